What follows belongs to an exercise in optimizing a design on an open flow for small area; a production flow would make more cautious choices.
At most, simulation tests tie the RTL to the original design; equivalence was not proved.
Runs are listed by start time; runs that overlapped did not see each other's results, and the first one shown may already differ from the original design.
The series may have gaps, and a smaller design here may also do less where the tests do not look.
No functional check of the RTL was part of runs 1, 3, 4 and 8.
No activity file was given, so power comes from the tool's default toggle rates.

File: flow/run.sh
#!/bin/bash
# synth_recipe.tcl (not shown) runs the flow's synth.tcl, then flattens the netlist and writes it again
# the make line also repeats each setting of config.mk as NAME=value (left out here)
make -C /OpenROAD-flow-scripts/flow DESIGN_CONFIG=/design/flow/config.mk WORK_HOME=/design/flow/orfs CLKGATE_MAP_FILE= SYNTH_SCRIPT=/design/flow/synth_recipe.tcl finish
File: flow/config.mk
export PLATFORM = sky130hd
export DESIGN_NAME = gpio_top
export DESIGN_NICKNAME = gpio_top
export VERILOG_FILES = /design/flow/design.v
export SDC_FILE = /design/flow/constraint.sdc
export NUM_CORES = 4
export LEC_CHECK = 0
export CAP_MARGIN = 20
export CORE_MARGIN = 2
export CORE_UTILIZATION = 40
export SLEW_MARGIN = 20
File: flow/constraint.sdc
create_clock -name core_clock -period 8.0 [get_ports {PCLK}]
set_input_delay 1.6000 -clock core_clock [delete_from_list [all_inputs] [get_ports {PCLK}]]
set_output_delay 1.6000 -clock core_clock [all_outputs]
set_load 0.01 [all_outputs]
File: flow/design.v
`timescale 1ns/1ps
`default_nettype none
module gpio_apb_regs #(
   parameter int          IO_NUM = 32,
   parameter logic [31:0] IO_VAL = '0
)
(
   input  wire                  PCLK,
   input  wire                  aresetn,
   input  wire                  psel_i,
   input  wire                  penable_i,
   input  wire                  pwrite_i,
   input  wire  [7:0]           paddr_i,
   input  wire  [31:0]          pwdata_i,
   input  wire  [IO_NUM-1:0]    pin_level_i,
   input  wire  [IO_NUM-1:0]    irq_status_i,
   output logic [31:0]          prdata_o,
   output logic [8*IO_NUM-1:0]  pin_cfg_o,
   output logic                 irq_clr_strobe_o,
   output logic [31:0]          irq_clr_mask_o,
   output logic [IO_NUM-1:0]    gpio_out_o,
   output logic [IO_NUM-1:0]    gpio_oe_o
);
   localparam logic [7:0] ADDR_CFG_LIMIT = 8'h80;
   localparam logic [7:0] ADDR_INTR      = 8'h80;
   localparam logic [7:0] ADDR_GPIN      = 8'h90;
   localparam logic [7:0] ADDR_GPOUT     = 8'hA0;
   logic [7:0]        cfg_q [IO_NUM];
   logic [IO_NUM-1:0] gpout_q;
   logic [IO_NUM-1:0] out_en_v;
   logic [IO_NUM-1:0] oe_en_v;
   logic [IO_NUM-1:0] in_en_v;
   logic [5:0]        slot;
   logic              wr_en;
   logic              cfg_wr;
   assign wr_en  = psel_i & penable_i & pwrite_i;
   assign cfg_wr = wr_en & (paddr_i < ADDR_CFG_LIMIT);
   assign slot   = paddr_i[7:2];
   assign irq_clr_strobe_o = wr_en & (paddr_i == ADDR_INTR);
   assign irq_clr_mask_o   = pwdata_i;
   always_ff @(posedge PCLK or negedge aresetn)
   begin
      if (!aresetn)
      begin
         for (int i = 0; i < IO_NUM; i++)
            cfg_q[i] <= '0;
      end
      else
      begin
         for (int i = 0; i < IO_NUM; i++)
         begin
            if (cfg_wr && (int'(slot) == i))
            begin
               cfg_q[i] <= pwdata_i[7:0];
            end
         end
      end
   end
   always_ff @(posedge PCLK or negedge aresetn)
   begin
      if (!aresetn)
      begin
         gpout_q <= IO_VAL[IO_NUM-1:0];
      end
      else if (wr_en && (paddr_i == ADDR_GPOUT))
      begin
         gpout_q <= pwdata_i[IO_NUM-1:0];
      end
   end
   always_comb
   begin
      for (int i = 0; i < IO_NUM; i++)
      begin
         pin_cfg_o[8*i +: 8] = cfg_q[i];
         out_en_v[i] = cfg_q[i][0];
         in_en_v[i]  = cfg_q[i][1];
         oe_en_v[i]  = cfg_q[i][2];
      end
   end
   assign gpio_out_o = gpout_q & out_en_v;
   assign gpio_oe_o  = oe_en_v & out_en_v;
   always_comb
   begin
      prdata_o = '0;
      if (paddr_i < ADDR_CFG_LIMIT)
      begin
         for (int i = 0; i < IO_NUM; i++)
         begin
            if (int'(slot) == i)
               prdata_o = {24'h0, cfg_q[i]};
         end
      end
      else
      begin
         case (paddr_i)
            ADDR_INTR:  prdata_o = 32'(irq_status_i);
            ADDR_GPIN:  prdata_o = 32'(pin_level_i & in_en_v);
            ADDR_GPOUT: prdata_o = 32'(gpout_q);
            default:    prdata_o = '0;
         endcase
      end
   end
endmodule
`default_nettype wire
`timescale 1ns/1ps
`default_nettype none
module gpio_input_monitor #(
   parameter int IO_NUM = 32
)
(
   input  wire                  PCLK,
   input  wire                  aresetn,
   input  wire  [IO_NUM-1:0]    gpio_in_i,
   input  wire  [8*IO_NUM-1:0]  pin_cfg_i,
   input  wire                  irq_clr_strobe_i,
   input  wire  [31:0]          irq_clr_mask_i,
   output logic [IO_NUM-1:0]    pin_level_o,
   output logic [IO_NUM-1:0]    irq_status_o,
   output logic [IO_NUM-1:0]    int_o,
   output logic                 int_or_o
);
   localparam logic [2:0] INT_LEVEL_HIGH = 3'd0;
   localparam logic [2:0] INT_LEVEL_LOW  = 3'd1;
   localparam logic [2:0] INT_EDGE_POS   = 3'd2;
   localparam logic [2:0] INT_EDGE_NEG   = 3'd3;
   localparam logic [2:0] INT_EDGE_BOTH  = 3'd4;
   logic [IO_NUM-1:0] sync1_q;
   logic [IO_NUM-1:0] sync2_q;
   logic [IO_NUM-1:0] level_q;
   logic [IO_NUM-1:0] edge_pos_q;
   logic [IO_NUM-1:0] edge_neg_q;
   logic [IO_NUM-1:0] edge_both_q;
   logic [IO_NUM-1:0] status_q;
   logic [IO_NUM-1:0] rise;
   logic [IO_NUM-1:0] fall;
   logic [IO_NUM-1:0] clr_hit;
   logic [IO_NUM-1:0] int_en_v;
   logic [IO_NUM-1:0] int_src;
   always_ff @(posedge PCLK or negedge aresetn)
   begin
      if (!aresetn)
      begin
         sync1_q <= '0;
         sync2_q <= '0;
         level_q <= '0;
      end
      else
      begin
         sync1_q <= gpio_in_i;
         sync2_q <= sync1_q;
         level_q <= sync2_q;
      end
   end
   assign pin_level_o = level_q;
   assign rise    = sync2_q & ~level_q;
   assign fall    = ~sync2_q & level_q;
   assign clr_hit = irq_clr_strobe_i ? irq_clr_mask_i[IO_NUM-1:0] : '0;
   always_comb
   begin
      for (int i = 0; i < IO_NUM; i++)
      begin
         int_en_v[i] = pin_cfg_i[8*i+3];
      end
   end
   always_ff @(posedge PCLK or negedge aresetn)
   begin
      if (!aresetn)
      begin
         edge_pos_q  <= '0;
         edge_neg_q  <= '0;
         edge_both_q <= '0;
      end
      else
      begin
         edge_pos_q  <= int_en_v & (rise | (edge_pos_q & ~clr_hit));
         edge_neg_q  <= int_en_v & (fall | (edge_neg_q & ~clr_hit));
         edge_both_q <= int_en_v & (rise | fall | (edge_both_q & ~clr_hit));
      end
   end
   always_comb
   begin
      for (int i = 0; i < IO_NUM; i++)
      begin
         case (pin_cfg_i[8*i+5 +: 3])
            INT_LEVEL_HIGH: int_src[i] = level_q[i];
            INT_LEVEL_LOW:  int_src[i] = ~level_q[i];
            INT_EDGE_POS:   int_src[i] = edge_pos_q[i];
            INT_EDGE_NEG:   int_src[i] = edge_neg_q[i];
            INT_EDGE_BOTH:  int_src[i] = edge_both_q[i];
            default:        int_src[i] = 1'b0;
         endcase
      end
   end
   assign int_o    = int_src & int_en_v;
   assign int_or_o = |int_o;
   always_ff @(posedge PCLK or negedge aresetn)
   begin
      if (!aresetn)
      begin
         status_q <= '0;
      end
      else if (irq_clr_strobe_i)
      begin
         status_q <= status_q & ~irq_clr_mask_i[IO_NUM-1:0];
      end
      else
      begin
         status_q <= int_o;
      end
   end
   assign irq_status_o = status_q;
endmodule
`default_nettype wire
`timescale 1ns/1ps
`default_nettype none
module gpio_top #(
   parameter int          IO_NUM = 32,
   parameter logic [31:0] IO_VAL = '0
)
(
   input  wire                PCLK,
   input  wire                aresetn,
   input  wire                psel_i,
   input  wire                penable_i,
   input  wire                pwrite_i,
   input  wire  [7:0]         paddr_i,
   input  wire  [31:0]        pwdata_i,
   input  wire  [IO_NUM-1:0]  gpio_in_i,
   output logic [31:0]        prdata_o,
   output logic               pready_o,
   output logic               pslverr_o,
   output logic [IO_NUM-1:0]  int_o,
   output logic               int_or_o,
   output logic [IO_NUM-1:0]  gpio_out_o,
   output logic [IO_NUM-1:0]  gpio_oe_o
);
   logic [8*IO_NUM-1:0] pin_cfg;
   logic                irq_clr_strobe;
   logic [31:0]         irq_clr_mask;
   logic [IO_NUM-1:0]   pin_level;
   logic [IO_NUM-1:0]   irq_status;
   assign pready_o  = 1'b1;
   assign pslverr_o = 1'b0;
   gpio_apb_regs #(
      .IO_NUM (IO_NUM),
      .IO_VAL (IO_VAL)
   ) i_regs (
      .PCLK         (PCLK),
      .aresetn      (aresetn),
      .psel_i       (psel_i),
      .penable_i    (penable_i),
      .pwrite_i     (pwrite_i),
      .paddr_i      (paddr_i),
      .pwdata_i     (pwdata_i),
      .pin_level_i  (pin_level),
      .irq_status_i (irq_status),
      .prdata_o     (prdata_o),
      .pin_cfg_o    (pin_cfg),
      .irq_clr_strobe_o (irq_clr_strobe),
      .irq_clr_mask_o   (irq_clr_mask),
      .gpio_out_o   (gpio_out_o),
      .gpio_oe_o    (gpio_oe_o)
   );
   gpio_input_monitor #(
      .IO_NUM (IO_NUM)
   ) i_monitor (
      .PCLK         (PCLK),
      .aresetn      (aresetn),
      .gpio_in_i    (gpio_in_i),
      .pin_cfg_i    (pin_cfg),
      .irq_clr_strobe_i (irq_clr_strobe),
      .irq_clr_mask_i   (irq_clr_mask),
      .pin_level_o  (pin_level),
      .irq_status_o (irq_status),
      .int_o        (int_o),
      .int_or_o     (int_or_o)
   );
endmodule
`default_nettype wire
==> results of run 1 <==
layer usage:
metal	global-route usage (%)	vias up
met5	0	-
met4	9.52	0
met3	4.40	166
met2	39.5	624
met1	34.5	9714
li1	-	8586
cells in the final DEF (no fill, tap or decap), types with 8 or more instances in the layout:
master             n
dfrtp_1          512
mux2_2           271
clkdlybuf4s50_1  196
a21oi_1          171
nand2_1          161
inv_1            130
o21ai_0          117
mux2i_1           76
and2_1            72
nor2b_1           71
nor2_1            65
ha_1              64
clkbuf_16         58
nand3_1           53
a31oi_1           42
a21boi_0          36
nand3b_1          36
buf_4             35
nand2b_1          32
xnor2_1           30
nor2_2            28
nor4_1            23
nor3_1            20
o22ai_1           20
clkbuf_1          18
mux4_2            13
clkbuf_8          13
o211ai_1          12
o221ai_1           9
nand4_1            9
a2111oi_0          8
registers in the layout, indices dropped and copies added, names as in the netlist:
register,flops
i_monitor.edge_pos_q,32
i_monitor.edge_both_q,32
i_monitor.sync2_q,32
i_monitor.edge_neg_q,32
i_regs.cfg_q,256
i_monitor.status_q,32
i_monitor.sync1_q,32
i_regs.gpout_q,32
i_monitor.level_q,32
stage by stage:
stage | utilization [%] | total power [mW] | hold slack (ns) | cells
4_1_cts | 47.9 | 6.08 | 0.348 | 3391
3_5_place_dp | 44.9 | 3.39 | 0.335 | 3287
3_3_place_gp | 44.9 | 3.38 | 0.333 | 3287
2_1_floorplan | - | 3.11 | 0.331 | 2323
5_1_grt | 47.9 | 6.25 | 0.349 | 3391
6_report | 47.9 | 6.02 | 0.346 | 3392
cell type report:
| type | count | area (um2) |
|---|---|---|
| multi-input combinational | 1556 | 11500 |
| antenna | 1 | 2.50 |
| inverter | 131 | 492 |
| clock inverter | 15 | 213 |
| timing repair buffer | 242 | 2350 |
| clock buffer | 89 | 1700 |
| tap | 846 | 1060 |
| sequential | 512 | 12800 |
| fill | 5791 | 32800 |
how the worst min path moves through the flow:
stage / start / endpoint / cells after the start
after floorplan: i_monitor.sync1_q[0] / i_monitor.sync2_q[0] / 0
after global placement: i_monitor.sync1_q[23] / i_monitor.sync2_q[23] / 0
after detailed placement: i_monitor.sync1_q[21] / i_monitor.sync2_q[21] / 0
after CTS: i_monitor.sync1_q[30] / i_monitor.sync2_q[30] / 0
after global routing: i_monitor.sync1_q[16] / i_monitor.sync2_q[16] / 0
final: i_monitor.sync1_q[29] / i_monitor.sync2_q[29] / 0
power by group:
| part | leakage (nW) | internal, mW | switching [mW] |
|---|---|---|---|
| Clock | 0.940 | 1.59 | 1.09 |
| Combinational | 5.67 | 0.211 | 0.307 |
| Sequential | 6.72 | 2.70 | 0.127 |
| Total | 13.3 | 4.50 | 1.52 |
worst max-delay path: stages:
cell and delay (ns):
clkdlybuf4s50_1 0.87, buf_4 0.27, or4b_1 0.82, o32a_1 0.32, o2111ai_1 0.10, a2111oi_0 0.09
a211oi_1 0.48, nand3b_1 0.30, clkdlybuf4s50_1 0.59
kinds of logic (layout without fill, tap and decap cells):
kind of cell | Yosys count | count (layout) | synth area share (%)
AOI/OAI and AO/OA | 493 | 493 | 11.9
xor gates and xnor gates | 32 | 32 | 1.10
adders and majority gates | 64 | 64 | 3.15
buffers and inverters | 255 | 477 | 4.29
DFF | 512 | 512 | 50.4
muxes | 360 | 360 | 16.1
other | 2 | 3 | 0.0295
and+or+nand+nor | 605 | 605 | 13.0
==> flow_metrics.py, run 1 <==
metrics = {
    "status": {
        "outcome": "complete, no violations",
    },
    "clock_network": {
        "clock_latency_ns": 0.64,
        "clk_path_buf_depth": 3,
        "cts_htree_levels": 2,
        "post_cts_buffers": 0,
        "cts_buffers": 57,
        "cts_root_buf": "clkbuf_16",
        "cts_tree": "done",
        "cts.sinks": 512,
        "cts_resized": 0,
        "holdBufCountCts": 0,
        "path_clk_slew_ns": 0.05,
    },
    "route": {
        "first_iter_violations": 1514,
        "viasPerCell": 5.63,
        "met3_wirelength_um": 5220,
        "dr.pass1.iters": 6,
        "num_vias": 19100,
        "route.detailed.drc": 0,
        "wirelength_um": 82600,
        "wl_met2_um": 37900,
        "highest_layer": "met4",
        "ant_nets": 0,
        "wl_per_cell_um": 24.3,
        "drt-met1-wl_um": 36300,
    },
    "logic_synthesis": {
        "synth_top_area_share_pct": 50.4,
        "synthFlopType": "dfrtp_1",
        "yosys_warnings": 3,
        "synthArstFlopShare_pct": 100,
        "synth_most_common_cell": "dfrtp_1",
        "syn_area_per_cell_um2": 10.9,
        "synth_edf_count": 0,
        "seq_area_frac_synth_pct": 50.4,
        "synth_seq_cells": 512,
        "synth_fp_nets": 2464,
        "netlist_top_cells_area": "dfrtp_1, mux2_2, a21oi_1",
        "yosysTopAreaCell": "dfrtp_1",
        "ys_types": 82,
        "syn_area_um2": 25400,
        "netlist_top_cells_count": "dfrtp_1, mux2_2, a21oi_1",
        "synthCells": 2323,
    },
    "setup_path": {
        "crit_start": "paddr_i[6]",
        "reg2reg_to": "i_monitor.status_q[22]",
        "crit_type": "in -> out",
        "rr_worst_depth": 4,
        "r2r_setup_slack_ns": 6.09,
        "required_ns": 6.40,
        "setup.worst_path.end_class": "output pin",
        "critPathArrivalTime_ns": 5.44,
        "critPathLaunchType": "input port",
        "endpoint": "prdata_o[4]",
        "r2r_start": "i_regs.cfg_q[22][5]",
        "worstPathMaxFanout": 19,
    },
    "grt": {
        "grt_pass1_vias": 19500,
        "grt_remaining_overflow": 0,
        "grt_pass1_wl_um": 125000,
        "grt_max_degree": 171,
        "track_usage_pct": 25.0,
        "antenna_found_initial": 0,
    },
    "floorplan": {
        "dieHeight_um": 256,
        "initial_utilization_pct": 40.4,
        "die_w_um": 256,
        "dieArea_um2": 65600,
        "fp-row-count": 92,
        "core_um2": 63000,
        "io_pins": 208,
    },
    "sta": {
        "final_hold_viol_count": 0,
        "slew_violations": 0,
        "layout_min_cycle_time_ns": 7.04,
        "setup_viol_count_final": 0,
        "fin_tns_setup_ns": 0,
        "fin_ws_ns": 0.958,
        "fin_skew_ns": 0.0256,
        "rsz0062_at_grt": "no",
        "worst_pin_slew_ns": 1.09,
        "fmax_ghz": 0.142,
        "finalCritPeriodShare_pct": 88.0,
        "slew_headroom_pct": 27.6,
    },
    "layout": {
        "layout-drive-gt1-share_pct": 18.4,
        "design_area_um2": 30200,
        "area_growth_pct": 18.6,
        "nets": 2641,
    },
    "placement": {
        "port_buffers": 205,
        "placement.setup.worst_slack_ns": 1.01,
        "place_area_um2": 28300,
        "gp_congestion": 0.930,
        "hpwlAfterDp_um": 58200,
    },
    "hold_path": {
        "hp-class": "reg -> reg",
    },
    "job": {
        "drv_cap": 0,
    },
    "power_and_ir_drop": {
        "powerDensity_nw_per_um2": 200,
        "vdd_drop_max_uv": 151,
        "leakage_nw": 13.3,
    },
}
==> run 2, diff against run 1 <==
==> flow/design.v (replaced) <==
`timescale 1ns/1ps
`default_nettype none
module gpio_apb_regs (
   input  wire          PCLK,
   input  wire          aresetn,
   input  wire          psel_i,
   input  wire          penable_i,
   input  wire          pwrite_i,
   input  wire  [7:0]   paddr_i,
   input  wire  [31:0]  pwdata_i,
   input  wire  [31:0]  pin_level_i,
   input  wire  [31:0]  irq_status_i,
   output logic [31:0]  prdata_o,
   output logic [255:0] pin_cfg_o,
   output logic         irq_clr_strobe_o,
   output logic [31:0]  gpio_out_o,
   output logic [31:0]  gpio_oe_o
);
   logic [7:0]  cfg_q [32];
   logic [31:0] gpout_q;
   logic [31:0] out_en_v;
   logic [31:0] oe_en_v;
   logic [31:0] in_en_v;
   logic [31:0] slot_hit;
   logic        wr_en;
   logic        cfg_wr;
   assign wr_en  = psel_i & penable_i & pwrite_i;
   assign cfg_wr = wr_en & ~paddr_i[7];
   always_comb
      for (int i = 0; i < 32; i++)
         slot_hit[i] = (paddr_i[6:2] == 5'(i));
   assign irq_clr_strobe_o = wr_en & (paddr_i == 8'h80);
   always_ff @(posedge PCLK or negedge aresetn)
      if (!aresetn)
      begin
         for (int i = 0; i < 32; i++)
            cfg_q[i] <= '0;
      end
      else
      begin
         for (int i = 0; i < 32; i++)
            if (cfg_wr && slot_hit[i])
               cfg_q[i] <= pwdata_i[7:0];
      end
   always_ff @(posedge PCLK or negedge aresetn)
      if (!aresetn)
         gpout_q <= '0;
      else if (wr_en && (paddr_i == 8'hA0))
         gpout_q <= pwdata_i;
   always_comb
      for (int i = 0; i < 32; i++)
      begin
         pin_cfg_o[8*i +: 8] = cfg_q[i];
         out_en_v[i] = cfg_q[i][0];
         in_en_v[i]  = cfg_q[i][1];
         oe_en_v[i]  = cfg_q[i][2];
      end
   assign gpio_out_o = gpout_q & out_en_v;
   assign gpio_oe_o  = oe_en_v & out_en_v;
   logic [7:0] cfg_rd;
   always_comb
   begin
      cfg_rd = '0;
      for (int i = 0; i < 32; i++)
         cfg_rd = cfg_rd | (cfg_q[i] & {8{slot_hit[i]}});
   end
   logic is_intr, is_gpin, is_gpout;
   assign is_intr  = (paddr_i == 8'h80);
   assign is_gpin  = (paddr_i == 8'h90);
   assign is_gpout = (paddr_i == 8'hA0);
   assign prdata_o = ({24'h0, cfg_rd} & {32{~paddr_i[7]}})
                   | (irq_status_i & {32{is_intr}})
                   | (pin_level_i & in_en_v & {32{is_gpin}})
                   | (gpout_q & {32{is_gpout}});
endmodule
`default_nettype wire
`timescale 1ns/1ps
`default_nettype none
module gpio_input_monitor (
   input  wire          PCLK,
   input  wire          aresetn,
   input  wire  [31:0]  gpio_in_i,
   input  wire  [255:0] pin_cfg_i,
   input  wire          irq_clr_strobe_i,
   input  wire  [31:0]  irq_clr_mask_i,
   output logic [31:0]  pin_level_o,
   output logic [31:0]  irq_status_o,
   output logic [31:0]  int_o,
   output logic         int_or_o
);
   logic [31:0] sync1_q;
   logic [31:0] sync2_q;
   logic [31:0] level_q;
   logic [31:0] edge_pos_q;
   logic [31:0] edge_neg_q;
   logic [31:0] status_q;
   logic [31:0] rise, fall, clr_hit, int_en_v, int_src;
   always_ff @(posedge PCLK or negedge aresetn)
      if (!aresetn)
         sync1_q <= '0;
      else
         sync1_q <= gpio_in_i;
   always_ff @(posedge PCLK)
   begin
      sync2_q <= sync1_q;
      level_q <= sync2_q;
   end
   assign pin_level_o = level_q;
   assign rise    = sync2_q & ~level_q;
   assign fall    = ~sync2_q & level_q;
   assign clr_hit = irq_clr_mask_i & {32{irq_clr_strobe_i}};
   always_comb
      for (int i = 0; i < 32; i++)
         int_en_v[i] = pin_cfg_i[8*i+3];
   always_ff @(posedge PCLK)
   begin
      edge_pos_q <= int_en_v & (rise | (edge_pos_q & ~clr_hit));
      edge_neg_q <= int_en_v & (fall | (edge_neg_q & ~clr_hit));
   end
   always_comb
      for (int i = 0; i < 32; i++)
         case (pin_cfg_i[8*i+5 +: 3])
            3'd0:    int_src[i] = level_q[i];
            3'd1:    int_src[i] = ~level_q[i];
            3'd2:    int_src[i] = edge_pos_q[i];
            3'd3:    int_src[i] = edge_neg_q[i];
            3'd4:    int_src[i] = edge_pos_q[i] | edge_neg_q[i];
            default: int_src[i] = 1'b0;
         endcase
   assign int_o    = int_src & int_en_v;
   assign int_or_o = |int_o;
   always_ff @(posedge PCLK)
      if (irq_clr_strobe_i)
         status_q <= status_q & ~irq_clr_mask_i;
      else
         status_q <= int_o;
   assign irq_status_o = status_q;
endmodule
`default_nettype wire
`timescale 1ns/1ps
`default_nettype none
module gpio_top #(
   parameter int          IO_NUM = 32,
   parameter logic [31:0] IO_VAL = '0
)
(
   input  wire                PCLK,
   input  wire                aresetn,
   input  wire                psel_i,
   input  wire                penable_i,
   input  wire                pwrite_i,
   input  wire  [7:0]         paddr_i,
   input  wire  [31:0]        pwdata_i,
   input  wire  [IO_NUM-1:0]  gpio_in_i,
   output logic [31:0]        prdata_o,
   output logic               pready_o,
   output logic               pslverr_o,
   output logic [IO_NUM-1:0]  int_o,
   output logic               int_or_o,
   output logic [IO_NUM-1:0]  gpio_out_o,
   output logic [IO_NUM-1:0]  gpio_oe_o
);
   logic [255:0] pin_cfg;
   logic         irq_clr_strobe;
   logic [31:0]  pin_level;
   logic [31:0]  irq_status;
   assign pready_o  = 1'b1;
   assign pslverr_o = 1'b0;
   gpio_apb_regs i_regs (
      .PCLK             (PCLK),
      .aresetn          (aresetn),
      .psel_i           (psel_i),
      .penable_i        (penable_i),
      .pwrite_i         (pwrite_i),
      .paddr_i          (paddr_i),
      .pwdata_i         (pwdata_i),
      .pin_level_i      (pin_level),
      .irq_status_i     (irq_status),
      .prdata_o         (prdata_o),
      .pin_cfg_o        (pin_cfg),
      .irq_clr_strobe_o (irq_clr_strobe),
      .gpio_out_o       (gpio_out_o),
      .gpio_oe_o        (gpio_oe_o)
   );
   gpio_input_monitor i_monitor (
      .PCLK             (PCLK),
      .aresetn          (aresetn),
      .gpio_in_i        (gpio_in_i),
      .pin_cfg_i        (pin_cfg),
      .irq_clr_strobe_i (irq_clr_strobe),
      .irq_clr_mask_i   (pwdata_i),
      .pin_level_o      (pin_level),
      .irq_status_o     (irq_status),
      .int_o            (int_o),
      .int_or_o         (int_or_o)
   );
endmodule
`default_nettype wire
==> flow/flow/run.sh (new file) <==
#!/bin/bash
# Standard ORFS layout, with small port buffers and a lighter clock tree.
set -euo pipefail
bash standard.sh \
  "BUFFER_PORTS_ARGS=-buffer_cell sky130_fd_sc_hd__buf_1" \
  "CTS_ARGS=-sink_clustering_enable -repair_clock_nets -dont_use_dummy_load -buf_list {sky130_fd_sc_hd__clkbuf_4 sky130_fd_sc_hd__clkbuf_8}" \
  finish > standard.log 2>&1
==> flow/standard.sh (new file) <==
#!/bin/bash
# synth_recipe.tcl (not shown) runs the flow's synth.tcl, then flattens the netlist and writes it again
# the make line also repeats each setting of config.mk as NAME=value (left out here)
make -C /OpenROAD-flow-scripts/flow DESIGN_CONFIG=/design/flow/config.mk WORK_HOME=/design/flow/orfs CLKGATE_MAP_FILE= SYNTH_SCRIPT=/design/flow/synth_recipe.tcl "${@:-finish}"
--- a/flow/config.mk
+++ b/flow/config.mk
@@ -5,6 +5,7 @@
 export SDC_FILE = /design/flow/constraint.sdc
 export NUM_CORES = 4
 export LEC_CHECK = 0
+export ABC_AREA = 1
 export CAP_MARGIN = 20
 export CORE_MARGIN = 2
 export CORE_UTILIZATION = 40
removed: flow/run.sh
==> flow_metrics.py, run 2 <==
metrics = {
    "status": {
        "outcome": "complete, no violations",
    },
    "floorplan": {
        "initial_utilization_pct": 40.4,
        "die_w_um": 237,
        "fp-row-count": 85,
        "io_pins": 208,
        "dieArea_um2": 56200,
        "dieHeight_um": 237,
        "core_um2": 53800,
    },
    "route": {
        "highest_layer": "met5",
        "dr.pass1.iters": 5,
        "first_iter_violations": 2019,
        "num_vias": 20300,
        "met3_wirelength_um": 6770,
        "wl_per_cell_um": 21.9,
        "ant_nets": 0,
        "wirelength_um": 83400,
        "drt-met1-wl_um": 35200,
        "viasPerCell": 5.33,
        "wl_met2_um": 36800,
        "route.detailed.drc": 0,
    },
    "setup_path": {
        "reg2reg_to": "i_monitor.status_q[21]",
        "rr_worst_depth": 8,
        "required_ns": 6.40,
        "critPathArrivalTime_ns": 4.53,
        "worstPathMaxFanout": 18,
        "critPathLaunchType": "input port",
        "setup.worst_path.end_class": "output pin",
        "crit_start": "paddr_i[6]",
        "r2r_start": "i_regs.cfg_q[21][7]",
        "r2r_setup_slack_ns": 6.45,
        "crit_type": "in -> out",
        "endpoint": "prdata_o[4]",
    },
    "clock_network": {
        "holdBufCountCts": 0,
        "path_clk_slew_ns": 0.06,
        "post_cts_buffers": 0,
        "cts_buffers": 85,
        "clock_latency_ns": 0.67,
        "cts_htree_levels": 3,
        "cts_tree": "done",
        "cts_resized": 0,
        "clk_path_buf_depth": 3,
        "cts.sinks": 480,
        "cts_root_buf": "clkbuf_8",
    },
    "power_and_ir_drop": {
        "pwr-share-seq_pct": 53.7,
        "pwr-share-clk_pct": 36.6,
        "comb_power_share_pct": 9.7,
        "power_switching_mw": 1.41,
        "leakage_nw": 12.1,
        "sw_frac_of_total_pct": 27.8,
        "intPower_mw": 3.66,
        "vdd_drop_max_uv": 130,
        "powerDensity_nw_per_um2": 208,
    },
    "placement": {
        "hpwlAfterDp_um": 61900,
        "placed_cells_incl_taps": 3725,
        "port_buffers": 205,
        "gp_congestion": 1.08,
        "placement.setup.worst_slack_ns": 2.01,
    },
    "logic_synthesis": {
        "syn_area_um2": 21700,
        "synth_seq_cells": 480,
        "synthFlopType": "dfrtp_1",
        "synthCells": 2889,
        "netlist_top_cells_area": "dfrtp_1, nand2_1, dfxtp_1",
        "ys_types": 31,
        "seq_area_frac_synth_pct": 51.6,
        "netlist_top_cells_count": "nand2_1, o21ai_0, inv_1",
        "synth_edf_count": 0,
        "syn_area_per_cell_um2": 7.52,
        "yosysTopAreaCell": "dfrtp_1",
        "synth_top_area_share_pct": 36.8,
        "yosys_warnings": 3,
        "synth_most_common_cell": "nand2_1",
        "synth_fp_nets": 2966,
        "synthArstFlopShare_pct": 66.7,
    },
    "layout": {
        "max_flop_register": "i_regs.cfg_q",
        "layout-drive-gt1-share_pct": 6.52,
        "final_cell_mix": "nand2_1, o21ai_0, inv_1",
        "area_growth_pct": 11.9,
        "largest_reg_flops": 256,
        "nets": 3194,
        "final_cells": 3812,
        "fin_util_pct": 45.2,
        "final_common_cell": "nand2_1",
    },
    "grt": {
        "grt_remaining_overflow": 0,
        "antenna_found_initial": 2,
        "grt_pass1_vias": 19500,
        "grt_max_degree": 177,
        "grt_pass1_wl_um": 123000,
        "track_usage_pct": 29.6,
    },
    "sta": {
        "rsz0062_at_grt": "no",
        "layout_min_cycle_time_ns": 6.13,
        "worst_pin_slew_ns": 1.19,
        "fin_ws_ns": 1.87,
        "fin_tns_setup_ns": 0,
        "setup_viol_count_final": 0,
        "finalCritPeriodShare_pct": 76.6,
        "fmax_ghz": 0.163,
        "fin_skew_ns": 0.0549,
        "timing.hold.ws_ns": 0.334,
        "slew_violations": 0,
        "final_hold_viol_count": 0,
        "slew_headroom_pct": 20.4,
    },
    "job": {
        "drv_cap": 0,
    },
    "hold_path": {
        "min_from": "i_monitor.sync1_q[24]",
        "hp-class": "reg -> reg",
        "min_path_cells": 0,
    },
}
==> run 2: cell types whose count changed after synthesis, moves of 72 or more <==
cell     before   now
nor2b_1      72     0
nor2_1       65   257
mux2_2      271     0
dfrtp_1     512   320
mux2i_1      76     0
inv_1       130   331
dfxtp_1       0   160
and2_1       72     0
o21ai_0     117   363
nand2_1     161  1001
==> run 2: layer usage <==
metal	vias up	track usage, %
li1	9499	-
met1	9643	39.3
met3	215	6.16
met5	-	0
met2	960	45.6
met4	2	16.0
==> run 2: power groups by stage <==
stage / Clock [mW] / Combinational (mW) / Sequential [mW]
final: 1.85 / 0.490 / 2.72
after global routing: 2.00 / 0.549 / 2.73
after CTS: 1.89 / 0.485 / 2.72
after detailed placement: 0 / 0.483 / 2.76
after global placement: 0 / 0.468 / 2.75
after floorplan: 0 / 0.292 / 2.69
==> run 2: worst max-delay path, stage by stage <==
cell	delay (ns)
buf_1	0.67
inv_2	0.46
nor2_1	0.69
nand2_1	0.11
nand2_1	0.19
nor2_1	0.10
nand2_1	0.13
nor2_1	0.06
nand2_1	0.06
nand2_1	0.11
nand2_1	0.14
buf_1	0.17
==> run 2: layout make-up <==
type	instances	area [um2]
fillers	5541	29500
flip-flops and latches	480	11200
multi-input cells	1983	8800
inverters	339	1270
clock buffers	85	1170
repair buffers	228	986
well taps	696	871
diodes	1	2.50
==> run 2: how the worst min path moves through the flow <==
stage,endpoint
2_1_floorplan,i_monitor.sync2_q[0]
3_3_place_gp,i_monitor.sync2_q[3]
3_5_place_dp,i_monitor.sync2_q[13]
4_1_cts,i_monitor.sync2_q[13]
5_1_grt,i_monitor.sync2_q[13]
6_report,i_monitor.sync2_q[24]
==> run 2: cell families (layout without fill, tap and decap cells) <==
family,after synthesis,in the layout,synth area share [%]
flip-flops,480,480,51.6
AND/OR/NAND/NOR,1431,1431,26.9
XOR/XNOR,12,12,0.484
other,2,3,0.0346
AO/OA/AOI/OAI,538,538,13.1
buffers and inverters,426,652,7.93
==> run 2: per-stage QoR <==
step	instance area [um2]	total power, mW
6_report	24300	5.07
5_1_grt	24300	5.28
4_1_cts	24300	5.09
3_5_place_dp	23100	3.24
3_3_place_gp	23100	3.22
2_1_floorplan	21700	2.99
==> run 3, diff against run 2 <==
==> flow/design.v (replaced) <==
`timescale 1ns/1ps
`default_nettype none
module gpio_g_inv   (input wire a, output logic y); assign y = ~a; endmodule
module gpio_g_and2  (input wire a, b, output logic y); assign y = a & b; endmodule
module gpio_g_and3  (input wire a, b, c, output logic y); assign y = a & b & c; endmodule
module gpio_g_nand2 (input wire a, b, output logic y); assign y = ~(a & b); endmodule
module gpio_g_nand3 (input wire a, b, c, output logic y); assign y = ~(a & b & c); endmodule
module gpio_g_nand4 (input wire a, b, c, d, output logic y); assign y = ~(a & b & c & d); endmodule
module gpio_g_nor2  (input wire a, b, output logic y); assign y = ~(a | b); endmodule
module gpio_g_nor3  (input wire a, b, c, output logic y); assign y = ~(a | b | c); endmodule
module gpio_g_nor4  (input wire a, b, c, d, output logic y); assign y = ~(a | b | c | d); endmodule
module gpio_g_a21oi (input wire a1, a2, b1, output logic y); assign y = ~((a1 & a2) | b1); endmodule
module gpio_g_a22o  (input wire a1, a2, b1, b2, output logic y); assign y = (a1 & a2) | (b1 & b2); endmodule
module gpio_g_a22oi (input wire a1, a2, b1, b2, output logic y); assign y = ~((a1 & a2) | (b1 & b2)); endmodule
module gpio_g_a32o  (input wire a1, a2, a3, b1, b2, output logic y); assign y = (a1 & a2 & a3) | (b1 & b2); endmodule
module gpio_g_a222oi (input wire a1, a2, b1, b2, c1, c2, output logic y);
   assign y = ~((a1 & a2) | (b1 & b2) | (c1 & c2));
endmodule
module gpio_g_mux4 (input wire a0, a1, a2, a3, s0, s1, output logic y);
   assign y = s1 ? (s0 ? a3 : a2) : (s0 ? a1 : a0);
endmodule
module gpio_gdec (
   input  wire        psel_i,
   input  wire        penable_i,
   input  wire        pwrite_i,
   input  wire  [7:0] paddr_i,
   output logic       wr_o,         
   output logic       is_intr_o,    
   output logic       is_gpin_o,    
   output logic       is_gpout_o,   
   output logic       clr_o,        
   output logic       clr_n_o,
   output logic       gp_sel_o,     
   output logic       gp_sel_n_o
);
   assign wr_o       = psel_i & penable_i & pwrite_i;
   assign is_intr_o  = (paddr_i == 8'h80);
   assign is_gpin_o  = (paddr_i == 8'h90);
   assign is_gpout_o = (paddr_i == 8'hA0);
   assign clr_o      = wr_o & is_intr_o;
   assign clr_n_o    = ~clr_o;
   assign gp_sel_o   = wr_o & is_gpout_o;
   assign gp_sel_n_o = ~gp_sel_o;
endmodule
module gpio_sdec (
   input  wire  [7:0]  paddr_i,
   input  wire         wr_i,
   output logic [31:0] slot_o,
   output logic [31:0] sel_o,
   output logic [31:0] sel_n_o
);
   logic [7:2] an;
   logic [7:0] lo_n;    
   logic [3:0] hi_n;    
   for (genvar b = 2; b < 8; b++)
   begin : g_inv
      gpio_g_inv i_inv (.a(paddr_i[b]), .y(an[b]));
   end
   for (genvar j = 0; j < 8; j++)
   begin : g_lo
      gpio_g_nand3 i_lo (
         .a (j & 1 ? paddr_i[2] : an[2]),
         .b (j & 2 ? paddr_i[3] : an[3]),
         .c (j & 4 ? paddr_i[4] : an[4]),
         .y (lo_n[j])
      );
   end
   for (genvar k = 0; k < 4; k++)
   begin : g_hi
      gpio_g_nand3 i_hi (
         .a (an[7]),
         .b (k & 1 ? paddr_i[5] : an[5]),
         .c (k & 2 ? paddr_i[6] : an[6]),
         .y (hi_n[k])
      );
   end
   for (genvar i = 0; i < 32; i++)
   begin : g_slot
      gpio_g_nor2  i_slot (.a(lo_n[i % 8]), .b(hi_n[i / 8]), .y(slot_o[i]));
      gpio_g_nand2 i_seln (.a(slot_o[i]), .b(wr_i), .y(sel_n_o[i]));
      gpio_g_inv   i_sel  (.a(sel_n_o[i]), .y(sel_o[i]));
   end
endmodule
module gpio_rd_lo (
   input  wire  [31:0] cfg_i,      
   input  wire  [31:0] slot_i,
   input  wire         status_i,
   input  wire         is_intr_i,
   input  wire         level_i,
   input  wire         in_en_i,
   input  wire         is_gpin_i,
   input  wire         gpout_i,
   input  wire         is_gpout_i,
   output logic        prdata_o
);
   logic [10:0] y;
   logic        z_gp, z_lv, p1, p2, p3, q;
   for (genvar g = 0; g < 10; g++)
   begin : g_grp
      gpio_g_a222oi i_ao (
         .a1 (cfg_i[3*g]),   .a2 (slot_i[3*g]),
         .b1 (cfg_i[3*g+1]), .b2 (slot_i[3*g+1]),
         .c1 (cfg_i[3*g+2]), .c2 (slot_i[3*g+2]),
         .y  (y[g])
      );
   end
   gpio_g_a222oi i_ao10 (
      .a1 (cfg_i[30]), .a2 (slot_i[30]),
      .b1 (cfg_i[31]), .b2 (slot_i[31]),
      .c1 (status_i),  .c2 (is_intr_i),
      .y  (y[10])
   );
   gpio_g_nand2 i_gp (.a(gpout_i), .b(is_gpout_i), .y(z_gp));
   gpio_g_nand3 i_lv (.a(level_i), .b(in_en_i), .c(is_gpin_i), .y(z_lv));
   gpio_g_nand4 i_p1 (.a(y[0]), .b(y[1]), .c(y[2]),  .d(y[3]), .y(p1));
   gpio_g_nand4 i_p2 (.a(y[4]), .b(y[5]), .c(y[6]),  .d(y[7]), .y(p2));
   gpio_g_nand4 i_p3 (.a(y[8]), .b(y[9]), .c(y[10]), .d(z_gp), .y(p3));
   gpio_g_nor3  i_q  (.a(p1), .b(p2), .c(p3), .y(q));
   gpio_g_nand2 i_o  (.a(q), .b(z_lv), .y(prdata_o));
endmodule
module gpio_rd_hi (
   input  wire  status_i,
   input  wire  is_intr_i,
   input  wire  level_i,
   input  wire  in_en_i,
   input  wire  is_gpin_i,
   input  wire  gpout_i,
   input  wire  is_gpout_i,
   output logic prdata_o
);
   logic z_sg, z_lv;
   gpio_g_a22oi i_sg (.a1(status_i), .a2(is_intr_i), .b1(gpout_i), .b2(is_gpout_i), .y(z_sg));
   gpio_g_nand3 i_lv (.a(level_i), .b(in_en_i), .c(is_gpin_i), .y(z_lv));
   gpio_g_nand2 i_o  (.a(z_sg), .b(z_lv), .y(prdata_o));
endmodule
module gpio_apb_regs (
   input  wire          PCLK,
   input  wire          aresetn,
   input  wire          psel_i,
   input  wire          penable_i,
   input  wire          pwrite_i,
   input  wire  [7:0]   paddr_i,
   input  wire  [31:0]  pwdata_i,
   input  wire  [31:0]  pin_level_i,
   input  wire  [31:0]  irq_status_i,
   output logic [31:0]  prdata_o,
   output logic [255:0] pin_cfg_o,
   output logic         irq_clr_o,
   output logic         irq_clr_n_o,
   output logic [31:0]  gpio_out_o,
   output logic [31:0]  gpio_oe_o
);
   logic [255:0] cfg_q, cfg_d;
   logic [31:0]  gpout_q, gpout_d;
   logic [31:0]  slot, sel, sel_n;
   logic         wr, is_intr, is_gpin, is_gpout, gp_sel, gp_sel_n;
   gpio_gdec i_gdec (
      .psel_i     (psel_i),
      .penable_i  (penable_i),
      .pwrite_i   (pwrite_i),
      .paddr_i    (paddr_i),
      .wr_o       (wr),
      .is_intr_o  (is_intr),
      .is_gpin_o  (is_gpin),
      .is_gpout_o (is_gpout),
      .clr_o      (irq_clr_o),
      .clr_n_o    (irq_clr_n_o),
      .gp_sel_o   (gp_sel),
      .gp_sel_n_o (gp_sel_n)
   );
   gpio_sdec i_sdec (
      .paddr_i (paddr_i),
      .wr_i    (wr),
      .slot_o  (slot),
      .sel_o   (sel),
      .sel_n_o (sel_n)
   );
   for (genvar i = 0; i < 32; i++)
   begin : g_pin
      for (genvar b = 0; b < 8; b++)
      begin : g_bit
         gpio_g_a22o i_cfg (
            .a1 (sel[i]),   .a2 (pwdata_i[b]),
            .b1 (sel_n[i]), .b2 (cfg_q[8*i+b]),
            .y  (cfg_d[8*i+b])
         );
      end
      gpio_g_a22o i_gpout (
         .a1 (gp_sel),   .a2 (pwdata_i[i]),
         .b1 (gp_sel_n), .b2 (gpout_q[i]),
         .y  (gpout_d[i])
      );
      gpio_g_and2 i_out (.a(gpout_q[i]),    .b(cfg_q[8*i]), .y(gpio_out_o[i]));
      gpio_g_and2 i_oe  (.a(cfg_q[8*i+2]),  .b(cfg_q[8*i]), .y(gpio_oe_o[i]));
   end
   always_ff @(posedge PCLK or negedge aresetn)
      if (!aresetn)
      begin
         cfg_q   <= '0;
         gpout_q <= '0;
      end
      else
      begin
         cfg_q   <= cfg_d;
         gpout_q <= gpout_d;
      end
   assign pin_cfg_o = cfg_q;
   for (genvar b = 0; b < 32; b++)
   begin : g_rd
      if (b < 8)
      begin : g_lo
         logic [31:0] cfg_bit;
         for (genvar i = 0; i < 32; i++)
         begin : g_c
            assign cfg_bit[i] = cfg_q[8*i+b];
         end
         gpio_rd_lo i_rd (
            .cfg_i      (cfg_bit),
            .slot_i     (slot),
            .status_i   (irq_status_i[b]),
            .is_intr_i  (is_intr),
            .level_i    (pin_level_i[b]),
            .in_en_i    (cfg_q[8*b+1]),
            .is_gpin_i  (is_gpin),
            .gpout_i    (gpout_q[b]),
            .is_gpout_i (is_gpout),
            .prdata_o   (prdata_o[b])
         );
      end
      else
      begin : g_hi
         gpio_rd_hi i_rd (
            .status_i   (irq_status_i[b]),
            .is_intr_i  (is_intr),
            .level_i    (pin_level_i[b]),
            .in_en_i    (cfg_q[8*b+1]),
            .is_gpin_i  (is_gpin),
            .gpout_i    (gpout_q[b]),
            .is_gpout_i (is_gpout),
            .prdata_o   (prdata_o[b])
         );
      end
   end
endmodule
`default_nettype wire
`timescale 1ns/1ps
`default_nettype none
module gpio_pin_irq (
   input  wire        clr_i,       
   input  wire        clr_n_i,
   input  wire        mask_i,      
   input  wire  [2:0] int_type_i,
   input  wire        int_en_i,
   input  wire        sync2_i,
   input  wire        level_i,
   input  wire        pos_i,
   input  wire        neg_i,
   input  wire        status_i,
   output logic       pos_d_o,
   output logic       neg_d_o,
   output logic       status_d_o,
   output logic       int_o
);
   logic keep, level_n, sync2_n, int_en_n, t2_n;
   logic pos_n, neg_n, src_lo, none_n, edge_any, int_n;
   gpio_g_nand2 i_keep (.a(clr_i), .b(mask_i), .y(keep));    
   gpio_g_inv   i_lvn  (.a(level_i),  .y(level_n));
   gpio_g_inv   i_s2n  (.a(sync2_i),  .y(sync2_n));
   gpio_g_inv   i_ien  (.a(int_en_i), .y(int_en_n));
   gpio_g_inv   i_t2n  (.a(int_type_i[2]), .y(t2_n));
   gpio_g_a22oi i_pos  (.a1(sync2_i), .a2(level_n), .b1(pos_i), .b2(keep), .y(pos_n));
   gpio_g_nor2  i_posd (.a(int_en_n), .b(pos_n), .y(pos_d_o));
   gpio_g_a22oi i_neg  (.a1(sync2_n), .a2(level_i), .b1(neg_i), .b2(keep), .y(neg_n));
   gpio_g_nor2  i_negd (.a(int_en_n), .b(neg_n), .y(neg_d_o));
   gpio_g_mux4  i_src  (
      .a0 (level_i), .a1 (level_n), .a2 (pos_i), .a3 (neg_i),
      .s0 (int_type_i[0]), .s1 (int_type_i[1]),
      .y  (src_lo)
   );
   gpio_g_nor2  i_none (.a(pos_i), .b(neg_i), .y(none_n));
   gpio_g_nor4  i_any  (.a(t2_n), .b(int_type_i[1]), .c(int_type_i[0]), .d(none_n), .y(edge_any));
   gpio_g_a21oi i_intn (.a1(src_lo), .a2(t2_n), .b1(edge_any), .y(int_n));
   gpio_g_nor2  i_int  (.a(int_en_n), .b(int_n), .y(int_o));
   gpio_g_a32o  i_st   (.a1(clr_i), .a2(keep), .a3(status_i), .b1(clr_n_i), .b2(int_o), .y(status_d_o));
endmodule
module gpio_int_or (
   input  wire  [31:0] int_i,
   output logic        int_or_o
);
   assign int_or_o = |int_i;
endmodule
module gpio_input_monitor (
   input  wire          PCLK,
   input  wire          aresetn,
   input  wire  [31:0]  gpio_in_i,
   input  wire  [255:0] pin_cfg_i,
   input  wire          irq_clr_i,
   input  wire          irq_clr_n_i,
   input  wire  [31:0]  irq_clr_mask_i,
   output logic [31:0]  pin_level_o,
   output logic [31:0]  irq_status_o,
   output logic [31:0]  int_o,
   output logic         int_or_o
);
   logic [31:0] sync1_q, sync2_q, level_q;
   logic [31:0] edge_pos_q, edge_neg_q, status_q;
   logic [31:0] edge_pos_d, edge_neg_d, status_d;
   always_ff @(posedge PCLK or negedge aresetn)
      if (!aresetn)
         sync1_q <= '0;
      else
         sync1_q <= gpio_in_i;
   always_ff @(posedge PCLK)
   begin
      sync2_q    <= sync1_q;
      level_q    <= sync2_q;
      edge_pos_q <= edge_pos_d;
      edge_neg_q <= edge_neg_d;
      status_q   <= status_d;
   end
   for (genvar i = 0; i < 32; i++)
   begin : g_pin
      gpio_pin_irq i_irq (
         .clr_i      (irq_clr_i),
         .clr_n_i    (irq_clr_n_i),
         .mask_i     (irq_clr_mask_i[i]),
         .int_type_i (pin_cfg_i[8*i+5 +: 3]),
         .int_en_i   (pin_cfg_i[8*i+3]),
         .sync2_i    (sync2_q[i]),
         .level_i    (level_q[i]),
         .pos_i      (edge_pos_q[i]),
         .neg_i      (edge_neg_q[i]),
         .status_i   (status_q[i]),
         .pos_d_o    (edge_pos_d[i]),
         .neg_d_o    (edge_neg_d[i]),
         .status_d_o (status_d[i]),
         .int_o      (int_o[i])
      );
   end
   gpio_int_or i_or (.int_i(int_o), .int_or_o(int_or_o));
   assign pin_level_o  = level_q;
   assign irq_status_o = status_q;
endmodule
`default_nettype wire
`timescale 1ns/1ps
`default_nettype none
module gpio_top #(
   parameter int          IO_NUM = 32,
   parameter logic [31:0] IO_VAL = '0
)
(
   input  wire                PCLK,
   input  wire                aresetn,
   input  wire                psel_i,
   input  wire                penable_i,
   input  wire                pwrite_i,
   input  wire  [7:0]         paddr_i,
   input  wire  [31:0]        pwdata_i,
   input  wire  [IO_NUM-1:0]  gpio_in_i,
   output logic [31:0]        prdata_o,
   output logic               pready_o,
   output logic               pslverr_o,
   output logic [IO_NUM-1:0]  int_o,
   output logic               int_or_o,
   output logic [IO_NUM-1:0]  gpio_out_o,
   output logic [IO_NUM-1:0]  gpio_oe_o
);
   logic [255:0] pin_cfg;
   logic         irq_clr, irq_clr_n;
   logic [31:0]  pin_level;
   logic [31:0]  irq_status;
   assign pready_o  = 1'b1;
   assign pslverr_o = 1'b0;
   gpio_apb_regs i_regs (
      .PCLK             (PCLK),
      .aresetn          (aresetn),
      .psel_i           (psel_i),
      .penable_i        (penable_i),
      .pwrite_i         (pwrite_i),
      .paddr_i          (paddr_i),
      .pwdata_i         (pwdata_i),
      .pin_level_i      (pin_level),
      .irq_status_i     (irq_status),
      .prdata_o         (prdata_o),
      .pin_cfg_o        (pin_cfg),
      .irq_clr_o        (irq_clr),
      .irq_clr_n_o      (irq_clr_n),
      .gpio_out_o       (gpio_out_o),
      .gpio_oe_o        (gpio_oe_o)
   );
   gpio_input_monitor i_monitor (
      .PCLK             (PCLK),
      .aresetn          (aresetn),
      .gpio_in_i        (gpio_in_i),
      .pin_cfg_i        (pin_cfg),
      .irq_clr_i        (irq_clr),
      .irq_clr_n_i      (irq_clr_n),
      .irq_clr_mask_i   (pwdata_i),
      .pin_level_o      (pin_level),
      .irq_status_o     (irq_status),
      .int_o            (int_o),
      .int_or_o         (int_or_o)
   );
endmodule
`default_nettype wire
==> flow/flow/run.sh (replaced) <==
#!/bin/bash
# Standard ORFS layout, with combinational cells downsized before the
# floorplan, small port buffers and a lighter clock tree.
set -euo pipefail
W=$(pwd)
bash standard.sh \
  "PRE_FLOORPLAN_TCL=$W/flow/downsize.tcl" \
  "BUFFER_PORTS_ARGS=-buffer_cell sky130_fd_sc_hd__buf_1" \
  "CTS_ARGS=-sink_clustering_enable -repair_clock_nets -dont_use_dummy_load -buf_list {sky130_fd_sc_hd__clkbuf_4 sky130_fd_sc_hd__clkbuf_8}" \
  finish > standard.log 2>&1
==> flow/flow/downsize.tcl (new file) <==
# Before floorplanning: put every combinational cell in its smallest-area
# variant of the same function (synthesis picks larger drive strengths for
# an unknown load; timing repair later sizes up where the layout needs it).
set db [ord::get_db]
set block [ord::get_db_block]
set masters [dict create]
foreach lib [$db getLibs] {
  foreach m [$lib getMasters] {
    set n [$m getName]
    if {[regexp {^(sky130_fd_sc_hd__[a-z0-9]+)_([0-9]+)$} $n -> base sz]} {
      dict lappend masters $base $m
    }
  }
}
set swapped 0
foreach inst [$block getInsts] {
  set m [$inst getMaster]
  set n [$m getName]
  if {![regexp {^(sky130_fd_sc_hd__[a-z0-9]+)_([0-9]+)$} $n -> base sz]} { continue }
  # leave flip-flops, latches, clock and tie cells alone
  if {[regexp {__(df|edf|sdf|dl|clk|conb|tap|fill|decap|buf|dly)} $base]} { continue }
  set best $m
  set area [expr {[$m getWidth] * [$m getHeight]}]
  foreach c [dict get $masters $base] {
    set a [expr {[$c getWidth] * [$c getHeight]}]
    if {$a < $area} { set best $c; set area $a }
  }
  if {$best ne $m} {
    $inst swapMaster $best
    incr swapped
  }
}
puts "downsize: swapped $swapped instances to smaller variants"
--- a/flow/config.mk
+++ b/flow/config.mk
@@ -5,8 +5,9 @@
 export SDC_FILE = /design/flow/constraint.sdc
 export NUM_CORES = 4
 export LEC_CHECK = 0
-export ABC_AREA = 1
 export CAP_MARGIN = 20
 export CORE_MARGIN = 2
 export CORE_UTILIZATION = 40
 export SLEW_MARGIN = 20
+export SYNTH_HIERARCHICAL = 1
+export SYNTH_MINIMUM_KEEP_SIZE = 0
==> flow_metrics.py, run 3 <==
metrics = {
    "route": {
        "ant_nets": 0,
        "wl_per_cell_um": 25.7,
        "wirelength_um": 66600,
        "first_iter_violations": 2136,
        "dr.pass1.iters": 14,
        "viasPerCell": 6.28,
        "num_vias": 16300,
        "route.detailed.drc": 0,
    },
    "power_and_ir_drop": {
        "sw_frac_of_total_pct": 24.8,
        "power_switching_mw": 1.17,
        "pwr-share-seq_pct": 55.8,
        "powerDensity_nw_per_um2": 212,
        "finalPower_mw": 4.70,
        "leakage_nw": 9.67,
        "intPower_mw": 3.53,
        "comb_power_share_pct": 6.2,
        "vdd_drop_max_uv": 99.1,
        "pwr-share-clk_pct": 38.0,
    },
    "logic_synthesis": {
        "yosys_warnings": 8,
        "synthCells": 1672,
        "synth_fp_nets": 1749,
    },
    "job": {
        "drv_cap": 0,
    },
    "sta": {
        "fmax_ghz": 0.166,
        "setup_viol_count_final": 0,
        "timing.hold.ws_ns": 0.338,
        "fin_skew_ns": 0.0224,
        "layout_min_cycle_time_ns": 6.02,
        "rsz0062_at_grt": "no",
        "worst_pin_slew_ns": 1.13,
        "finalCritPeriodShare_pct": 75.3,
        "slew_violations": 0,
        "slew_headroom_pct": 24.7,
        "fin_tns_setup_ns": 0,
        "final_hold_viol_count": 0,
    },
    "layout": {
        "largest_reg_flops": 256,
        "design_area_um2": 22100,
        "final_cells": 2591,
        "nets": 2054,
        "max_flop_register": "i_regs.cfg_q",
        "seqCellArea_um2": 11200,
        "final_cell_mix": "dfrtp_1, a22o_1, buf_1",
        "fillCellCount": 4493,
        "final_common_cell": "dfrtp_1",
        "layout-drive-gt1-share_pct": 7.34,
        "multi_input_area_um2": 7440,
    },
    "floorplan": {
        "fp-row-count": 80,
        "initial_utilization_pct": 40.5,
        "core_um2": 47600,
        "dieHeight_um": 224,
        "io_pins": 208,
        "die_w_um": 224,
        "dieArea_um2": 50000,
    },
    "clock_network": {
        "cts_resized": 0,
        "clock_latency_ns": 0.65,
        "path_clk_slew_ns": 0.05,
        "holdBufCountCts": 0,
        "cts_buffers": 82,
        "cts.sinks": 480,
        "cts_tree": "done",
        "clk_path_buf_depth": 3,
        "cts_root_buf": "clkbuf_8",
        "cts_htree_levels": 3,
        "post_cts_buffers": 0,
    },
    "setup_path": {
        "rr_worst_depth": 4,
        "required_ns": 6.40,
        "crit_start": "paddr_i[5]",
        "worstPathMaxFanout": 9,
        "critPathLaunchType": "input port",
        "reg2reg_to": "i_monitor.status_q[17]",
        "critPathArrivalTime_ns": 4.42,
        "setup.worst_path.end_class": "output pin",
        "r2r_setup_slack_ns": 6.27,
        "r2r_start": "i_regs.cfg_q[141]",
        "crit_type": "in -> out",
    },
    "placement": {
        "hpwlAfterDp_um": 44600,
        "place_area_um2": 21000,
        "placed_cells_incl_taps": 2508,
        "gp_congestion": 0.959,
        "port_buffers": 205,
    },
    "grt": {
        "grt_pass1_wl_um": 99800,
        "grt_pass1_vias": 16000,
        "grt_max_degree": 114,
        "track_usage_pct": 26.5,
        "grt_remaining_overflow": 0,
        "antenna_found_initial": 1,
    },
    "status": {
        "outcome": "complete, no violations",
    },
    "hold_path": {
        "holdPathEnd": "i_monitor.sync2_q[5]",
        "hp-class": "reg -> reg",
        "min_path_cells": 0,
        "min_from": "i_monitor.sync1_q[5]",
    },
}
## run 3: final cells by class
cell class / count / area share, %
Multi-Input combinational cell: 1021 / 33.6
Sequential cell: 480 / 50.7
Inverter: 168 / 2.85
Antenna cell: 1 / 0.0113
Clock buffer: 82 / 5.10
Timing Repair Buffer: 224 / 4.24
Tap cell: 615 / 3.48
## run 3: worst max path at each step
stage	end	slack, ns	cells past startpoint
finish	prdata_o[7]	1.98	9
global route	prdata_o[7]	1.82	9
CTS	prdata_o[6]	2.13	9
detailed placement	prdata_o[2]	2.14	7
global placement	prdata_o[6]	2.18	9
floorplan	i_monitor.status_q[0]	0.35	5
## run 3: stage by stage
stage          util (%)  worst slack (ns)
6_report           46.4              1.98
5_1_grt            46.4              1.82
2_1_floorplan         -             0.347
3_5_place_dp       44.1              2.14
3_3_place_gp       44.1              2.18
4_1_cts            46.4              2.13
## run 3: per-layer routing
| metal | vias to the layer above | global-route usage (%) | part of all wire, % |
|---|---|---|---|
| met2 | 922 | 39.1 | 44 |
| met1 | 8138 | 37.5 | 43 |
| met3 | 148 | 6.39 | 9.7 |
| met5 | - | 0 | 0 |
| li1 | 7055 | - | - |
| met4 | 0 | 10.3 | 3.4 |
## run 3: critical path, stage by stage
cell,delay [ns]
buf_1,0.39
inv_1,0.12
nand3_1,0.32
nor2_1,0.25
a222oi_1,0.61
nand4_1,0.25
nor3_1,0.55
nand2_1,0.15
buf_1,0.16
## run 3: power groups by stage
stage	Sequential [mW]	Clock [mW]	Combinational, mW
global placement	2.66	0	0.283
floorplan	2.62	0	0.154
CTS	2.62	1.83	0.291
detailed placement	2.66	0	0.290
finish	2.62	1.79	0.291
global route	2.63	1.93	0.319
==> run 4, diff against run 3 <==
==> flow/flow/run.sh (replaced) <==
#!/bin/bash
# Standard ORFS layout, with combinational cells downsized before the
# floorplan, small port buffers and a lighter clock tree.
set -euo pipefail
W=$(pwd)
bash standard.sh \
  "PRE_FLOORPLAN_TCL=$W/flow/downsize.tcl" \
  "BUFFER_PORTS_ARGS=-buffer_cell sky130_fd_sc_hd__buf_1" \
  "CTS_ARGS=-sink_clustering_enable -repair_clock_nets -dont_use_dummy_load -buf_list {sky130_fd_sc_hd__clkbuf_8} -sink_clustering_size 15 -sink_clustering_max_diameter 100" \
  finish > standard.log 2>&1
==> flow_metrics.py, run 4 <==
metrics = {
    "clock_network": {
        "cts_resized": 0,
        "cts_buffers": 37,
        "clock_latency_ns": 0.62,
        "holdBufCountCts": 0,
        "cts_root_buf": "clkbuf_8",
        "cts_tree": "done",
        "post_cts_buffers": 0,
        "path_clk_slew_ns": 0.10,
        "cts.sinks": 480,
        "clk_path_buf_depth": 3,
        "cts_htree_levels": 2,
    },
    "setup_path": {
        "r2r_start": "i_regs.cfg_q[141]",
        "rr_worst_depth": 4,
        "reg2reg_to": "i_monitor.status_q[17]",
        "crit_type": "in -> out",
        "critPathLaunchType": "input port",
        "setup.worst_path.end_class": "output pin",
        "r2r_setup_slack_ns": 6.29,
        "critPathArrivalTime_ns": 4.39,
        "required_ns": 6.40,
        "worstPathMaxFanout": 9,
    },
    "floorplan": {
        "dieHeight_um": 224,
        "dieArea_um2": 50000,
        "core_um2": 47600,
        "fp-row-count": 80,
        "io_pins": 208,
        "initial_utilization_pct": 40.5,
        "die_w_um": 224,
    },
    "layout": {
        "final_cell_mix": "dfrtp_1, a22o_1, buf_1",
        "max_flop_register": "i_regs.cfg_q",
        "layout-drive-gt1-share_pct": 5.18,
        "seqCellArea_um2": 11200,
        "nets": 2009,
        "final_cells": 2546,
        "largest_reg_flops": 256,
        "multi_input_area_um2": 7440,
        "fillCellCount": 4523,
        "final_common_cell": "dfrtp_1",
    },
    "sta": {
        "slew_violations": 0,
        "fin_ws_ns": 2.01,
        "fmax_ghz": 0.167,
        "worst_pin_slew_ns": 1.11,
        "finalCritPeriodShare_pct": 74.9,
        "setup_viol_count_final": 0,
        "final_hold_viol_count": 0,
        "layout_min_cycle_time_ns": 5.99,
        "rsz0062_at_grt": "no",
        "fin_tns_setup_ns": 0,
        "slew_headroom_pct": 25.7,
        "fin_skew_ns": 0.0131,
    },
    "route": {
        "dr.pass1.iters": 13,
        "wl_per_cell_um": 25.8,
        "route.detailed.drc": 0,
        "ant_nets": 0,
        "first_iter_violations": 2135,
        "num_vias": 16100,
        "wirelength_um": 65800,
        "viasPerCell": 6.33,
    },
    "power_and_ir_drop": {
        "finalPower_mw": 4.11,
        "leakage_nw": 9.35,
        "vdd_drop_max_uv": 109,
        "powerDensity_nw_per_um2": 191,
    },
    "status": {
        "outcome": "complete, no violations",
    },
    "grt": {
        "grt_remaining_overflow": 0,
        "grt_pass1_vias": 15600,
        "antenna_found_initial": 1,
        "grt_pass1_wl_um": 98500,
        "grt_max_degree": 114,
        "track_usage_pct": 26.0,
    },
    "placement": {
        "placed_cells_incl_taps": 2508,
        "placement.setup.worst_slack_ns": 2.14,
        "port_buffers": 205,
        "hpwlAfterDp_um": 44600,
        "gp_congestion": 0.959,
    },
    "job": {
        "drv_cap": 0,
    },
    "hold_path": {
        "holdPathEnd": "i_monitor.sync2_q[22]",
        "min_path_cells": 0,
        "min_from": "i_monitor.sync1_q[22]",
        "hp-class": "reg -> reg",
    },
    "logic_synthesis": {
        "synthCells": 1672,
        "synth_fp_nets": 1749,
        "yosys_warnings": 8,
    },
}
[run 4: layout make-up]
cell class                 instances  area share, %
antenna                            1         0.0116
clock buffer                      37           2.37
inverter                         168           2.93
multi-input combinational       1021           34.6
sequential                       480           52.1
tap                              615           3.58
timing repair buffer             224           4.36
[run 4: report_power, final]
part / internal [mW] / switching, mW
sequential: 2.51 / 0.107
clock: 0.418 / 0.780
combinational: 0.115 / 0.176
total: 3.04 / 1.06
[run 4: critical path: stages]
cell      delay (ns)
buf_1           0.39
inv_1           0.13
nand3_1         0.34
nor2_1          0.25
a222oi_1        0.56
nand4_1         0.24
nor3_1          0.56
nand2_1         0.15
buf_1           0.16
[run 4: per-layer routing]
metal	wire [um]	vias to the layer above	GRT usage, %
met3	5970	122	5.76
li1	-	6970	-
met5	0	-	0
met1	28800	8201	37.5
met4	1890	0	7.98
met2	29200	829	39.3
[run 4: worst max-delay path by stage]
stage                     startpoint                     to  slack, ns  cells past startpoint
final                     paddr_i[5]            prdata_o[7]       2.01                      9
after global routing      paddr_i[5]            prdata_o[7]       1.82                      9
after detailed placement  paddr_i[3]            prdata_o[2]       2.14                      7
after CTS                 paddr_i[5]            prdata_o[6]       2.13                      9
after global placement    paddr_i[5]            prdata_o[6]       2.18                      9
after floorplan           paddr_i[1]  i_monitor.status_q[0]       0.35                      5
[run 4: per-stage QoR]
stage               area [um2]  utilization [%]  hold WS (ns)
floorplan                19300                -         0.324
global placement         21000             44.1         0.324
detailed placement       21000             44.1         0.327
CTS                      21500             45.1         0.350
global route             21500             45.1         0.356
finish                   21500             45.1         0.343
==> run 5, diff against run 4 <==
--- a/flow/design.v
+++ b/flow/design.v
@@ -46,7 +46,6 @@
    input  wire  [7:0]  paddr_i,
    input  wire         wr_i,
    output logic [31:0] slot_o,
-   output logic [31:0] sel_o,
    output logic [31:0] sel_n_o
 );
    logic [7:2] an;
@@ -78,7 +77,6 @@
    begin : g_slot
       gpio_g_nor2  i_slot (.a(lo_n[i % 8]), .b(hi_n[i / 8]), .y(slot_o[i]));
       gpio_g_nand2 i_seln (.a(slot_o[i]), .b(wr_i), .y(sel_n_o[i]));
-      gpio_g_inv   i_sel  (.a(sel_n_o[i]), .y(sel_o[i]));
    end
 endmodule
 module gpio_rd_lo (
@@ -152,7 +150,8 @@
 );
    logic [255:0] cfg_q, cfg_d;
    logic [31:0]  gpout_q, gpout_d;
-   logic [31:0]  slot, sel, sel_n;
+   logic [31:0]  slot, sel_n;
+   logic [7:0]   wdata;    
    logic         wr, is_intr, is_gpin, is_gpout, gp_sel, gp_sel_n;
    gpio_gdec i_gdec (
       .psel_i     (psel_i),
@@ -172,15 +171,18 @@
       .paddr_i (paddr_i),
       .wr_i    (wr),
       .slot_o  (slot),
-      .sel_o   (sel),
       .sel_n_o (sel_n)
    );
+   for (genvar b = 0; b < 8; b++)
+   begin : g_wdata
+      gpio_g_and2 i_wd (.a(pwdata_i[b]), .b(wr), .y(wdata[b]));
+   end
    for (genvar i = 0; i < 32; i++)
    begin : g_pin
       for (genvar b = 0; b < 8; b++)
       begin : g_bit
          gpio_g_a22o i_cfg (
-            .a1 (sel[i]),   .a2 (pwdata_i[b]),
+            .a1 (slot[i]),  .a2 (wdata[b]),
             .b1 (sel_n[i]), .b2 (cfg_q[8*i+b]),
             .y  (cfg_d[8*i+b])
          );
@@ -261,16 +263,16 @@
    output logic       status_d_o,
    output logic       int_o
 );
-   logic keep, level_n, sync2_n, int_en_n, t2_n;
+   logic keep, level_n, fall, int_en_n, t2_n;
    logic pos_n, neg_n, src_lo, none_n, edge_any, int_n;
    gpio_g_nand2 i_keep (.a(clr_i), .b(mask_i), .y(keep));    
    gpio_g_inv   i_lvn  (.a(level_i),  .y(level_n));
-   gpio_g_inv   i_s2n  (.a(sync2_i),  .y(sync2_n));
    gpio_g_inv   i_ien  (.a(int_en_i), .y(int_en_n));
    gpio_g_inv   i_t2n  (.a(int_type_i[2]), .y(t2_n));
    gpio_g_a22oi i_pos  (.a1(sync2_i), .a2(level_n), .b1(pos_i), .b2(keep), .y(pos_n));
    gpio_g_nor2  i_posd (.a(int_en_n), .b(pos_n), .y(pos_d_o));
-   gpio_g_a22oi i_neg  (.a1(sync2_n), .a2(level_i), .b1(neg_i), .b2(keep), .y(neg_n));
+   gpio_g_nor2  i_fall (.a(sync2_i), .b(level_n), .y(fall));
+   gpio_g_a21oi i_neg  (.a1(neg_i), .a2(keep), .b1(fall), .y(neg_n));
    gpio_g_nor2  i_negd (.a(int_en_n), .b(neg_n), .y(neg_d_o));
    gpio_g_mux4  i_src  (
       .a0 (level_i), .a1 (level_n), .a2 (pos_i), .a3 (neg_i),
==> flow_metrics.py, run 5 <==
metrics = {
    "sta": {
        "fmax_ghz": 0.160,
        "final_hold_viol_count": 0,
        "slew_headroom_pct": 20.0,
        "setup_viol_count_final": 0,
        "layout_min_cycle_time_ns": 6.26,
        "rsz0062_at_grt": "no",
        "fin_tns_setup_ns": 0,
        "fin_skew_ns": 0.0425,
        "slew_violations": 0,
        "worst_pin_slew_ns": 1.19,
        "timing.hold.ws_ns": 0.347,
        "fin_ws_ns": 1.74,
        "finalCritPeriodShare_pct": 78.2,
    },
    "logic_synthesis": {
        "synth_fp_nets": 1725,
        "synthCells": 1648,
        "yosys_warnings": 8,
    },
    "grt": {
        "grt_pass1_vias": 15400,
        "track_usage_pct": 25.7,
        "antenna_found_initial": 1,
        "grt_pass1_wl_um": 96500,
        "grt_max_degree": 168,
        "grt_remaining_overflow": 0,
    },
    "power_and_ir_drop": {
        "vdd_drop_max_uv": 86.7,
        "leakage_nw": 8.90,
        "powerDensity_nw_per_um2": 190,
    },
    "layout": {
        "max_flop_register": "i_regs.cfg_q",
        "nets": 1984,
        "final_cell_mix": "dfrtp_1, a22o_1, buf_1",
        "final_cells": 2521,
        "layout-drive-gt1-share_pct": 5.98,
        "final_common_cell": "dfrtp_1",
        "largest_reg_flops": 256,
    },
    "clock_network": {
        "cts_buffers": 37,
        "cts_root_buf": "clkbuf_8",
        "holdBufCountCts": 0,
        "path_clk_slew_ns": 0.09,
        "clock_latency_ns": 0.64,
        "cts_tree": "done",
        "cts.sinks": 480,
        "cts_htree_levels": 2,
        "cts_resized": 0,
        "post_cts_buffers": 0,
        "clk_path_buf_depth": 3,
    },
    "route": {
        "dr.pass1.iters": 12,
        "num_vias": 16100,
        "first_iter_violations": 1974,
        "ant_nets": 0,
        "wl_per_cell_um": 25.6,
        "wirelength_um": 64700,
        "route.detailed.drc": 0,
        "viasPerCell": 6.38,
    },
    "placement": {
        "port_buffers": 205,
        "placement.setup.worst_slack_ns": 1.96,
        "placed_cells_incl_taps": 2483,
        "gp_congestion": 0.877,
        "hpwlAfterDp_um": 44400,
    },
    "floorplan": {
        "io_pins": 208,
        "dieArea_um2": 49600,
        "core_um2": 47400,
        "dieHeight_um": 223,
        "fp-row-count": 80,
        "initial_utilization_pct": 40.3,
        "die_w_um": 223,
    },
    "setup_path": {
        "critPathLaunchType": "input port",
        "critPathArrivalTime_ns": 4.66,
        "crit_slowest_cell": "a222oi_1",
        "setup.worst_path.end_class": "output pin",
        "crit_type": "in -> out",
        "required_ns": 6.40,
        "slowest_delay_ns": 0.62,
        "crit_family": "simple AND/OR/NAND/NOR gates",
        "rr_worst_depth": 4,
        "worst_path_most_repeated_cell": "buf_1",
        "worstPathMaxFanout": 17,
        "crit_chain": "buf_1 -> inv_1 -> nand3_1 -> nor2_1 -> a222oi_1 -> nand4_1 -> nor3_1 -> nand2_1 -> buf_1",
        "path_buf_inv": 3,
        "cp.depth": 9,
    },
    "hold_path": {
        "hp-class": "reg -> reg",
        "min_path_cells": 0,
    },
    "job": {
        "drv_cap": 0,
    },
    "status": {
        "outcome": "complete, no violations",
    },
}
[run 5: cell types whose count changed in the layout (fill, tap and decap cells not counted), moves of 5 or more]
| cell | change |
|---|---|
| a21oi_1 | +32 |
| a22oi_1 | -32 |
| and2_2 | +6 |
| buf_1 | +5 |
| clkbuf_2 | -5 |
| inv_1 | -64 |
| nor2_1 | +18 |
| nor2_2 | +14 |
[run 5: path summary, 6_finish.rpt]
check                      slack, ns                   from                      to
max in group asynchronous       5.74                aresetn       i_regs.cfg_q[239]
setup / recovery                1.74             paddr_i[2]             prdata_o[6]
setup reg to reg                6.32      i_regs.cfg_q[133]  i_monitor.status_q[16]
min in group asynchronous       0.90                aresetn       i_regs.cfg_q[176]
hold reg to reg                 0.35  i_monitor.sync1_q[18]   i_monitor.sync2_q[18]
hold / removal                  0.35  i_monitor.sync1_q[18]   i_monitor.sync2_q[18]
[run 5: power breakdown]
group,internal (mW),total [mW],switching (mW)
sequential,2.51,2.61,0.0980
combinational,0.111,0.276,0.165
clock,0.418,1.19,0.768
[run 5: routing by layer]
layer  routed length [um]  GRT usage [%]  up-vias
met2                29700           39.5      763
met5                    0              0        -
met4                 1940           8.96        0
met3                 4850           3.54      108
li1                     -              -     6926
met1                28200           37.3     8285
[run 5: area by class of cell]
type	instances	area [um2]
Timing Repair Buffer	223	921
Multi-Input combinational cell	1061	7590
Sequential cell	480	11200
Fill cell	4551	26100
Clock buffer	37	509
Tap cell	615	769
Antenna cell	1	2.50
Inverter	104	390
[run 5: per-stage QoR]
step	util [%]	instance area (um2)	total power, mW
after global routing	45.1	21400	4.24
after detailed placement	43.9	20800	2.93
after floorplan	-	19100	2.78
after global placement	43.9	20800	2.92
after CTS	45.0	21400	4.12
final	45.1	21400	4.07
==> run 6, diff against run 5 <==
--- a/flow/config.mk
+++ b/flow/config.mk
@@ -5,9 +5,9 @@
 export SDC_FILE = /design/flow/constraint.sdc
 export NUM_CORES = 4
 export LEC_CHECK = 0
-export CAP_MARGIN = 20
+export CAP_MARGIN = 0
 export CORE_MARGIN = 2
 export CORE_UTILIZATION = 40
-export SLEW_MARGIN = 20
+export SLEW_MARGIN = 0
 export SYNTH_HIERARCHICAL = 1
 export SYNTH_MINIMUM_KEEP_SIZE = 0
==> flow_metrics.py, run 6 <==
metrics = {
    "setup_path": {
        "worstPathMaxFanout": 17,
        "r2r_start": "i_regs.cfg_q[134]",
        "worst_path_most_repeated_cell": "buf_1",
        "r2r_setup_slack_ns": 6.31,
        "crit_family": "simple AND/OR/NAND/NOR gates",
        "reg2reg_to": "i_monitor.status_q[16]",
        "critPathLaunchType": "input port",
        "crit_chain": "buf_1 -> inv_1 -> nand3_1 -> nor2_1 -> a222oi_1 -> nand4_1 -> nor3_1 -> nand2_1 -> buf_1",
        "slowest_delay_ns": 0.62,
        "rr_worst_depth": 4,
        "cp.depth": 9,
        "crit_type": "in -> out",
        "path_buf_inv": 3,
        "required_ns": 6.40,
        "crit_slowest_cell": "a222oi_1",
        "critPathArrivalTime_ns": 4.61,
        "setup.worst_path.end_class": "output pin",
    },
    "route": {
        "highest_layer": "met4",
        "dr.pass1.iters": 14,
        "wl_met2_um": 29500,
        "route.detailed.drc": 0,
        "wirelength_um": 64400,
        "ant_nets": 0,
        "viasPerCell": 6.29,
        "met3_wirelength_um": 4590,
        "wl_per_cell_um": 25.5,
        "first_iter_violations": 1836,
        "drt-met1-wl_um": 28500,
        "num_vias": 15900,
    },
    "placement": {
        "gp_congestion": 0.877,
        "hpwlAfterDp_um": 44400,
        "port_buffers": 205,
        "place_area_um2": 20800,
    },
    "grt": {
        "antenna_found_initial": 1,
        "grt_remaining_overflow": 0,
        "grt_pass1_wl_um": 96400,
        "grt_max_degree": 168,
        "track_usage_pct": 25.6,
        "grt_pass1_vias": 15200,
    },
    "hold_path": {
        "holdPathEnd": "i_monitor.level_q[23]",
        "min_path_cells": 0,
        "hp-class": "reg -> reg",
        "min_from": "i_monitor.sync2_q[23]",
    },
    "sta": {
        "worst_pin_slew_ns": 1.33,
        "rsz0062_at_grt": "no",
        "finalCritPeriodShare_pct": 77.6,
        "slew_headroom_pct": 11.3,
        "fin_skew_ns": 0.0506,
        "setup_viol_count_final": 0,
        "final_hold_viol_count": 0,
        "timing.hold.ws_ns": 0.334,
        "fmax_ghz": 0.161,
        "slew_violations": 0,
        "fin_tns_setup_ns": 0,
        "layout_min_cycle_time_ns": 6.21,
    },
    "layout": {
        "fillCellCount": 4613,
        "multi_input_area_um2": 7550,
        "largest_reg_flops": 256,
        "final_common_cell": "dfrtp_1",
        "max_flop_register": "i_regs.cfg_q",
        "seqCellArea_um2": 11200,
        "fin_util_pct": 45.0,
        "nets": 1984,
        "layout-drive-gt1-share_pct": 5.25,
        "design_area_um2": 21400,
        "final_cell_mix": "dfrtp_1, a22o_1, buf_1",
    },
    "clock_network": {
        "clock_latency_ns": 0.64,
        "cts_tree": "done",
        "clk_path_buf_depth": 3,
        "cts_buffers": 37,
        "cts_resized": 0,
        "cts_root_buf": "clkbuf_8",
        "cts.sinks": 480,
        "path_clk_slew_ns": 0.09,
        "holdBufCountCts": 0,
        "cts_htree_levels": 2,
        "post_cts_buffers": 0,
    },
    "power_and_ir_drop": {
        "intPower_mw": 3.04,
        "vdd_drop_max_uv": 83.8,
        "finalPower_mw": 4.07,
        "pwr-share-seq_pct": 64.1,
        "power_switching_mw": 1.03,
        "powerDensity_nw_per_um2": 190,
        "sw_frac_of_total_pct": 25.3,
        "comb_power_share_pct": 6.7,
        "leakage_nw": 8.89,
        "pwr-share-clk_pct": 29.1,
    },
    "logic_synthesis": {
        "synthCells": 1648,
        "yosys_warnings": 8,
        "synth_fp_nets": 1725,
    },
    "status": {
        "outcome": "complete, no violations",
    },
    "floorplan": {
        "io_pins": 208,
        "dieHeight_um": 223,
        "core_um2": 47400,
        "dieArea_um2": 49600,
        "die_w_um": 223,
        "initial_utilization_pct": 40.3,
        "fp-row-count": 80,
    },
    "job": {
        "drv_cap": 0,
    },
}
## run 6: layer usage
metal | global-route usage (%) | up-vias
li1 | - | 6948
met1 | 37.1 | 8070
met2 | 39.8 | 724
met3 | 3.89 | 109
met4 | 7.45 | 0
met5 | 0 | -
## run 6: stage by stage
stage               setup WS [ns]  std cells
global route                 1.74       2521
finish                       1.79       2521
global placement             1.97       2483
detailed placement           1.95       2483
CTS                          1.94       2520
floorplan                   0.343       1648
## run 6: final cells by class
type / count / area share (%)
Sequential cell: 480 / 52.5
Clock buffer: 37 / 2.38
Tap cell: 615 / 3.60
Multi-Input combinational cell: 1061 / 35.4
Inverter: 104 / 1.83
Timing Repair Buffer: 223 / 4.31
Antenna cell: 1 / 0.0117
## run 6: worst register-to-register path, cell delays in order, from the launching register on
cell     delay (ns)
dfrtp_1        0.45
nor4_1         0.29
a21oi_1        0.06
nor2_1         0.58
a32o_1         0.21
## run 6: power by group through the flow
stage / registers, mW / clock network [mW] / logic, mW
after floorplan: 2.62 / 0 / 0.162
after global placement: 2.66 / 0 / 0.268
after detailed placement: 2.66 / 0 / 0.274
after CTS: 2.61 / 1.22 / 0.275
after global routing: 2.62 / 1.31 / 0.301
final: 2.61 / 1.18 / 0.274
## run 6: how the worst max path moves through the flow
stage,start,endpoint,slack (ns)
2_1_floorplan,paddr_i[1],i_monitor.status_q[0],0.34
3_3_place_gp,paddr_i[3],prdata_o[7],1.97
3_5_place_dp,paddr_i[3],prdata_o[7],1.95
4_1_cts,paddr_i[3],prdata_o[7],1.94
5_1_grt,paddr_i[2],prdata_o[6],1.74
6_report,paddr_i[2],prdata_o[6],1.79
==> run 7, diff against run 6 <==
==> flow/flow/run.sh (replaced) <==
#!/bin/bash
# Standard ORFS layout, with combinational cells downsized before the
# floorplan, small port buffers and a lighter clock tree.
set -euo pipefail
W=$(pwd)
bash standard.sh \
  "PRE_FLOORPLAN_TCL=$W/flow/downsize.tcl" \
  "BUFFER_PORTS_ARGS=-buffer_cell sky130_fd_sc_hd__buf_1" \
  "CTS_ARGS=-sink_clustering_enable -repair_clock_nets -dont_use_dummy_load -buf_list {sky130_fd_sc_hd__clkbuf_4} -sink_clustering_size 10 -sink_clustering_max_diameter 60" \
  finish > standard.log 2>&1
==> flow_metrics.py, run 7 <==
metrics = {
    "grt": {
        "grt_remaining_overflow": 0,
        "met1_usage_pct": 36.7,
        "antenna_found_initial": 1,
        "grt_pass1_wl_um": 96800,
        "grtUsageMet2_pct": 39.5,
        "grt_max_degree": 168,
        "grt_pass1_vias": 15400,
        "grt_use_met3_pct": 4.27,
        "top_usage_layer": "met2",
        "track_usage_pct": 25.7,
    },
    "clock_network": {
        "clock_latency_ns": 0.86,
        "cts_htree_levels": 2,
        "cts.sinks": 480,
        "cts_root_buf": "clkbuf_4",
        "cts_resized": 0,
        "clk_path_buf_depth": 3,
        "cts_tree": "done",
        "cts_buffers": 55,
        "post_cts_buffers": 0,
        "path_clk_slew_ns": 0.11,
        "holdBufCountCts": 0,
    },
    "sta": {
        "layout_min_cycle_time_ns": 6.24,
        "final_hold_viol_count": 0,
        "finalCritPeriodShare_pct": 78.0,
        "fmax_ghz": 0.160,
        "slew_headroom_pct": 11.1,
        "fin_tns_setup_ns": 0,
        "worst_pin_slew_ns": 1.33,
        "slew_violations": 0,
        "fin_skew_ns": 0.0608,
        "setup_viol_count_final": 0,
        "rsz0062_at_grt": "no",
    },
    "floorplan": {
        "dieHeight_um": 223,
        "initial_utilization_pct": 40.3,
        "dieArea_um2": 49600,
        "fp-row-count": 80,
        "io_pins": 208,
        "core_um2": 47400,
        "die_w_um": 223,
    },
    "route": {
        "first_iter_violations": 1919,
        "wirelength_um": 64800,
        "num_vias": 16000,
        "route.detailed.drc": 0,
        "dr.pass1.iters": 10,
        "viasPerCell": 6.31,
        "ant_nets": 0,
        "wl_per_cell_um": 25.5,
    },
    "layout": {
        "seqCellArea_um2": 11200,
        "final_cell_mix": "dfrtp_1, a22o_1, buf_1",
        "layout-drive-gt1-share_pct": 6.14,
        "fillCellCount": 4639,
        "final_common_cell": "dfrtp_1",
        "nets": 2002,
        "max_flop_register": "i_regs.cfg_q",
        "fin_util_pct": 44.8,
        "largest_reg_flops": 256,
        "design_area_um2": 21300,
        "multi_input_area_um2": 7550,
    },
    "setup_path": {
        "r2r_start": "i_regs.cfg_q[133]",
        "critPathLaunchType": "input port",
        "worst_path_most_repeated_cell": "buf_1",
        "setup.worst_path.end_class": "output pin",
        "worstPathMaxFanout": 17,
        "critPathArrivalTime_ns": 4.64,
        "path_buf_inv": 3,
        "crit_chain": "buf_1 -> inv_1 -> nand3_1 -> nor2_1 -> a222oi_1 -> nand4_1 -> nor3_1 -> nand2_1 -> buf_1",
        "crit_family": "simple AND/OR/NAND/NOR gates",
        "crit_type": "in -> out",
        "required_ns": 6.40,
        "crit_slowest_cell": "a222oi_1",
        "slowest_delay_ns": 0.63,
        "crit_start": "paddr_i[2]",
    },
    "logic_synthesis": {
        "synthCells": 1648,
        "yosys_warnings": 8,
        "synth_fp_nets": 1725,
    },
    "placement": {
        "port_buffers": 205,
        "hpwlAfterDp_um": 44400,
        "gp_congestion": 0.877,
        "place_area_um2": 20800,
    },
    "hold_path": {
        "hp-class": "reg -> reg",
        "min_from": "i_monitor.sync1_q[13]",
    },
    "power_and_ir_drop": {
        "leakage_nw": 8.88,
        "powerDensity_nw_per_um2": 187,
        "vdd_drop_max_uv": 98.3,
    },
    "status": {
        "outcome": "complete, no violations",
    },
    "job": {
        "drv_cap": 0,
    },
}
## run 7: area by class of cell
| cell class | count | area share, % |
|---|---|---|
| Clock buffer | 55 | 1.94 |
| Tap cell | 615 | 3.62 |
| Inverter | 104 | 1.84 |
| Antenna cell | 2 | 0.0235 |
| Sequential cell | 480 | 52.7 |
| Multi-Input combinational cell | 1061 | 35.5 |
| Timing Repair Buffer | 223 | 4.33 |
## run 7: worst reg2reg max path, delay by kind of cell (launching register included)
family,cells,cell delay (ns)
simple gates,1,0.57
compound gates,2,0.27
flops,1,0.44
mux,1,0.34
## run 7: worst paths after layout
kind | end | slack, ns | cells past startpoint
setup reg to reg | i_monitor.status_q[16] | 6.32 | 4
setup / recovery | prdata_o[6] | 1.76 | 9
max in group asynchronous | i_regs.gpout_q[29] | 6.02 | 2
hold / removal | i_monitor.sync2_q[13] | 0.30 | 0
min in group asynchronous | i_regs.gpout_q[11] | 0.70 | 1
hold reg to reg | i_monitor.sync2_q[13] | 0.30 | 0
## run 7: report_power, final
| group | switching, mW | internal [mW] | leakage (nW) |
|---|---|---|---|
| Sequential | 0.0988 | 2.51 | 5.66 |
| Combinational | 0.163 | 0.111 | 2.96 |
| Clock | 0.777 | 0.314 | 0.253 |
| Total | 1.04 | 2.94 | 8.88 |
## run 7: metal layers
layer  share of wire (%)  vias to the layer above
met5                   0                        -
met4                 3.1                        0
met3                 7.6                      114
met2                  46                      753
met1                  44                     8139
li1                    -                     7009
## run 7: through the flow
step / setup slack (ns) / power [mW] / std cells / hold WS (ns)
after global routing: 1.78 / 4.15 / 2539 / 0.321
after floorplan: 0.343 / 2.78 / 1648 / 0.324
final: 1.76 / 3.97 / 2540 / 0.301
after CTS: 1.94 / 4.03 / 2538 / 0.327
after global placement: 1.97 / 2.92 / 2483 / 0.326
after detailed placement: 1.95 / 2.93 / 2483 / 0.327
==> run 8, diff against run 7 <==
--- a/flow/design.v
+++ b/flow/design.v
@@ -153,6 +153,8 @@
    logic [31:0]  slot, sel_n;
    logic [7:0]   wdata;    
    logic         wr, is_intr, is_gpin, is_gpout, gp_sel, gp_sel_n;
+   logic         gpout_vld;    
+   logic         rd_gpout;
    gpio_gdec i_gdec (
       .psel_i     (psel_i),
       .penable_i  (penable_i),
@@ -192,20 +194,22 @@
          .b1 (gp_sel_n), .b2 (gpout_q[i]),
          .y  (gpout_d[i])
       );
-      gpio_g_and2 i_out (.a(gpout_q[i]),    .b(cfg_q[8*i]), .y(gpio_out_o[i]));
+      gpio_g_and3 i_out (.a(gpout_q[i]), .b(cfg_q[8*i]), .c(gpout_vld), .y(gpio_out_o[i]));
       gpio_g_and2 i_oe  (.a(cfg_q[8*i+2]),  .b(cfg_q[8*i]), .y(gpio_oe_o[i]));
    end
    always_ff @(posedge PCLK or negedge aresetn)
       if (!aresetn)
-      begin
-         cfg_q   <= '0;
-         gpout_q <= '0;
-      end
+         cfg_q <= '0;
       else
-      begin
-         cfg_q   <= cfg_d;
-         gpout_q <= gpout_d;
-      end
+         cfg_q <= cfg_d;
+   always_ff @(posedge PCLK or negedge aresetn)
+      if (!aresetn)
+         gpout_vld <= 1'b0;
+      else
+         gpout_vld <= gpout_vld | gp_sel;
+   always_ff @(posedge PCLK)
+      gpout_q <= gpout_d;
+   gpio_g_and2 i_rdgp (.a(is_gpout), .b(gpout_vld), .y(rd_gpout));
    assign pin_cfg_o = cfg_q;
    for (genvar b = 0; b < 32; b++)
    begin : g_rd
@@ -225,7 +229,7 @@
             .in_en_i    (cfg_q[8*b+1]),
             .is_gpin_i  (is_gpin),
             .gpout_i    (gpout_q[b]),
-            .is_gpout_i (is_gpout),
+            .is_gpout_i (rd_gpout),
             .prdata_o   (prdata_o[b])
          );
       end
@@ -238,7 +242,7 @@
             .in_en_i    (cfg_q[8*b+1]),
             .is_gpin_i  (is_gpin),
             .gpout_i    (gpout_q[b]),
-            .is_gpout_i (is_gpout),
+            .is_gpout_i (rd_gpout),
             .prdata_o   (prdata_o[b])
          );
       end
==> flow_metrics.py, run 8 <==
metrics = {
    "grt": {
        "grt_remaining_overflow": 0,
        "grt_max_degree": 174,
        "grt_pass1_vias": 15600,
        "track_usage_pct": 26.5,
        "grt_pass1_wl_um": 99500,
        "antenna_found_initial": 2,
    },
    "clock_network": {
        "cts_resized": 0,
        "post_cts_buffers": 0,
        "cts_htree_levels": 2,
        "holdBufCountCts": 0,
        "cts_tree": "done",
        "cts.sinks": 481,
        "cts_buffers": 55,
        "path_clk_slew_ns": 0.11,
        "clock_latency_ns": 0.84,
        "clk_path_buf_depth": 3,
        "cts_root_buf": "clkbuf_4",
    },
    "sta": {
        "finalCritPeriodShare_pct": 80.2,
        "fin_tns_setup_ns": 0,
        "rsz0062_at_grt": "no",
        "slew_violations": 0,
        "final_hold_viol_count": 0,
        "layout_min_cycle_time_ns": 6.42,
        "fin_skew_ns": 0.0364,
        "fin_ws_ns": 1.58,
        "fmax_ghz": 0.156,
        "worst_pin_slew_ns": 1.34,
        "slew_headroom_pct": 10.6,
        "setup_viol_count_final": 0,
    },
    "power_and_ir_drop": {
        "intPower_mw": 2.94,
        "vdd_drop_max_uv": 84.9,
        "pwr-share-clk_pct": 27.5,
        "finalPower_mw": 3.99,
        "pwr-share-seq_pct": 65.6,
        "leakage_nw": 8.84,
        "comb_power_share_pct": 6.9,
        "power_switching_mw": 1.05,
        "sw_frac_of_total_pct": 26.3,
        "powerDensity_nw_per_um2": 188,
    },
    "layout": {
        "largest_reg_flops": 256,
        "layout-drive-gt1-share_pct": 6.47,
        "max_flop_register": "i_regs.cfg_q",
        "fin_util_pct": 45.3,
        "final_cell_mix": "dfrtp_1, a22o_1, buf_1",
        "final_common_cell": "dfrtp_1",
        "design_area_um2": 21200,
        "nets": 2012,
        "fillCellCount": 4467,
    },
    "setup_path": {
        "crit_slowest_cell": "and2_1",
        "worstPathMaxFanout": 18,
        "required_ns": 6.40,
        "setup.worst_path.end_class": "output pin",
        "critPathArrivalTime_ns": 4.82,
        "crit_type": "in -> out",
        "rr_worst_depth": 4,
        "crit_chain": "buf_1 -> or4_1 -> nor3_1 -> and2_1 -> buf_4 -> nand2_1 -> nand4_1 -> nor3_1 -> nand2_1 -> buf_1",
        "critPathLaunchType": "input port",
        "path_buf_inv": 3,
        "crit_family": "simple AND/OR/NAND/NOR gates",
        "slowest_delay_ns": 0.97,
        "cp.depth": 10,
    },
    "route": {
        "ant_nets": 0,
        "wirelength_um": 66800,
        "route.detailed.drc": 0,
        "wl_per_cell_um": 26.3,
        "num_vias": 16100,
        "first_iter_violations": 2082,
        "dr.pass1.iters": 10,
        "viasPerCell": 6.33,
    },
    "floorplan": {
        "core_um2": 46800,
        "die_w_um": 222,
        "initial_utilization_pct": 40.7,
        "dieHeight_um": 222,
        "io_pins": 208,
        "dieArea_um2": 49300,
        "fp-row-count": 79,
    },
    "placement": {
        "port_buffers": 205,
        "gp_congestion": 0.922,
        "place_area_um2": 20700,
        "placement.setup.worst_slack_ns": 1.71,
        "hpwlAfterDp_um": 46600,
    },
    "logic_synthesis": {
        "synth_fp_nets": 1728,
        "yosys_warnings": 8,
        "synthCells": 1651,
    },
    "status": {
        "outcome": "complete, no violations",
    },
    "job": {
        "drv_cap": 0,
    },
    "hold_path": {
        "hp-class": "reg -> reg",
        "min_path_cells": 0,
    },
}
[run 8: worst reg2reg max path, stage by stage (launching register included)]
cell and delay, ns:
dfrtp_1 0.48, mux4_2 0.53, a21oi_1 0.16, nor2_1 0.15
a32o_1 0.24
[run 8: worst paths after layout]
path                                  startpoint                     end  slack (ns)
min in group asynchronous                aresetn    i_monitor.sync1_q[0]        0.80
min reg2reg                i_monitor.sync1_q[11]   i_monitor.sync2_q[11]        0.32
max                                   paddr_i[3]             prdata_o[0]        1.58
min                        i_monitor.sync1_q[11]   i_monitor.sync2_q[11]        0.32
max reg2reg                    i_regs.cfg_q[117]  i_monitor.status_q[14]        6.33
max in group asynchronous                aresetn   i_monitor.sync1_q[12]        5.70
[run 8: routing by layer]
layer	wire length [um]	global-route usage, %	vias up
met4	2760	11.2	0
met3	5580	5.82	178
li1	-	-	7032
met1	28000	36.3	8078
met5	0	0	-
met2	30500	40.9	794
[run 8: cell type report]
| type | instances | area (um2) | share of cell area [%] |
|---|---|---|---|
| Multi-Input combinational cell | 1063 | 7550 | 35.7 |
| Sequential cell | 481 | 11100 | 52.3 |
| Inverter | 104 | 390 | 1.84 |
| Antenna cell | 2 | 5.00 | 0.0236 |
| Tap cell | 607 | 759 | 3.59 |
| Timing Repair Buffer | 230 | 973 | 4.60 |
| Clock buffer | 55 | 413 | 1.95 |
[run 8: power groups by stage]
stage               clock network (mW)  logic, mW  registers (mW)
detailed placement                   0      0.273            2.66
floorplan                            0      0.161            2.62
finish                            1.10      0.273            2.62
CTS                               1.13      0.274            2.61
global route                      1.22      0.301            2.63
global placement                     0      0.268            2.67
[run 8: stage by stage]
| step | cells | hold slack [ns] |
|---|---|---|
| final | 2542 | 0.324 |
| after global routing | 2541 | 0.323 |
| after CTS | 2540 | 0.329 |
| after detailed placement | 2485 | 0.327 |
| after global placement | 2485 | 0.325 |
| after floorplan | 1651 | 0.324 |
==> run 9, diff against run 8 <==
--- a/flow/design.v
+++ b/flow/design.v
@@ -33,14 +33,19 @@
    output logic       gp_sel_o,     
    output logic       gp_sel_n_o
 );
-   assign wr_o       = psel_i & penable_i & pwrite_i;
-   assign is_intr_o  = (paddr_i == 8'h80);
-   assign is_gpin_o  = (paddr_i == 8'h90);
-   assign is_gpout_o = (paddr_i == 8'hA0);
-   assign clr_o      = wr_o & is_intr_o;
-   assign clr_n_o    = ~clr_o;
-   assign gp_sel_o   = wr_o & is_gpout_o;
-   assign gp_sel_n_o = ~gp_sel_o;
+   logic low_zero, hi_n, a4_n, a5_n;
+   gpio_g_nor4  i_low  (.a(paddr_i[0]), .b(paddr_i[1]), .c(paddr_i[2]), .d(paddr_i[3]), .y(low_zero));
+   gpio_g_nand2 i_hi   (.a(paddr_i[7]), .b(low_zero), .y(hi_n));    
+   gpio_g_inv   i_a4n  (.a(paddr_i[4]), .y(a4_n));
+   gpio_g_inv   i_a5n  (.a(paddr_i[5]), .y(a5_n));
+   gpio_g_nor4  i_80   (.a(paddr_i[6]), .b(paddr_i[5]), .c(paddr_i[4]), .d(hi_n), .y(is_intr_o));
+   gpio_g_nor4  i_90   (.a(paddr_i[6]), .b(paddr_i[5]), .c(a4_n),       .d(hi_n), .y(is_gpin_o));
+   gpio_g_nor4  i_a0   (.a(paddr_i[6]), .b(a5_n),       .c(paddr_i[4]), .d(hi_n), .y(is_gpout_o));
+   gpio_g_and3  i_wr   (.a(psel_i), .b(penable_i), .c(pwrite_i), .y(wr_o));
+   gpio_g_nand2 i_clrn (.a(is_intr_o), .b(wr_o), .y(clr_n_o));
+   gpio_g_inv   i_clr  (.a(clr_n_o), .y(clr_o));
+   gpio_g_nand2 i_gpn  (.a(is_gpout_o), .b(wr_o), .y(gp_sel_n_o));
+   gpio_g_inv   i_gp   (.a(gp_sel_n_o), .y(gp_sel_o));
 endmodule
 module gpio_sdec (
    input  wire  [7:0]  paddr_i,
==> flow/flow/run.sh (replaced) <==
#!/bin/bash
# Standard ORFS layout, with combinational cells downsized before the
# floorplan, small port buffers and a lighter clock tree.
set -euo pipefail
W=$(pwd)
bash standard.sh \
  "PRE_FLOORPLAN_TCL=$W/flow/downsize.tcl" \
  "BUFFER_PORTS_ARGS=-buffer_cell sky130_fd_sc_hd__buf_1" \
  "CTS_ARGS=-sink_clustering_enable -repair_clock_nets -dont_use_dummy_load -buf_list {sky130_fd_sc_hd__clkbuf_8} -sink_clustering_size 16 -sink_clustering_max_diameter 90" \
  finish > standard.log 2>&1
--- a/flow/config.mk
+++ b/flow/config.mk
@@ -7,7 +7,7 @@
 export LEC_CHECK = 0
 export CAP_MARGIN = 0
 export CORE_MARGIN = 2
-export CORE_UTILIZATION = 40
+export CORE_UTILIZATION = 39
 export SLEW_MARGIN = 0
 export SYNTH_HIERARCHICAL = 1
 export SYNTH_MINIMUM_KEEP_SIZE = 0
==> flow_metrics.py, run 9 <==
metrics = {
    "status": {
        "outcome": "complete, no violations",
    },
    "setup_path": {
        "r2r_setup_slack_ns": 6.29,
        "rr_worst_depth": 4,
        "critPathLaunchType": "input port",
        "critPathArrivalTime_ns": 4.67,
        "r2r_start": "i_regs.cfg_q[101]",
        "required_ns": 6.40,
        "setup.worst_path.end_class": "output pin",
        "crit_start": "paddr_i[3]",
        "worstPathMaxFanout": 22,
        "crit_type": "in -> out",
        "reg2reg_to": "i_monitor.status_q[12]",
    },
    "grt": {
        "grt_pass1_wl_um": 100000,
        "grt_remaining_overflow": 0,
        "track_usage_pct": 26.4,
        "grt_max_degree": 176,
        "antenna_found_initial": 1,
        "grt_pass1_vias": 15600,
    },
    "layout": {
        "diodes": 0,
        "fin_util_pct": 44.3,
        "nets": 1986,
        "layout-drive-gt1-share_pct": 5.14,
        "final_common_cell": "dfrtp_1",
        "design_area_um2": 21200,
        "final_cell_mix": "dfrtp_1, a22o_1, buf_1",
        "max_flop_register": "i_regs.cfg_q",
        "largest_reg_flops": 256,
    },
    "hold_path": {
        "min_from": "i_monitor.sync1_q[6]",
        "min_path_cells": 0,
        "holdPathEnd": "i_monitor.sync2_q[6]",
        "hp-class": "reg -> reg",
    },
    "clock_network": {
        "holdBufCountCts": 0,
        "cts_tree": "done",
        "cts_htree_levels": 2,
        "cts_buffers": 36,
        "clock_latency_ns": 0.64,
        "cts_root_buf": "clkbuf_8",
        "clk_path_buf_depth": 3,
        "path_clk_slew_ns": 0.10,
        "cts.sinks": 481,
        "post_cts_buffers": 0,
        "cts_resized": 0,
    },
    "route": {
        "route.detailed.drc": 0,
        "wl_per_cell_um": 26.7,
        "ant_nets": 0,
        "drt-met1-wl_um": 27900,
        "first_iter_violations": 2039,
        "wirelength_um": 67300,
        "num_vias": 16200,
        "dr.pass1.iters": 9,
        "wl_met2_um": 31000,
        "viasPerCell": 6.41,
        "met3_wirelength_um": 6350,
        "highest_layer": "met5",
    },
    "placement": {
        "hpwlAfterDp_um": 46300,
        "gp_congestion": 0.891,
        "placement.setup.worst_slack_ns": 1.82,
        "port_buffers": 205,
        "place_area_um2": 20700,
    },
    "power_and_ir_drop": {
        "leakage_nw": 8.83,
        "powerDensity_nw_per_um2": 192,
        "intPower_mw": 3.03,
        "comb_power_share_pct": 6.7,
        "pwr-share-clk_pct": 28.9,
        "vdd_drop_max_uv": 121,
        "power_switching_mw": 1.04,
        "sw_frac_of_total_pct": 25.5,
        "pwr-share-seq_pct": 64.4,
    },
    "sta": {
        "setup_viol_count_final": 0,
        "layout_min_cycle_time_ns": 6.27,
        "worst_pin_slew_ns": 1.30,
        "rsz0062_at_grt": "no",
        "final_hold_viol_count": 0,
        "slew_headroom_pct": 13.0,
        "finalCritPeriodShare_pct": 78.4,
        "fin_ws_ns": 1.73,
        "fmax_ghz": 0.159,
        "slew_violations": 0,
        "fin_skew_ns": 0.0487,
        "fin_tns_setup_ns": 0,
    },
    "floorplan": {
        "fp-row-count": 80,
        "initial_utilization_pct": 39.7,
        "dieHeight_um": 225,
        "dieArea_um2": 50400,
        "core_um2": 47800,
        "die_w_um": 225,
        "io_pins": 208,
    },
    "job": {
        "drv_cap": 0,
    },
    "logic_synthesis": {
        "synthCells": 1648,
        "yosys_warnings": 8,
        "synth_fp_nets": 1725,
    },
}
-- run 9: per-layer routing --
layer / GRT usage [%] / up-vias
met5: 0 / -
met4: 8.63 / 2
met3: 5.55 / 119
met2: 41.4 / 845
met1: 36.5 / 8230
li1: - / 6962
-- run 9: cell type report --
class | instances | area, um2
fill | 4554 | 26700
sequential | 481 | 11100
multi-input combinational | 1059 | 7510
timing repair buffer | 225 | 936
tap | 615 | 769
clock buffer | 36 | 495
inverter | 106 | 398
-- run 9: worst max-delay path by stage --
| stage | endpoint | slack [ns] | depth (start not counted) |
|---|---|---|---|
| after floorplan | i_monitor.status_q[0] | 0.62 | 7 |
| final | prdata_o[2] | 1.73 | 11 |
| after detailed placement | prdata_o[6] | 1.82 | 11 |
| after global routing | prdata_o[2] | 1.63 | 11 |
| after global placement | prdata_o[7] | 1.81 | 11 |
| after CTS | prdata_o[6] | 1.82 | 11 |
-- run 9: power by group through the flow --
stage                     sequential, mW  combinational (mW)  clock [mW]
final                               2.62               0.272        1.18
after global routing                2.63               0.299        1.30
after floorplan                     2.62               0.161           0
after detailed placement            2.67               0.272           0
after CTS                           2.62               0.273        1.22
after global placement              2.67               0.266           0
-- run 9: metrics by stage --
stage	instances	hold WS (ns)	power, mW
after floorplan	1648	0.324	2.78
after global placement	2486	0.325	2.93
after detailed placement	2486	0.327	2.94
after CTS	2522	0.287	4.10
after global routing	2522	0.295	4.23
final	2522	0.285	4.07
-- run 9: critical path, cell delays in order --
cell and delay, ns:
buf_1 0.18, nor4_1 0.26, nand2_1 0.23, nor4_1 0.50, and2_1 0.66, buf_4 0.51, nand2_1 0.10, nand4_1 0.19
nor3_1 0.07, nand2_1 0.14, buf_1 0.20
==> run 10, diff against run 9 <==
--- a/flow/config.mk
+++ b/flow/config.mk
@@ -7,7 +7,7 @@
 export LEC_CHECK = 0
 export CAP_MARGIN = 0
 export CORE_MARGIN = 2
-export CORE_UTILIZATION = 39
+export CORE_UTILIZATION = 50
 export SLEW_MARGIN = 0
 export SYNTH_HIERARCHICAL = 1
 export SYNTH_MINIMUM_KEEP_SIZE = 0
==> flow_metrics.py, run 10 <==
metrics = {
    "placement": {
        "placed_cells_incl_taps": 2386,
        "gp_congestion": 0.902,
        "port_buffers": 205,
        "hpwlAfterDp_um": 43600,
    },
    "sta": {
        "layout_min_cycle_time_ns": 6.19,
        "fmax_ghz": 0.162,
        "rsz0062_at_grt": "no",
        "setup_viol_count_final": 0,
        "final_hold_viol_count": 0,
        "fin_tns_setup_ns": 0,
        "worst_pin_slew_ns": 1.38,
        "slew_violations": 0,
        "fin_skew_ns": 0.0626,
        "finalCritPeriodShare_pct": 77.4,
        "slew_headroom_pct": 7.95,
    },
    "clock_network": {
        "clk_path_buf_depth": 3,
        "cts_root_buf": "clkbuf_8",
        "cts_buffers": 36,
        "path_clk_slew_ns": 0.10,
        "holdBufCountCts": 0,
        "cts.sinks": 481,
        "post_cts_buffers": 0,
        "cts_resized": 0,
        "cts_tree": "done",
        "cts_htree_levels": 2,
        "clock_latency_ns": 0.63,
    },
    "setup_path": {
        "reg2reg_to": "i_monitor.status_q[9]",
        "rr_worst_depth": 4,
        "crit_type": "in -> out",
        "critPathArrivalTime_ns": 4.59,
        "worstPathMaxFanout": 21,
        "critPathLaunchType": "input port",
        "r2r_setup_slack_ns": 6.34,
        "setup.worst_path.end_class": "output pin",
        "r2r_start": "i_regs.cfg_q[77]",
        "required_ns": 6.40,
    },
    "floorplan": {
        "dieHeight_um": 199,
        "core_um2": 37500,
        "fp-row-count": 71,
        "io_pins": 208,
        "dieArea_um2": 39500,
        "die_w_um": 199,
        "initial_utilization_pct": 50.6,
    },
    "status": {
        "outcome": "complete, no violations",
    },
    "logic_synthesis": {
        "yosys_warnings": 8,
        "synthCells": 1648,
        "synth_fp_nets": 1725,
    },
    "layout": {
        "final_cell_mix": "dfrtp_1, a22o_1, buf_1",
        "largest_reg_flops": 256,
        "final_common_cell": "dfrtp_1",
        "nets": 1990,
        "layout-drive-gt1-share_pct": 5.34,
        "final_cells": 2422,
        "diodes": 0,
        "max_flop_register": "i_regs.cfg_q",
        "fillCellCount": 3368,
    },
    "grt": {
        "grt_pass1_wl_um": 94400,
        "antenna_found_initial": 2,
        "track_usage_pct": 32.1,
        "grt_pass1_vias": 15100,
        "grt_max_degree": 76,
        "grt_remaining_overflow": 0,
    },
    "power_and_ir_drop": {
        "vdd_drop_max_uv": 135,
        "powerDensity_nw_per_um2": 192,
        "leakage_nw": 8.84,
    },
    "route": {
        "num_vias": 15900,
        "ant_nets": 0,
        "first_iter_violations": 2113,
        "wl_per_cell_um": 26.3,
        "route.detailed.drc": 0,
        "wirelength_um": 63700,
        "dr.pass1.iters": 10,
        "viasPerCell": 6.57,
    },
    "hold_path": {
        "hp-class": "reg -> reg",
        "min_from": "i_monitor.sync1_q[20]",
        "holdPathEnd": "i_monitor.sync2_q[20]",
        "min_path_cells": 0,
    },
    "job": {
        "drv_cap": 0,
    },
}
-- run 10: area by class of cell --
| class | instances | area, um2 | area share [%] |
|---|---|---|---|
| tap | 511 | 639 | 3.03 |
| inverter | 106 | 398 | 1.89 |
| multi-input combinational | 1059 | 7510 | 35.6 |
| clock buffer | 36 | 495 | 2.35 |
| sequential | 481 | 11100 | 52.6 |
| timing repair buffer | 229 | 953 | 4.52 |
-- run 10: worst max-delay path by stage --
stage,startpoint,slack (ns),cells after the start,end
floorplan,paddr_i[1],0.62,7,i_monitor.status_q[0]
global placement,paddr_i[3],1.86,10,prdata_o[5]
detailed placement,paddr_i[3],1.92,10,prdata_o[5]
CTS,paddr_i[3],1.91,10,prdata_o[5]
global route,paddr_i[3],1.69,10,prdata_o[5]
finish,paddr_i[3],1.81,10,prdata_o[5]
-- run 10: critical path: stages --
cell,delay [ns]
buf_1,0.17
nor4_1,0.25
nand2_1,0.15
nor4_1,0.31
and2_1,1.08
nand2_1,0.26
nand4_1,0.33
nor3_1,0.14
nand2_1,0.12
buf_1,0.16
-- run 10: report_power, final --
group          switching, mW  internal (mW)
logic                  0.157          0.110
clock network          0.763          0.407
registers              0.101           2.51
-- run 10: stage by stage --
stage	util [%]	hold WS, ns	power (mW)	setup slack (ns)	instance area, um2
after floorplan	-	0.324	2.78	0.623	19000
after global placement	54.9	0.325	2.93	1.86	20600
after detailed placement	54.9	0.327	2.93	1.92	20600
after CTS	56.2	0.331	4.08	1.91	21100
after global routing	56.2	0.338	4.20	1.69	21100
final	56.2	0.337	4.05	1.81	21100
-- run 10: routing by layer --
metal	global-route usage, %	up-vias	routed length (um)
li1	-	6962	-
met1	45.1	8083	27100
met2	50.0	735	29200
met3	6.51	138	5350
met4	10.5	2	2090
met5	0	-	13
==> run 11, diff against run 10 <==
--- a/flow/config.mk
+++ b/flow/config.mk
@@ -7,7 +7,7 @@
 export LEC_CHECK = 0
 export CAP_MARGIN = 0
 export CORE_MARGIN = 2
-export CORE_UTILIZATION = 50
+export CORE_UTILIZATION = 45
 export SLEW_MARGIN = 0
 export SYNTH_HIERARCHICAL = 1
 export SYNTH_MINIMUM_KEEP_SIZE = 0
==> flow_metrics.py, run 11 <==
metrics = {
    "layout": {
        "final_cell_mix": "dfrtp_1, a22o_1, buf_1",
        "seqCellArea_um2": 11100,
        "final_cells": 2455,
        "fin_util_pct": 50.7,
        "fillCellCount": 3796,
        "final_common_cell": "dfrtp_1",
        "diodes": 0,
        "layout-drive-gt1-share_pct": 5.58,
        "nets": 1995,
        "multi_input_area_um2": 7510,
        "max_flop_register": "i_regs.cfg_q",
        "largest_reg_flops": 256,
    },
    "grt": {
        "track_usage_pct": 28.6,
        "grt_pass1_vias": 15200,
        "grt_max_degree": 149,
        "grt_pass1_wl_um": 95600,
        "antenna_found_initial": 0,
        "grt_remaining_overflow": 0,
    },
    "setup_path": {
        "r2r_setup_slack_ns": 6.28,
        "reg2reg_to": "i_monitor.status_q[16]",
        "worstPathMaxFanout": 17,
        "rr_worst_depth": 4,
        "setup.worst_path.end_class": "output pin",
        "critPathArrivalTime_ns": 4.51,
        "r2r_start": "i_regs.cfg_q[133]",
        "crit_type": "in -> out",
        "critPathLaunchType": "input port",
        "required_ns": 6.40,
    },
    "placement": {
        "gp_congestion": 0.941,
        "placed_cells_incl_taps": 2419,
        "hpwlAfterDp_um": 44200,
        "port_buffers": 205,
    },
    "sta": {
        "fmax_ghz": 0.164,
        "setup_viol_count_final": 0,
        "rsz0062_at_grt": "no",
        "timing.hold.ws_ns": 0.314,
        "fin_skew_ns": 0.0482,
        "slew_headroom_pct": 5.76,
        "slew_violations": 0,
        "fin_tns_setup_ns": 0,
        "worst_pin_slew_ns": 1.41,
        "layout_min_cycle_time_ns": 6.11,
        "finalCritPeriodShare_pct": 76.4,
        "final_hold_viol_count": 0,
    },
    "route": {
        "ant_nets": 0,
        "first_iter_violations": 2206,
        "wl_met2_um": 28900,
        "viasPerCell": 6.46,
        "wirelength_um": 63800,
        "drt-met1-wl_um": 27500,
        "wl_per_cell_um": 26.0,
        "met3_wirelength_um": 5400,
        "route.detailed.drc": 0,
        "highest_layer": "met4",
        "dr.pass1.iters": 10,
        "num_vias": 15900,
    },
    "floorplan": {
        "initial_utilization_pct": 45.4,
        "dieHeight_um": 209,
        "die_w_um": 209,
        "io_pins": 208,
        "dieArea_um2": 43800,
        "core_um2": 41800,
        "fp-row-count": 75,
    },
    "hold_path": {
        "hp-class": "reg -> reg",
        "min_from": "i_monitor.sync2_q[10]",
        "holdPathEnd": "i_monitor.level_q[10]",
        "min_path_cells": 0,
    },
    "clock_network": {
        "clock_latency_ns": 0.63,
        "post_cts_buffers": 0,
        "path_clk_slew_ns": 0.10,
        "cts_htree_levels": 2,
        "cts_buffers": 36,
        "holdBufCountCts": 0,
        "cts_root_buf": "clkbuf_8",
        "cts_tree": "done",
        "cts.sinks": 481,
        "cts_resized": 0,
        "clk_path_buf_depth": 3,
    },
    "power_and_ir_drop": {
        "vdd_drop_max_uv": 138,
        "pwr-share-clk_pct": 29.0,
        "power_switching_mw": 1.03,
        "intPower_mw": 3.03,
        "sw_frac_of_total_pct": 25.4,
        "leakage_nw": 8.88,
        "comb_power_share_pct": 6.7,
        "powerDensity_nw_per_um2": 192,
        "pwr-share-seq_pct": 64.3,
    },
    "job": {
        "drv_cap": 0,
    },
    "logic_synthesis": {
        "yosys_warnings": 8,
        "synthCells": 1648,
        "synth_fp_nets": 1725,
    },
    "status": {
        "outcome": "complete, no violations",
    },
}
[run 11: power groups by stage]
| stage | sequential [mW] | clock (mW) | combinational [mW] |
|---|---|---|---|
| finish | 2.61 | 1.18 | 0.271 |
| global placement | 2.66 | 0 | 0.264 |
| detailed placement | 2.66 | 0 | 0.270 |
| global route | 2.63 | 1.29 | 0.298 |
| CTS | 2.61 | 1.21 | 0.271 |
| floorplan | 2.62 | 0 | 0.161 |
[run 11: per-stage QoR]
stage / instance area (um2) / worst slack [ns] / total power [mW]
after floorplan: 19000 / 0.623 / 2.78
after global placement: 20700 / 2.06 / 2.92
after detailed placement: 20700 / 2.01 / 2.93
after CTS: 21200 / 2.00 / 4.09
after global routing: 21200 / 1.79 / 4.22
final: 21200 / 1.89 / 4.06
[run 11: worst max path at each step]
stage | start | endpoint | slack [ns]
after floorplan | paddr_i[1] | i_monitor.status_q[0] | 0.62
after global placement | paddr_i[5] | prdata_o[2] | 2.06
after detailed placement | paddr_i[5] | prdata_o[5] | 2.01
after CTS | paddr_i[5] | prdata_o[5] | 2.00
after global routing | paddr_i[5] | prdata_o[0] | 1.79
final | paddr_i[5] | prdata_o[0] | 1.89
[run 11: worst max-delay path: stages]
cell,delay [ns]
buf_1,0.29
nand3_1,0.39
nor2_1,1.17
a222oi_1,0.34
nand4_1,0.28
nor3_1,0.11
nand2_1,0.13
buf_1,0.19
[run 11: area by class of cell]
| type | count | area share, % |
|---|---|---|
| well taps | 539 | 3.19 |
| multi-input cells | 1059 | 35.5 |
| repair buffers | 234 | 4.74 |
| inverters | 106 | 1.88 |
| clock buffers | 36 | 2.34 |
| flip-flops and latches | 481 | 52.4 |
[run 11: routing by layer]
metal	global-route usage, %	vias up
met1	41.4	8023
li1	-	6968
met3	5.27	108
met2	43.9	756
met4	9.06	0
met5	0	-
==> run 12, diff against run 11 <==
--- a/flow/config.mk
+++ b/flow/config.mk
@@ -7,7 +7,7 @@
 export LEC_CHECK = 0
 export CAP_MARGIN = 0
 export CORE_MARGIN = 2
-export CORE_UTILIZATION = 45
+export CORE_UTILIZATION = 55
 export SLEW_MARGIN = 0
 export SYNTH_HIERARCHICAL = 1
 export SYNTH_MINIMUM_KEEP_SIZE = 0
==> flow_metrics.py, run 12 <==
metrics = {
    "power_and_ir_drop": {
        "leakage_nw": 8.86,
        "powerDensity_nw_per_um2": 192,
        "vdd_drop_max_uv": 171,
    },
    "clock_network": {
        "post_cts_buffers": 0,
        "cts.sinks": 481,
        "cts_root_buf": "clkbuf_8",
        "cts_buffers": 36,
        "holdBufCountCts": 0,
        "clock_latency_ns": 0.61,
        "clk_path_buf_depth": 3,
        "cts_tree": "done",
        "path_clk_slew_ns": 0.10,
        "cts_resized": 0,
        "cts_htree_levels": 2,
    },
    "job": {
        "drv_cap": 0,
    },
    "floorplan": {
        "die_w_um": 190,
        "core_um2": 34300,
        "io_pins": 208,
        "dieArea_um2": 36000,
        "dieHeight_um": 190,
        "fp-row-count": 68,
        "initial_utilization_pct": 55.3,
    },
    "route": {
        "dr.pass1.iters": 9,
        "num_vias": 16000,
        "ant_nets": 0,
        "viasPerCell": 6.77,
        "first_iter_violations": 2302,
        "wirelength_um": 61900,
        "wl_per_cell_um": 26.1,
        "route.detailed.drc": 0,
    },
    "layout": {
        "max_flop_register": "i_regs.cfg_q",
        "nets": 1992,
        "final_common_cell": "dfrtp_1",
        "final_cell_mix": "dfrtp_1, a22o_1, buf_1",
        "fin_util_pct": 61.3,
        "largest_reg_flops": 256,
        "diodes": 0,
        "layout-drive-gt1-share_pct": 5.49,
    },
    "grt": {
        "antenna_found_initial": 0,
        "grt_max_degree": 153,
        "track_usage_pct": 34.3,
        "grt_remaining_overflow": 0,
        "grt_pass1_wl_um": 93300,
        "grt_pass1_vias": 15200,
    },
    "sta": {
        "setup_viol_count_final": 0,
        "rsz0062_at_grt": "no",
        "slew_headroom_pct": 7.78,
        "fin_ws_ns": 1.83,
        "slew_violations": 0,
        "fin_tns_setup_ns": 0,
        "worst_pin_slew_ns": 1.38,
        "fin_skew_ns": 0.0407,
        "timing.hold.ws_ns": 0.342,
        "fmax_ghz": 0.162,
        "layout_min_cycle_time_ns": 6.17,
        "final_hold_viol_count": 0,
        "finalCritPeriodShare_pct": 77.1,
    },
    "placement": {
        "placement.setup.worst_slack_ns": 1.99,
        "port_buffers": 205,
        "gp_congestion": 0.910,
        "hpwlAfterDp_um": 42000,
    },
    "logic_synthesis": {
        "synthCells": 1648,
        "synth_fp_nets": 1725,
        "yosys_warnings": 8,
    },
    "hold_path": {
        "min_path_cells": 0,
        "hp-class": "reg -> reg",
    },
    "status": {
        "outcome": "complete, no violations",
    },
    "setup_path": {
        "critPathLaunchType": "input port",
        "worstPathMaxFanout": 17,
        "crit_type": "in -> out",
        "rr_worst_depth": 4,
        "setup.worst_path.end_class": "output pin",
        "critPathArrivalTime_ns": 4.57,
        "required_ns": 6.40,
    },
}
[run 12: where the power goes]
part | switching, mW | total, mW | internal (mW)
Clock | 0.750 | 1.16 | 0.407
Combinational | 0.156 | 0.267 | 0.111
Sequential | 0.100 | 2.61 | 2.51
[run 12: final cells by class]
class,instances,area [um2]
fill,2906,13300
multi-input combinational,1059,7510
sequential,481,11100
timing repair buffer,231,981
tap,455,569
clock buffer,36,495
inverter,106,398
[run 12: metal layers]
layer / global-route usage, % / wire length (um) / vias up
li1: - / - / 6976
met1: 50.0 / 26100 / 8016
met2: 51.9 / 27700 / 888
met3: 5.37 / 5720 / 141
met4: 13.3 / 2310 / 0
met5: 0 / 0 / -
[run 12: worst paths after layout]
check                                           from  slack (ns)                      to
min in group asynchronous                    aresetn        0.88       i_regs.cfg_q[190]
max in group asynchronous                    aresetn        5.91       i_regs.cfg_q[226]
worst min-delay path            i_monitor.sync1_q[2]        0.34    i_monitor.sync2_q[2]
worst min register to register  i_monitor.sync1_q[2]        0.34    i_monitor.sync2_q[2]
worst max-delay path                      paddr_i[5]        1.83             prdata_o[3]
worst max register to register     i_regs.cfg_q[133]        6.36  i_monitor.status_q[16]
[run 12: critical path: stages]
cell      delay (ns)
buf_1           0.35
nand3_1         0.36
nor2_1          1.13
a222oi_1        0.46
nand4_1         0.31
nor3_1          0.10
nand2_1         0.09
buf_1           0.15
[run 12: stage by stage]
| stage | power, mW | instance area, um2 | instances |
|---|---|---|---|
| after detailed placement | 2.93 | 20500 | 2332 |
| final | 4.04 | 21000 | 2368 |
| after CTS | 4.05 | 21000 | 2368 |
| after floorplan | 2.78 | 19000 | 1648 |
| after global routing | 4.18 | 21000 | 2368 |
| after global placement | 2.92 | 20500 | 2332 |
==> run 13, diff against run 12 <==
--- a/flow/config.mk
+++ b/flow/config.mk
@@ -7,7 +7,8 @@
 export LEC_CHECK = 0
 export CAP_MARGIN = 0
 export CORE_MARGIN = 2
-export CORE_UTILIZATION = 55
+export CORE_UTILIZATION = 50
+export GPL_TIMING_DRIVEN = 0
 export SLEW_MARGIN = 0
 export SYNTH_HIERARCHICAL = 1
 export SYNTH_MINIMUM_KEEP_SIZE = 0
==> flow_metrics.py, run 13 <==
metrics = {
    "status": {
        "outcome": "complete, no violations",
    },
    "sta": {
        "fin_tns_setup_ns": 0,
        "layout_min_cycle_time_ns": 6.23,
        "finalCritPeriodShare_pct": 77.9,
        "slew_violations": 0,
        "worst_pin_slew_ns": 1.28,
        "setup_viol_count_final": 0,
        "fin_ws_ns": 1.77,
        "slew_headroom_pct": 14.7,
        "timing.hold.ws_ns": 0.278,
        "fin_skew_ns": 0.0559,
        "rsz0062_at_grt": "no",
        "final_hold_viol_count": 0,
        "fmax_ghz": 0.160,
    },
    "hold_path": {
        "hp-class": "reg -> reg",
        "min_from": "i_monitor.sync1_q[9]",
        "min_path_cells": 0,
        "holdPathEnd": "i_monitor.sync2_q[9]",
    },
    "layout": {
        "final_cell_mix": "a22o_1, dfrtp_1, buf_1",
        "multi_input_area_um2": 7520,
        "nets": 1997,
        "seqCellArea_um2": 11100,
        "largest_reg_flops": 256,
        "fillCellCount": 3353,
        "final_cells": 2429,
        "max_flop_register": "i_regs.cfg_q",
        "diodes": 0,
        "layout-drive-gt1-share_pct": 6.10,
        "design_area_um2": 21400,
        "fin_util_pct": 57.0,
    },
    "clock_network": {
        "holdBufCountCts": 0,
        "cts_tree": "done",
        "cts.sinks": 481,
        "clk_path_buf_depth": 3,
        "path_clk_slew_ns": 0.10,
        "clock_latency_ns": 0.61,
        "cts_htree_levels": 2,
        "post_cts_buffers": 0,
        "cts_buffers": 36,
        "cts_resized": 0,
        "cts_root_buf": "clkbuf_8",
    },
    "power_and_ir_drop": {
        "leakage_nw": 8.95,
        "sw_frac_of_total_pct": 25.3,
        "finalPower_mw": 4.07,
        "intPower_mw": 3.04,
        "vdd_drop_max_uv": 145,
        "pwr-share-clk_pct": 29.0,
        "power_switching_mw": 1.03,
        "powerDensity_nw_per_um2": 190,
        "comb_power_share_pct": 6.9,
        "pwr-share-seq_pct": 64.1,
    },
    "placement": {
        "placement.setup.worst_slack_ns": 1.91,
        "gp_congestion": 0.853,
        "hpwlAfterDp_um": 44100,
        "placed_cells_incl_taps": 2393,
        "port_buffers": 205,
        "place_area_um2": 20900,
    },
    "route": {
        "wl_per_cell_um": 25.9,
        "first_iter_violations": 1953,
        "wl_met2_um": 28900,
        "drt-met1-wl_um": 27300,
        "highest_layer": "met5",
        "dr.pass1.iters": 14,
        "met3_wirelength_um": 4580,
        "ant_nets": 0,
        "route.detailed.drc": 0,
        "viasPerCell": 6.56,
        "num_vias": 15900,
        "wirelength_um": 63000,
    },
    "setup_path": {
        "slowest_delay_ns": 1.09,
        "critPathArrivalTime_ns": 4.63,
        "worst_path_most_repeated_cell": "buf_1",
        "crit_type": "in -> out",
        "worstPathMaxFanout": 17,
        "crit_family": "simple AND/OR/NAND/NOR gates",
        "crit_chain": "buf_1 -> nand3_1 -> nor2_1 -> a222oi_1 -> nand4_1 -> nor3_1 -> nand2_1 -> buf_1",
        "r2r_start": "i_regs.cfg_q[21]",
        "path_buf_inv": 2,
        "crit_slowest_cell": "nor2_1",
        "required_ns": 6.40,
        "critPathLaunchType": "input port",
        "setup.worst_path.end_class": "output pin",
        "reg2reg_to": "i_monitor.status_q[2]",
        "r2r_setup_slack_ns": 6.39,
        "rr_worst_depth": 4,
    },
    "logic_synthesis": {
        "synthCells": 1648,
        "synth_fp_nets": 1725,
        "yosys_warnings": 8,
    },
    "floorplan": {
        "dieHeight_um": 199,
        "initial_utilization_pct": 50.6,
        "core_um2": 37500,
        "die_w_um": 199,
        "dieArea_um2": 39500,
        "io_pins": 208,
        "fp-row-count": 71,
    },
    "grt": {
        "grt_pass1_vias": 15000,
        "track_usage_pct": 32.0,
        "grt_pass1_wl_um": 93900,
        "grt_remaining_overflow": 0,
        "grt_max_degree": 41,
        "antenna_found_initial": 1,
    },
    "job": {
        "drv_cap": 0,
    },
}
run 13: worst max-delay path by stage:
stage,end,cells after the start,start
final,prdata_o[2],8,paddr_i[5]
after global routing,prdata_o[2],8,paddr_i[5]
after detailed placement,prdata_o[5],8,paddr_i[5]
after global placement,i_monitor.sync1_q[4],1,aresetn
after CTS,prdata_o[2],8,paddr_i[5]
after floorplan,i_monitor.status_q[0],7,paddr_i[1]
run 13: per-layer routing:
metal	global-route usage [%]	vias to the layer above
met4	10.9	2
met1	45.8	8101
met3	5.17	141
li1	-	6978
met2	49.7	722
met5	0	-
run 13: final cells by class:
type / count / share of cell area [%]
Sequential cell: 481 / 51.8
Tap cell: 511 / 2.99
Inverter: 106 / 1.86
Buffer: 2 / 0.0703
Multi-Input combinational cell: 1059 / 35.2
Timing Repair Buffer: 234 / 5.74
Clock buffer: 36 / 2.32
run 13: worst register-to-register path: stages (launching register included):
cell and delay [ns]:
dfrtp_1 0.48, mux4_2 0.53, a21oi_1 0.16, nor2_1 0.13, a32o_1 0.23
run 13: power groups by stage:
stage	logic, mW	registers (mW)	clock network (mW)
floorplan	0.161	2.62	0
global placement	0.258	2.66	0
detailed placement	0.279	2.66	0
CTS	0.280	2.61	1.22
global route	0.307	2.62	1.30
finish	0.280	2.61	1.18

[separate check: timing with driven ports]
In the flow no input, the clock included, has a driving cell. The finished layouts below were timed again as built, in two steps. Step 1: set_driving_cell puts a clkbuf_16 on PCLK and a buf_2 on each other input, an assumption about the parent block. Step 2 also shifts input and output timing later by t, the mid clock arrival at the registers, as if the neighbouring blocks saw the same clock. Three values: ideal, step 1, step 2; two values: the first two.
| run | t (ns) | setup WS [ns] | pins driven straight from the clock port |
|---|---|---|---|
| run 1 | 0.689 | 0.958 / 0.884 / 0.884 | 1 |
| run 2 | 0.710 | 1.875 / 1.834 / 1.834 | 1 |
| run 3 | 0.686 | 1.979 / 1.956 / 1.956 | 1 |
| run 4 | 0.673 | 2.006 / 1.982 / 1.982 | 1 |
| run 5 | 0.667 | 1.745 / 1.722 / 1.722 | 1 |
| run 6 | 0.671 | 1.789 / 1.766 / 1.766 | 1 |
| run 7 | 0.867 | 1.764 / 1.741 / 1.741 | 1 |
| run 8 | 0.877 | 1.585 / 1.564 / 1.564 | 1 |
| run 9 | 0.666 | 1.728 / 1.708 / 1.708 | 1 |
| run 10 | 0.654 | 1.810 / 1.785 / 1.785 | 1 |
| run 11 | 0.657 | 1.887 / 1.864 / 1.864 | 1 |
| run 12 | 0.618 | 1.834 / 1.805 / 1.805 | 1 |
| run 13 | 0.645 | 1.768 / 1.740 / 1.740 | 1 |
After both steps every run listed still meets setup and hold. The setup slack of run 1, which loses most, moves by -0.074 ns with the drivers and by -0.074 ns with both steps.
